What follows belongs to an exercise in optimizing a design on an open flow for small area, a short achievable clock period and few clock cycles; a production flow would make more cautious choices. The RTL was checked by simulation tests, not by an equivalence proof against the original design. Order is by start time. A run may have started before the one above it ended, and the first run may already hold edits. Some runs may be left out. An edit can pass the tests and still lose a function that they never use. Power figures rest on the tool's default switching activity, not on a simulated workload.

--- run.sh ---
#!/bin/bash
# synth_recipe.tcl (not shown) runs the flow's synth.tcl, then flattens the netlist and writes it again
# the make line also repeats each setting of config.mk as NAME=value (left out here)
make -C /OpenROAD-flow-scripts/flow DESIGN_CONFIG=/design/flow/config.mk WORK_HOME=/design/flow/orfs CLKGATE_MAP_FILE= SYNTH_SCRIPT=/design/flow/synth_recipe.tcl finish
--- design.v ---
`default_nettype none
package bffa_pkg;
  localparam int MapBitsDefault = 4096;
  localparam int WordBits       = 64;
  localparam int WordSelW       = 6;
  localparam int StartW   = 12;
  localparam int LenW     = 13;
  localparam int StatusW  = 2;
  localparam int TotalW   = 13;
  localparam int FdbW     = 12;
  localparam int CfgDataW = 13;
  localparam int CfgIdxW  = 1;
  localparam logic [TotalW-1:0] TotalReset = TotalW'(1024);
  localparam logic [FdbW-1:0]   FdbReset   = FdbW'(32);
  typedef enum logic {
    CMD_ALLOC = 1'b0,
    CMD_FREE  = 1'b1
  } cmd_e;
  typedef enum logic [StatusW-1:0] {
    ST_OK       = 2'd0,
    ST_NO_SPACE = 2'd1,
    ST_ZERO_LEN = 2'd2,
    ST_RANGE    = 2'd3
  } status_e;
  typedef enum logic [CfgIdxW-1:0] {
    CFG_VOLUME_BLOCKS    = 1'b0,
    CFG_FIRST_DATA_BLOCK = 1'b1
  } cfg_idx_e;
  typedef struct packed {
    logic                hit;
    logic [WordSelW-1:0] pos;
    logic [LenW-1:0]     carry;
  } fit_res_t;
endpackage
`default_nettype wire
`default_nettype none
module bffa_ram #(
  parameter int Width = 64,
  parameter int Depth = 64,
  localparam int AddrW = (Depth > 1) ? $clog2(Depth) : 1
) (
  input  wire logic             clk_i,
  input  wire logic             we_i,
  input  wire logic [AddrW-1:0] waddr_i,
  input  wire logic [Width-1:0] wdata_i,
  input  wire logic [AddrW-1:0] raddr_i,
  output logic      [Width-1:0] rdata_o
);
  logic [Width-1:0] mem [Depth];
  always_ff @(posedge clk_i) begin
    if (we_i) begin
      mem[waddr_i] <= wdata_i;
    end
    rdata_o <= mem[raddr_i];
  end
endmodule
`default_nettype wire
`default_nettype none
module bffa_fit (
  input  wire logic [bffa_pkg::WordBits-1:0] used_i,
  input  wire logic [bffa_pkg::LenW-1:0]     carry_i,
  input  wire logic [bffa_pkg::LenW-1:0]     len_i,
  output bffa_pkg::fit_res_t                 res_o
);
  localparam int NW   = bffa_pkg::WordBits;
  localparam int SelW = bffa_pkg::WordSelW;
  localparam int RunW = bffa_pkg::LenW + 1;
  logic [SelW:0][NW-1:0]           have_s;
  logic [SelW:0][NW-1:0][SelW-1:0] pos_s;
  logic [NW-1:0][RunW-1:0]         run_len;
  logic [NW-1:0]                   hit_vec;
  always_comb begin
    for (int j = 0; j < NW; j++) begin
      have_s[0][j] = used_i[j];
      pos_s[0][j]  = SelW'(j);
    end
    for (int k = 0; k < SelW; k++) begin
      for (int j = 0; j < NW; j++) begin
        if (!have_s[k][j] && (j >= (1 << k))) begin
          have_s[k+1][j] = have_s[k][(j >= (1 << k)) ? j - (1 << k) : j];
          pos_s[k+1][j]  = pos_s[k][(j >= (1 << k)) ? j - (1 << k) : j];
        end else begin
          have_s[k+1][j] = have_s[k][j];
          pos_s[k+1][j]  = pos_s[k][j];
        end
      end
    end
  end
  always_comb begin
    for (int j = 0; j < NW; j++) begin
      if (have_s[SelW][j]) begin
        run_len[j] = RunW'(j) - RunW'(pos_s[SelW][j]);
      end else begin
        run_len[j] = RunW'(carry_i) + RunW'(j + 1);
      end
      hit_vec[j] = (run_len[j] >= RunW'(len_i));
    end
  end
  always_comb begin
    res_o.hit = |hit_vec;
    res_o.pos = '0;
    for (int j = NW - 1; j >= 0; j--) begin
      if (hit_vec[j]) begin
        res_o.pos = SelW'(j);
      end
    end
    res_o.carry = run_len[NW-1][bffa_pkg::LenW-1:0];
  end
endmodule
`default_nettype wire
`default_nettype none
module bitmap_first_fit_extent_allocator_unit (
  input  wire logic                          clk_i,
  input  wire logic                          rst_ni,
  input  wire logic                          cfg_we_i,
  input  wire logic [bffa_pkg::CfgIdxW-1:0]  cfg_idx_i,
  input  wire logic [bffa_pkg::CfgDataW-1:0] cfg_data_i,
  input  wire logic                          req_valid_i,
  output      logic                          req_ready_o,
  input  wire logic                          req_command_i,
  input  wire logic [bffa_pkg::StartW-1:0]   req_start_block_i,
  input  wire logic [bffa_pkg::LenW-1:0]     req_run_length_i,
  output      logic                          rsp_valid_o,
  input  wire logic                          rsp_ready_i,
  output      logic [bffa_pkg::StatusW-1:0]  rsp_status_o,
  output      logic [bffa_pkg::StartW-1:0]   rsp_granted_start_o
);
  localparam int MapBits  = bffa_pkg::MapBitsDefault;
  localparam int NW       = bffa_pkg::WordBits;
  localparam int SelW     = bffa_pkg::WordSelW;
  localparam int LenW     = bffa_pkg::LenW;
  localparam int StartW   = bffa_pkg::StartW;
  localparam int MapWords = MapBits / NW;
  localparam int AddrW    = (MapWords > 1) ? $clog2(MapWords) : 1;
  localparam int BlkW     = ($clog2(MapBits) + 1 > 14) ? $clog2(MapBits) + 1 : 14;
  localparam int WordW    = BlkW - SelW;
  localparam logic [NW-1:0] Ones = '1;
  typedef enum logic [4:0] {
    S_CLEAR = 5'b00001,
    S_IDLE  = 5'b00010,
    S_SCAN  = 5'b00100,
    S_MARK  = 5'b01000,
    S_RESP  = 5'b10000
  } state_e;
  state_e state_q, state_d;
  logic [WordW-1:0] ptr_q, ptr_d;      
  logic [WordW-1:0] cur_q, cur_d;      
  logic             pend_q, pend_d;    
  logic [WordW-1:0] ws_q, ws_d;        
  logic [WordW-1:0] we_q, we_d;
  logic [NW-1:0]    lo_mask_q, lo_mask_d;
  logic [NW-1:0]    hi_mask_q, hi_mask_d;
  logic [LenW-1:0]  len_q, len_d;
  logic [LenW-1:0]  carry_q, carry_d;
  logic [BlkW-1:0]  lo_q, lo_d;        
  logic [BlkW-1:0]  hi_q, hi_d;
  logic             set_q, set_d;
  bffa_pkg::status_e status_q, status_d;
  logic [StartW-1:0] granted_q, granted_d;
  logic [bffa_pkg::TotalW-1:0] total_q;
  logic [bffa_pkg::FdbW-1:0]   fdb_q;
  logic                      out_valid_q;
  bffa_pkg::status_e         out_status_q;
  logic [StartW-1:0]         out_start_q;
  logic                      resp_load;
  logic             ram_we;
  logic [AddrW-1:0] ram_waddr;
  logic [NW-1:0]    ram_wdata;
  logic [NW-1:0]    ram_rdata;
  logic [NW-1:0]      scan_used;
  bffa_pkg::fit_res_t fit_res;
  logic [BlkW-1:0] total_ext, fdb_ext, limit, lim_m1, start_ext, len_ext, free_end;
  logic [BlkW-1:0] hit_end, hit_start;
  logic [SelW-1:0] mk_a, mk_b;
  logic [NW-1:0]   mark_mask;
  bffa_ram #(
    .Width (NW),
    .Depth (MapWords)
  ) u_map (
    .clk_i   (clk_i),
    .we_i    (ram_we),
    .waddr_i (ram_waddr),
    .wdata_i (ram_wdata),
    .raddr_i (ptr_q[AddrW-1:0]),
    .rdata_o (ram_rdata)
  );
  assign scan_used = ram_rdata
                   | ((cur_q == ws_q) ? lo_mask_q : '0)
                   | ((cur_q == we_q) ? hi_mask_q : '0);
  bffa_fit u_fit (
    .used_i  (scan_used),
    .carry_i (carry_q),
    .len_i   (len_q),
    .res_o   (fit_res)
  );
  assign total_ext = BlkW'(total_q);
  assign fdb_ext   = BlkW'(fdb_q);
  assign limit     = (total_ext < BlkW'(MapBits)) ? total_ext : BlkW'(MapBits);
  assign lim_m1    = limit - BlkW'(1);
  assign start_ext = BlkW'(req_start_block_i);
  assign len_ext   = BlkW'(req_run_length_i);
  assign free_end  = start_ext + len_ext;
  assign hit_end   = {cur_q, fit_res.pos};
  assign hit_start = hit_end + BlkW'(1) - BlkW'(len_q);
  assign mk_a      = (cur_q == lo_q[BlkW-1:SelW]) ? lo_q[SelW-1:0] : '0;
  assign mk_b      = (cur_q == hi_q[BlkW-1:SelW]) ? hi_q[SelW-1:0] : '1;
  assign mark_mask = (Ones << mk_a) & (Ones >> (SelW'(NW - 1) - mk_b));
  assign req_ready_o = (state_q == S_IDLE);
  always_comb begin
    state_d   = state_q;
    ptr_d     = ptr_q;
    cur_d     = cur_q;
    pend_d    = pend_q;
    ws_d      = ws_q;
    we_d      = we_q;
    lo_mask_d = lo_mask_q;
    hi_mask_d = hi_mask_q;
    len_d     = len_q;
    carry_d   = carry_q;
    lo_d      = lo_q;
    hi_d      = hi_q;
    set_d     = set_q;
    status_d  = status_q;
    granted_d = granted_q;
    ram_we    = 1'b0;
    ram_waddr = cur_q[AddrW-1:0];
    ram_wdata = '0;
    resp_load = 1'b0;
    case (state_q)
      S_CLEAR: begin
        ram_we    = 1'b1;
        ram_waddr = ptr_q[AddrW-1:0];
        ptr_d     = ptr_q + WordW'(1);
        if (ptr_q == WordW'(MapWords - 1)) begin
          ptr_d   = '0;
          state_d = S_IDLE;
        end
      end
      S_IDLE: begin
        if (req_valid_i) begin
          len_d     = req_run_length_i;
          carry_d   = '0;
          pend_d    = 1'b0;
          granted_d = '0;
          if (req_run_length_i == '0) begin
            status_d = bffa_pkg::ST_ZERO_LEN;
            state_d  = S_RESP;
          end else if (req_command_i == bffa_pkg::CMD_ALLOC) begin
            set_d = 1'b1;
            if (fdb_ext >= limit) begin
              status_d = bffa_pkg::ST_NO_SPACE;
              state_d  = S_RESP;
            end else begin
              ws_d      = fdb_ext[BlkW-1:SelW];
              we_d      = lim_m1[BlkW-1:SelW];
              ptr_d     = fdb_ext[BlkW-1:SelW];
              lo_mask_d = ~(Ones << fdb_ext[SelW-1:0]);
              hi_mask_d = ~(Ones >> (SelW'(NW - 1) - lim_m1[SelW-1:0]));
              state_d   = S_SCAN;
            end
          end else begin
            set_d = 1'b0;
            if (free_end > BlkW'(MapBits)) begin
              status_d = bffa_pkg::ST_RANGE;
              state_d  = S_RESP;
            end else begin
              lo_d     = start_ext;
              hi_d     = free_end - BlkW'(1);
              ptr_d    = start_ext[BlkW-1:SelW];
              status_d = bffa_pkg::ST_OK;
              state_d  = S_MARK;
            end
          end
        end
      end
      S_SCAN: begin
        if (ptr_q <= we_q) begin
          pend_d = 1'b1;
          cur_d  = ptr_q;
          ptr_d  = ptr_q + WordW'(1);
        end else begin
          pend_d = 1'b0;
        end
        if (pend_q) begin
          if (fit_res.hit) begin
            lo_d      = hit_start;
            hi_d      = hit_end;
            granted_d = hit_start[StartW-1:0];
            status_d  = bffa_pkg::ST_OK;
            ptr_d     = hit_start[BlkW-1:SelW];
            pend_d    = 1'b0;
            state_d   = S_MARK;
          end else begin
            carry_d = fit_res.carry;
            if (cur_q == we_q) begin
              status_d = bffa_pkg::ST_NO_SPACE;
              state_d  = S_RESP;
            end
          end
        end
      end
      S_MARK: begin
        if (ptr_q <= hi_q[BlkW-1:SelW]) begin
          pend_d = 1'b1;
          cur_d  = ptr_q;
          ptr_d  = ptr_q + WordW'(1);
        end else begin
          pend_d = 1'b0;
        end
        if (pend_q) begin
          ram_we    = 1'b1;
          ram_waddr = cur_q[AddrW-1:0];
          ram_wdata = set_q ? (ram_rdata | mark_mask) : (ram_rdata & ~mark_mask);
          if (cur_q == hi_q[BlkW-1:SelW]) begin
            state_d = S_RESP;
          end
        end
      end
      S_RESP: begin
        if (!out_valid_q || rsp_ready_i) begin
          resp_load = 1'b1;
          state_d   = S_IDLE;
        end
      end
      default: begin
        state_d = S_IDLE;
      end
    endcase
  end
  always_ff @(posedge clk_i or negedge rst_ni) begin
    if (!rst_ni) begin
      state_q <= S_CLEAR;
      ptr_q   <= '0;
      pend_q  <= 1'b0;
    end else begin
      state_q <= state_d;
      ptr_q   <= ptr_d;
      pend_q  <= pend_d;
    end
  end
  always_ff @(posedge clk_i) begin
    cur_q     <= cur_d;
    ws_q      <= ws_d;
    we_q      <= we_d;
    lo_mask_q <= lo_mask_d;
    hi_mask_q <= hi_mask_d;
    len_q     <= len_d;
    carry_q   <= carry_d;
    lo_q      <= lo_d;
    hi_q      <= hi_d;
    set_q     <= set_d;
    status_q  <= status_d;
    granted_q <= granted_d;
  end
  always_ff @(posedge clk_i or negedge rst_ni) begin
    if (!rst_ni) begin
      total_q <= bffa_pkg::TotalReset;
      fdb_q   <= bffa_pkg::FdbReset;
    end else if (cfg_we_i) begin
      case (cfg_idx_i)
        bffa_pkg::CFG_VOLUME_BLOCKS: begin
          total_q <= cfg_data_i[bffa_pkg::TotalW-1:0];
        end
        bffa_pkg::CFG_FIRST_DATA_BLOCK: begin
          fdb_q <= cfg_data_i[bffa_pkg::FdbW-1:0];
        end
        default: begin
        end
      endcase
    end
  end
  always_ff @(posedge clk_i or negedge rst_ni) begin
    if (!rst_ni) begin
      out_valid_q <= 1'b0;
    end else if (resp_load) begin
      out_valid_q <= 1'b1;
    end else if (rsp_ready_i) begin
      out_valid_q <= 1'b0;
    end
  end
  always_ff @(posedge clk_i) begin
    if (resp_load) begin
      out_status_q <= status_q;
      out_start_q  <= granted_q;
    end
  end
  assign rsp_valid_o         = out_valid_q;
  assign rsp_status_o        = out_status_q;
  assign rsp_granted_start_o = out_start_q;
endmodule
`default_nettype wire
--- config.mk ---
export PLATFORM = sky130hd
export DESIGN_NAME = bitmap_first_fit_extent_allocator_unit
export DESIGN_NICKNAME = bitmap_first_fit_extent_allocator_unit
export VERILOG_FILES = /design/flow/design.v
export SDC_FILE = /design/flow/constraint.sdc
export NUM_CORES = 4
export LEC_CHECK = 0
export CAP_MARGIN = 20
export CORE_MARGIN = 2
export CORE_UTILIZATION = 40
export PLACE_DENSITY = 0.6
export SETUP_SLACK_MARGIN = 0.1
export SLEW_MARGIN = 20
--- constraint.sdc ---
create_clock -name core_clock -period 12.0 [get_ports {clk_i}]
set_input_delay 2.4000 -clock core_clock [delete_from_list [all_inputs] [get_ports {clk_i}]]
set_output_delay 2.4000 -clock core_clock [all_outputs]
set_load 0.01 [all_outputs]
==> results of run 1 <==
## state kept, by name, indices dropped and copies added (netlist names), 2 cells and up
name and cells:
ptr_q 8, fdb_q 12, out_start_q 12, we_q 8, state_q 5, lo_mask_q 63, carry_q 13, cur_q 8
status_q 2, hi_mask_q 63, u_map.rdata_o 64, len_q 13, out_status_q 2, granted_q 12, total_q 13, u_map.mem 4096
ws_q 6, lo_q 14, hi_q 14
## stage by stage
stage | setup WS [ns] | util | cell area [um2]
3_5_place_dp | 0.482 | 0.431 | 230000
6_report | 0.520 | 0.459 | 244000
4_1_cts | 0.420 | 0.457 | 244000
2_1_floorplan | 2.43 | - | 214000
3_3_place_gp | 0.106 | 0.431 | 229000
5_1_grt | 0.181 | 0.459 | 244000
## cell families after synthesis
logic type | count (synthesis) | share of synthesized area
xor+xnor | 638 | 0.0261
fa+ha+maj | 989 | 0.0579
buf+inv | 826 | 0.0152
simple gates | 2822 | 0.0608
mux | 1486 | 0.148
compound gates | 2476 | 0.0740
flops | 4431 | 0.618
## cell type report
| class | instances | area, um2 | share of cell area |
|---|---|---|---|
| sequential | 4431 | 132000 | 0.541 |
| clock buffer | 588 | 11800 | 0.0481 |
| inverter | 152 | 583 | 0.00238 |
| clock inverter | 205 | 1960 | 0.00801 |
| antenna | 30 | 75.1 | 0.000307 |
| multi-input combinational | 8411 | 79800 | 0.327 |
| timing repair buffer | 1047 | 9240 | 0.0378 |
| tap | 7020 | 8780 | 0.0359 |
## final timing paths
check | from | to | slack [ns] | cells past startpoint
setup / recovery | cur_q[1] | ptr_q[7] | 0.52 | 43
hold / removal | granted_q[0] | out_start_q[0] | 0.42 | 0
setup reg to reg | cur_q[1] | ptr_q[7] | 0.52 | 43
hold reg to reg | granted_q[0] | out_start_q[0] | 0.42 | 0
max in group asynchronous | rst_ni | ptr_q[0] | 9.79 | 1
min in group asynchronous | rst_ni | out_valid_q | 1.49 | 1
## synthesized netlist by cell type, types with 41 or more instances
master / number / area share
mux4_2: 1344 / 0.14
o21a_1: 52 / 0.0018
nand4_1: 76 / 0.0022
ha_1: 987 / 0.058
nand2b_1: 138 / 0.0040
mux2i_1: 104 / 0.0049
clkbuf_1: 516 / 0.0090
nand2_1: 721 / 0.013
a21oi_1: 753 / 0.018
nor2_1: 1129 / 0.020
and3_1: 46 / 0.0013
inv_1: 149 / 0.0026
xnor2_1: 385 / 0.016
o21ai_0: 585 / 0.014
nor2b_1: 72 / 0.0021
a21o_1: 243 / 0.0085
buf_1: 109 / 0.0019
nor4_1: 55 / 0.0016
nand3_1: 168 / 0.0039
dfxtp_1: 64 / 0.0060
xor2_1: 253 / 0.010
a31oi_1: 102 / 0.0030
edfxtp_1: 4327 / 0.61
and2_1: 62 / 0.0018
o22ai_1: 54 / 0.0016
nor3_1: 161 / 0.0038
a21boi_0: 41 / 0.0014
o211ai_1: 65 / 0.0023
a211oi_1: 85 / 0.0030
## routing by layer
metal  routed length (um)  part of all wire  up-vias  GRT usage
li1                     -                 -    56500          -
met1               332000              0.38    73200      0.412
met2               396000              0.46     8218      0.489
met3                76600             0.088     1940     0.0553
met4                62700             0.072       18      0.188
met5                  111           0.00013        -          0
## placed cells by master, fill, tap and decap left out, types with 71 or more instances in the layout
cell and instances:
xnor2_1 383, xor2_1 253, a21oi_1 743, nand3_1 167
o21ai_0 576, edfxtp_1 4327, a31oi_1 100, nor2b_1 71
nor2_1 998, a21o_1 243, buf_4 899, mux2i_1 102
clkbuf_1 125, clkbuf_16 436, ha_1 984, nand2_1 718
clkinv_1 84, nand4_1 76, inv_1 135, a211oi_1 81
nor3_1 150, mux4_2 1344, nand2b_1 137, nor2_4 130
## worst reg2reg max path: cells and delay by family, from the launching register on
family | cells | cell delay, ns
AOI/OAI and AO/OA | 22 | 5.24
and+or+nand+nor | 8 | 2.92
adders and majority gates | 5 | 1.41
buffers and inverters | 4 | 0.67
xor gates and xnor gates | 3 | 0.50
DFF | 1 | 0.44
muxes | 1 | 0.18
## report_power, final
| part | internal, mW | total [mW] | switching, mW |
|---|---|---|---|
| Combinational | 5.70 | 15.2 | 9.49 |
| Sequential | 17.1 | 17.7 | 0.612 |
| Clock | 7.44 | 13.3 | 5.89 |
## repair_timing
action | CTS | global route
setup endpoints to repair | 0 | 12
setup buffers | 0 | 8
resized for setup | 0 | 14
==> run notes, run 1 <==
status finished clean; CTS H-tree depth 5; RSZ-0062 raised after global routing false; DRC errors left 0; dominant synthesized flop cell edfxtp_1; drt total wl 867000 um; syn_area_per_cell 15.7 um2; Synth Cell Area about 210000 um2; first-pass GRT wire length ~1200000 um; Setup crit start kind register; Overflow after GRT 0; Max Transition Viols Final 0; GP Congestion ~1.1; maximum vdd ir drop 0.211 mV; crit share post-route 0.957; synth unique cells ~120; cts hold-fix bufs 0; via count ~140k; Mapped Cells 13700; # rows 268; Finish-stage setup viols 0; Max Fclk between 0.08 and 0.09 GHz; share of layout cells above drive strength 1 0.223; initial antenna violation count 48; Crit path max-delay family compound AO/OA/AOI/OAI gates; Power, Total 46.2 mW; core area 533000 um2; CP arrival 12.39 ns; CP most frequent cell a21oi_1; CP endpoint kind register; deepest clock path buffer count 4; max_slew headroom 0.142; Ys Warns 3; Seq cells post-synth 4431; CP required 12.91 ns; post-layout min period 11.48 ns; I/O Buffers 60; maxcap violations 0; pwr dens 189 nW/um2; critical path class reg -> reg; Setup TNS 0 ns; # fillers 46100; Finished Layout Cells 21900; Hold WS about 0.42 ns; CTS buffer count roughly 430; slowest stage delay, CP 0.69 ns; DIE HEIGHT 736 um; placed cell count between 20000 and 25000; Final #Nets roughly 16000; crit-path max FO 15; worst hold-check path type reg -> reg; Final ANT Viol Nets 0; die width 736 um; overall global routing resource usage 0.313; vias in the first global route 134000; sequential fraction of the synthesis area 0.618; Num Clock Sinks ~4400; clock root cell clkbuf_16; Buffers & Inverters on Critical Path 4; clk latency of the worst-skew pair 1.08 ns; Synthesized Nets 14700; Worst Max-Slew Pin Slew 1.28 ns; slowest stage cell on the critical path nor4_1; Synth async-reset ratio 0.00903; First DRT Iteration DRCs 20400; TritonCTS clock tree done; largest net degree at the start of global routing 144; initial core utilization 0.402; leakage 92.4 nW; synthesis-to-layout area growth 14.2%; WL/cell 39.6 um; die area 541000 um2; hpwl dp 567000 um; clk slew on worst S/H paths roughly 0.060 ns; I/O pin cnt 61; first-pass iteration count of the detailed router 14; Setup Skew 0.0843 ns; Post-synth EDFFs 4327; Final Hold Viols 0; Vias/cell 6.39
Testbench counts, summed over its fixed seeds: cycles 68,570.
==> run 2: changes to the inputs <==
==> design.v (replaced) <==
`default_nettype none
package bffa_pkg;
  localparam int MapBitsDefault = 4096;
  localparam int WordBits       = 64;
  localparam int WordSelW       = 6;
  localparam int StartW   = 12;
  localparam int LenW     = 13;
  localparam int StatusW  = 2;
  localparam int TotalW   = 13;
  localparam int FdbW     = 12;
  localparam int CfgDataW = 13;
  localparam int CfgIdxW  = 1;
  localparam logic [TotalW-1:0] TotalReset = TotalW'(1024);
  localparam logic [FdbW-1:0]   FdbReset   = FdbW'(32);
  typedef enum logic {
    CMD_ALLOC = 1'b0,
    CMD_FREE  = 1'b1
  } cmd_e;
  typedef enum logic [StatusW-1:0] {
    ST_OK       = 2'd0,
    ST_NO_SPACE = 2'd1,
    ST_ZERO_LEN = 2'd2,
    ST_RANGE    = 2'd3
  } status_e;
  typedef enum logic [CfgIdxW-1:0] {
    CFG_VOLUME_BLOCKS    = 1'b0,
    CFG_FIRST_DATA_BLOCK = 1'b1
  } cfg_idx_e;
  typedef struct packed {
    logic                hit;
    logic [WordSelW-1:0] pos;
    logic [LenW-1:0]     carry;
  } fit_res_t;
endpackage
`default_nettype wire
`default_nettype none
module bffa_ram #(
  parameter int W  = 512,
  parameter int NC = 8,
  localparam int CW = (NC > 1) ? $clog2(NC) : 1
) (
  input  wire logic          clk_i,
  input  wire logic [NC-1:0] ce_i,
  input  wire logic [W-1:0]  mask_i,
  input  wire logic          wbit_i,
  input  wire logic [CW-1:0] raddr_i,
  output logic      [W-1:0]  rdata_o
);
  logic [W-1:0] mem [NC];
  always_ff @(posedge clk_i) begin
    for (int k = 0; k < NC; k++) begin
      for (int b = 0; b < W; b++) begin
        if (ce_i[k] && mask_i[b]) mem[k][b] <= wbit_i;
      end
    end
  end
  assign rdata_o = mem[raddr_i];
endmodule
`default_nettype wire
`default_nettype none
module bffa_fit #(
  parameter int W = 512,
  parameter int P = 9             
) (
  input  wire logic [W-1:0]              free_i,
  input  wire logic [bffa_pkg::LenW-1:0] carry_i,
  input  wire logic [bffa_pkg::LenW-1:0] len_i,
  output logic                           hit_o,
  output logic [P-1:0]                   pos_o,
  output logic [bffa_pkg::LenW-1:0]      carry_o
);
  localparam int LenW = bffa_pkg::LenW;
  logic [P+1:0][W-1:0] A;
  logic [P+1:0][W-1:0] Z;
  logic [P+1:0]        zmod;      
  logic [W-1:0]        inner;
  logic                len_small;
  always_comb begin
    A[0] = free_i;
    Z[0] = '1;
    zmod[0] = 1'b1;
    for (int k = 0; k <= P; k++) begin
      zmod[k+1] = zmod[k] & ~len_i[k];
      for (int j = 0; j < W; j++) begin
        if (len_i[k]) begin
          if (j >= (1 << k)) Z[k+1][j] = A[k][j] & Z[k][(j >= (1 << k)) ? j - (1 << k) : 0];
          else if (j == (1 << k) - 1) Z[k+1][j] = A[k][j] & zmod[k];
          else Z[k+1][j] = 1'b0;
        end else begin
          Z[k+1][j] = Z[k][j];
        end
        if (j >= (1 << k)) A[k+1][j] = A[k][j] & A[k][(j >= (1 << k)) ? j - (1 << k) : 0];
        else A[k+1][j] = 1'b0;
      end
    end
    len_small = (len_i >> (P + 1)) == '0;
    inner = Z[P+1] & {W{len_small}};
  end
  logic          in_any;
  logic [P-1:0]  in_pos;
  logic          u_any;
  logic [P-1:0]  u_first;
  logic [P-1:0]  u_last;
  always_comb begin
    in_any = |inner;
    in_pos = '0;
    for (int j = W - 1; j >= 0; j--) if (inner[j]) in_pos = P'(j);
    u_any = ~&free_i;
    u_first = '0;
    for (int j = W - 1; j >= 0; j--) if (!free_i[j]) u_first = P'(j);
    u_last = '0;
    for (int j = 0; j < W; j++) if (!free_i[j]) u_last = P'(j);
  end
  logic [LenW-1:0] t;
  logic            t_neg;
  logic            pre_hit;
  always_comb begin
    t_neg = carry_i >= len_i;
    t = len_i - LenW'(1) - carry_i;
    if (t_neg) pre_hit = 1'b1;
    else if (t >= LenW'(W)) pre_hit = 1'b0;
    else pre_hit = !u_any || (t[P-1:0] < u_first);
    hit_o = pre_hit | in_any;
    if (pre_hit) pos_o = t_neg ? '0 : t[P-1:0];
    else pos_o = in_pos;
    if (!u_any) carry_o = carry_i + LenW'(W);
    else carry_o = LenW'(W - 1) - LenW'(u_last);
  end
endmodule
`default_nettype wire
`default_nettype none
module bitmap_first_fit_extent_allocator_unit (
  input  wire logic                          clk_i,
  input  wire logic                          rst_ni,
  input  wire logic                          cfg_we_i,
  input  wire logic [bffa_pkg::CfgIdxW-1:0]  cfg_idx_i,
  input  wire logic [bffa_pkg::CfgDataW-1:0] cfg_data_i,
  input  wire logic                          req_valid_i,
  output      logic                          req_ready_o,
  input  wire logic                          req_command_i,
  input  wire logic [bffa_pkg::StartW-1:0]   req_start_block_i,
  input  wire logic [bffa_pkg::LenW-1:0]     req_run_length_i,
  output      logic                          rsp_valid_o,
  input  wire logic                          rsp_ready_i,
  output      logic [bffa_pkg::StatusW-1:0]  rsp_status_o,
  output      logic [bffa_pkg::StartW-1:0]   rsp_granted_start_o
);
  localparam int MapBits = bffa_pkg::MapBitsDefault;
  localparam int W       = 512;
  localparam int P       = 9;
  localparam int NC      = MapBits / W;
  localparam int CW      = (NC > 1) ? $clog2(NC) : 1;
  localparam int LenW    = bffa_pkg::LenW;
  localparam int StartW  = bffa_pkg::StartW;
  localparam int BlkW    = 14;
  logic [bffa_pkg::TotalW-1:0] total_q;
  logic [bffa_pkg::FdbW-1:0]   fdb_q;
  always_ff @(posedge clk_i or negedge rst_ni) begin
    if (!rst_ni) begin
      total_q <= bffa_pkg::TotalReset;
      fdb_q   <= bffa_pkg::FdbReset;
    end else if (cfg_we_i) begin
      case (cfg_idx_i)
        bffa_pkg::CFG_VOLUME_BLOCKS:    total_q <= cfg_data_i[bffa_pkg::TotalW-1:0];
        bffa_pkg::CFG_FIRST_DATA_BLOCK: fdb_q   <= cfg_data_i[bffa_pkg::FdbW-1:0];
        default: ;
      endcase
    end
  end
  logic [BlkW-1:0]   limit, lim_m1;
  logic              no_window;
  logic [CW-1:0]     fdb_chunk, last_chunk;
  logic [P-1:0]      fdb_off;
  assign limit      = (BlkW'(total_q) < BlkW'(MapBits)) ? BlkW'(total_q) : BlkW'(MapBits);
  assign lim_m1     = limit - BlkW'(1);
  assign no_window  = BlkW'(fdb_q) >= limit;
  assign fdb_chunk  = fdb_q[StartW-1:P];
  assign fdb_off    = fdb_q[P-1:0];
  assign last_chunk = lim_m1[StartW-1:P];
  logic clr_q, rdy_q;
  always_ff @(posedge clk_i or negedge rst_ni) begin
    if (!rst_ni) begin
      clr_q <= 1'b1;
      rdy_q <= 1'b0;
    end else begin
      clr_q <= 1'b0;
      rdy_q <= 1'b1;
    end
  end
  logic [1:0]        q_cnt;
  logic              q0_cmd, q1_cmd;
  logic [StartW-1:0] q0_start, q1_start;
  logic [LenW-1:0]   q0_len, q1_len;
  logic              q_push, q_pop;
  assign req_ready_o = rdy_q && (q_cnt != 2'd2);
  assign q_push      = req_valid_i && req_ready_o;
  always_ff @(posedge clk_i or negedge rst_ni) begin
    if (!rst_ni) begin
      q_cnt <= '0;
    end else begin
      q_cnt <= q_cnt + (q_push ? 2'd1 : 2'd0) - (q_pop ? 2'd1 : 2'd0);
    end
  end
  always_ff @(posedge clk_i) begin
    if (q_pop) begin
      q0_cmd   <= q1_cmd;
      q0_start <= q1_start;
      q0_len   <= q1_len;
    end
    if (q_push) begin
      if (q_cnt == 2'd0 || (q_cnt == 2'd1 && q_pop)) begin
        q0_cmd   <= req_command_i;
        q0_start <= req_start_block_i;
        q0_len   <= req_run_length_i;
      end else begin
        q1_cmd   <= req_command_i;
        q1_start <= req_start_block_i;
        q1_len   <= req_run_length_i;
      end
    end
  end
  logic              pm_valid;
  logic [StartW-1:0] pm_lo, pm_hi;
  logic              pm_set;
  logic [CW-1:0]     pm_chunk;
  logic              pm_last, pm_free;
  logic [W-1:0]      pm_mask;
  assign pm_chunk = pm_lo[StartW-1:P];
  assign pm_last  = pm_valid && (pm_hi[StartW-1:P] == pm_chunk);
  assign pm_free  = !pm_valid || pm_last;
  always_comb begin
    for (int b = 0; b < W; b++) begin
      pm_mask[b] = pm_valid && (P'(b) >= pm_lo[P-1:0]) &&
                   (!pm_last || (P'(b) <= pm_hi[P-1:0]));
    end
  end
  logic [NC-1:0] ram_ce;
  logic [W-1:0]  ram_mask;
  logic [W-1:0]  ram_rdata;
  logic [CW-1:0] cptr_q;
  always_comb begin
    for (int k = 0; k < NC; k++) begin
      ram_ce[k] = clr_q || (pm_valid && pm_chunk == CW'(k));
    end
    ram_mask = clr_q ? '1 : pm_mask;
  end
  bffa_ram #(
    .W  (W),
    .NC (NC)
  ) u_map (
    .clk_i   (clk_i),
    .ce_i    (ram_ce),
    .mask_i  (ram_mask),
    .wbit_i  (pm_set && !clr_q),
    .raddr_i (cptr_q),
    .rdata_o (ram_rdata)
  );
  logic              act_valid;
  logic              act_cmd;
  logic [StartW-1:0] act_start;
  logic [LenW-1:0]   act_len;
  logic [LenW-1:0]   carry_q;
  logic [W-1:0]      fwd, scan_free;
  logic              fit_hit;
  logic [P-1:0]      fit_pos;
  logic [LenW-1:0]   fit_carry;
  always_comb begin
    for (int b = 0; b < W; b++) begin
      fwd[b] = pm_mask[b] && (pm_chunk == cptr_q);
      scan_free[b] = !((ram_rdata[b] && !(fwd[b] && !pm_set)) || (fwd[b] && pm_set) ||
                       (cptr_q == fdb_chunk && P'(b) < fdb_off));
    end
  end
  bffa_fit #(
    .W (W),
    .P (P)
  ) u_fit (
    .free_i  (scan_free),
    .carry_i (carry_q),
    .len_i   (act_len),
    .hit_o   (fit_hit),
    .pos_o   (fit_pos),
    .carry_o (fit_carry)
  );
  logic                 out_valid_q;
  bffa_pkg::status_e    out_status_q;
  logic [StartW-1:0]    out_start_q;
  logic                 out_free;
  logic [BlkW-1:0]      free_end, hit_end, hit_start;
  logic                 done, step, load_pm;
  bffa_pkg::status_e    res_status;
  logic [StartW-1:0]    res_start;
  logic [StartW-1:0]    new_lo, new_hi;
  logic                 new_set;
  assign out_free  = !out_valid_q || rsp_ready_i;
  assign free_end  = BlkW'(act_start) + BlkW'(act_len);
  assign hit_end   = {2'b00, cptr_q, fit_pos};
  assign hit_start = hit_end + BlkW'(1) - BlkW'(act_len);
  always_comb begin
    done       = 1'b0;
    step       = 1'b0;
    load_pm    = 1'b0;
    res_status = bffa_pkg::ST_OK;
    res_start  = '0;
    new_lo     = hit_start[StartW-1:0];
    new_hi     = hit_end[StartW-1:0];
    new_set    = 1'b1;
    if (act_valid) begin
      if (act_len == '0) begin
        res_status = bffa_pkg::ST_ZERO_LEN;
        done       = out_free;
      end else if (act_cmd == bffa_pkg::CMD_FREE) begin
        new_lo  = act_start;
        new_hi  = StartW'(free_end - BlkW'(1));
        new_set = 1'b0;
        if (free_end > BlkW'(MapBits)) begin
          res_status = bffa_pkg::ST_RANGE;
          done       = out_free;
        end else begin
          done    = out_free && pm_free;
          load_pm = done;
        end
      end else if (no_window) begin
        res_status = bffa_pkg::ST_NO_SPACE;
        done       = out_free;
      end else if (pm_free) begin
        if (fit_hit && hit_end <= lim_m1) begin
          res_start = hit_start[StartW-1:0];
          done      = out_free;
          load_pm   = done;
        end else if (fit_hit || cptr_q == last_chunk) begin
          res_status = bffa_pkg::ST_NO_SPACE;
          done       = out_free;
        end else begin
          step = 1'b1;
        end
      end
    end
  end
  assign q_pop = (q_cnt != 2'd0) && (!act_valid || done);
  always_ff @(posedge clk_i or negedge rst_ni) begin
    if (!rst_ni) begin
      act_valid <= 1'b0;
      pm_valid  <= 1'b0;
    end else begin
      if (q_pop) act_valid <= 1'b1;
      else if (done) act_valid <= 1'b0;
      if (load_pm) pm_valid <= 1'b1;
      else if (pm_last) pm_valid <= 1'b0;
    end
  end
  always_ff @(posedge clk_i) begin
    if (q_pop) begin
      act_cmd   <= q0_cmd;
      act_start <= q0_start;
      act_len   <= q0_len;
      cptr_q    <= fdb_chunk;
      carry_q   <= '0;
    end else if (step) begin
      cptr_q  <= cptr_q + CW'(1);
      carry_q <= fit_carry;
    end
    if (load_pm) begin
      pm_lo  <= new_lo;
      pm_hi  <= new_hi;
      pm_set <= new_set;
    end else if (pm_valid && !pm_last) begin
      pm_lo <= {pm_chunk + CW'(1), P'(0)};
    end
  end
  always_ff @(posedge clk_i or negedge rst_ni) begin
    if (!rst_ni) begin
      out_valid_q <= 1'b0;
    end else if (done) begin
      out_valid_q <= 1'b1;
    end else if (rsp_ready_i) begin
      out_valid_q <= 1'b0;
    end
  end
  always_ff @(posedge clk_i) begin
    if (done) begin
      out_status_q <= res_status;
      out_start_q  <= res_start;
    end
  end
  assign rsp_valid_o         = out_valid_q;
  assign rsp_status_o        = out_status_q;
  assign rsp_granted_start_o = out_start_q;
endmodule
`default_nettype wire
==> run notes, run 2 <==
Yosys top cell area share 0.401 (was 0.607); most common cell in the netlist nor2_1 (was edfxtp_1); placed cell count 58300 (was 21000); synth cell count leaders 6588 x nor2_1, 4190 x edfxtp_1, 2880 x nand2_1 (was 4327 x edfxtp_1, 1344 x mux4_2, 1129 x nor2_1); clock root cell clkbuf_16 (unchanged); CTS buffer count 421 (was 432); Post-synth EDFFs 4190 (was 4327); Synth area leader edfxtp_1 (unchanged); I/O pin cnt 61 (unchanged); area post-placement 436000 um2 (was 230000 um2); Synth async-reset ratio 0.00751 (was 0.00903); Mapped Cells 36600 (was 13700); overall global routing resource usage 0.858; vias in the first global route 472000; largest cells by area after synthesis edfxtp_1 40%, nor2_1 7.9%, a21oi_1 3.5%, nand2_1 3.4%, nand3_1 3.3% (was edfxtp_1 61%, mux4_2 14%, ha_1 5.8%, nor2_1 2.0%, a21oi_1 1.8%); Synthesized Nets 36800 (was 14700); Seq cells post-synth 4261 (was 4431); hpwl dp 2410000 um (was 567000 um); die width 889 um (was 736 um); sequential fraction of the synthesis area 0.406 (was 0.618); Overflow after GRT 4190; syn_area_per_cell 8.57 um2 (was 15.7 um2); Synth Cell Area 314000 um2 (was 214000 um2); deepest clock path buffer count 4 (unchanged); GP Congestion 1.52 (was 1.09); synth unique cells 160 (was 121); initial core utilization 0.401 (was 0.402); Stopped at global routing (5_1_grt); cts hold-fix bufs 0 (unchanged); Ys Warns 4 (was 3); Run Error [ERROR GRT-0116] Global routing finished with congestion. Check the congestion regions in the DRC Viewer.; largest net degree at the start of global routing 352; DIE HEIGHT 889 um (was 736 um); first-pass GRT wire length 4750000 um; Num Clock Sinks 4261 (was 4431); I/O Buffers 60 (unchanged); status did not finish (was finished clean); # rows 325 (was 268); CTS H-tree depth 5 (unchanged); dominant synthesized flop cell edfxtp_1 (unchanged)
==> run 2: repair_timing <==
item,4_1_cts
cloned,27
setup buffers,73
setup endpoints to repair,175
resized for setup,691
hold endpoints to repair,0
pin swaps,177
==> run 2: stage by stage <==
step	hold WS (ns)	setup TNS, ns	setup WS [ns]
2_1_floorplan	0.409	-	-27.71
4_1_cts	0.428	-25.09	-0.880
3_3_place_gp	0.413	-439.21	-5.02
3_5_place_dp	0.416	-369.19	-4.12
==> run 2: cell families after synthesis <==
family / count (synthesis) / synth area share
and+or+nand+nor: 16900 / 0.257
AOI/OAI and AO/OA: 11100 / 0.252
DFF: 4261 / 0.406
buffers and inverters: 3449 / 0.0523
muxes: 745 / 0.0259
adders and majority gates: 109 / 0.00442
xor gates and xnor gates: 69 / 0.00218
other: 2 / 0.0000239
==> run 2: layer usage <==
metal	global-route usage	overflow
met1	0.876	257
met2	0.945	2192
met3	0.790	326
met4	0.791	1369
met5	0.629	46
==> run 2: worst max path at each step <==
stage / start / endpoint / slack (ns)
3_5_place_dp: cptr_q[0] / pm_lo[10] / -4.12
3_3_place_gp: pm_hi[8] / pm_lo[9] / -5.02
4_1_cts: cptr_q[0] / pm_lo[9] / -0.88
2_1_floorplan: pm_set / u_map.mem[0][0] / -27.71
==> run 2: power by group through the flow <==
| stage | logic, mW | registers, mW | clock network, mW |
|---|---|---|---|
| global placement | 163 | 23.7 | 0 |
| detailed placement | 164 | 24.0 | 0 |
| CTS | 168 | 23.7 | 13.1 |
| floorplan | 55.2 | 25.0 | 0 |
Testbench counts for the RTL of run 2, summed over its fixed seeds: cycles 9,094.
==> run 3: changes to the inputs <==
--- a/design.v
+++ b/design.v
@@ -61,5 +61,7 @@
 module bffa_fit #(
   parameter int W = 512,
-  parameter int P = 9             
+  parameter int P = 9,             
+  parameter int S = 32,
+  parameter int Q = 5              
 ) (
   input  wire logic [W-1:0]              free_i,
@@ -68,62 +70,109 @@
   output logic                           hit_o,
   output logic [P-1:0]                   pos_o,
-  output logic [bffa_pkg::LenW-1:0]      carry_o
+  output logic [bffa_pkg::LenW-1:0]      carry_o,
+  output logic                           cross_o,    
+  output logic                           used_o,     
+  output logic [P-1:0]                   last_o      
 );
   localparam int LenW = bffa_pkg::LenW;
-  logic [P+1:0][W-1:0] A;
-  logic [P+1:0][W-1:0] Z;
-  logic [P+1:0]        zmod;      
-  logic [W-1:0]        inner;
-  logic                len_small;
+  localparam int N    = W / S;
+  localparam int EW   = LenW + 1;      
+  localparam int NL   = $clog2(N + 1);
+  logic [N-1:0]          in_any, u_any;
+  logic [N-1:0][Q-1:0]   in_pos, u_first, u_last;
+  logic                  len_small;
+  assign len_small = (len_i >> Q) == '0;
+  logic [N-1:0][S-1:0]      f;
+  logic [N-1:0][Q:0][S-1:0] A;      
+  logic [N-1:0][Q:0][S-1:0] Z;      
+  logic [Q:0]               zmod;   
+  logic [N-1:0][S-1:0]      inner;
   always_comb begin
-    A[0] = free_i;
-    Z[0] = '1;
     zmod[0] = 1'b1;
-    for (int k = 0; k <= P; k++) begin
-      zmod[k+1] = zmod[k] & ~len_i[k];
-      for (int j = 0; j < W; j++) begin
-        if (len_i[k]) begin
-          if (j >= (1 << k)) Z[k+1][j] = A[k][j] & Z[k][(j >= (1 << k)) ? j - (1 << k) : 0];
-          else if (j == (1 << k) - 1) Z[k+1][j] = A[k][j] & zmod[k];
-          else Z[k+1][j] = 1'b0;
+    for (int k = 0; k < Q; k++) zmod[k+1] = zmod[k] & ~len_i[k];
+    for (int i = 0; i < N; i++) begin
+      f[i] = free_i[i*S +: S];
+      A[i][0] = f[i];
+      Z[i][0] = '1;
+      for (int k = 0; k < Q; k++) begin
+        for (int j = 0; j < S; j++) begin
+          if (len_i[k]) begin
+            if (j >= (1 << k)) Z[i][k+1][j] = A[i][k][j] & Z[i][k][(j >= (1 << k)) ? j - (1 << k) : 0];
+            else if (j == (1 << k) - 1) Z[i][k+1][j] = A[i][k][j] & zmod[k];
+            else Z[i][k+1][j] = 1'b0;
+          end else begin
+            Z[i][k+1][j] = Z[i][k][j];
+          end
+          if (j >= (1 << k)) A[i][k+1][j] = A[i][k][j] & A[i][k][(j >= (1 << k)) ? j - (1 << k) : 0];
+          else A[i][k+1][j] = 1'b0;
+        end
+      end
+      inner[i] = Z[i][Q] & {S{len_small}};
+      in_any[i] = |inner[i];
+      in_pos[i] = '0;
+      for (int j = S - 1; j >= 0; j--) if (inner[i][j]) in_pos[i] = Q'(j);
+      u_any[i] = ~&f[i];
+      u_first[i] = '0;
+      for (int j = S - 1; j >= 0; j--) if (!f[i][j]) u_first[i] = Q'(j);
+      u_last[i] = '0;
+      for (int j = 0; j < S; j++) if (!f[i][j]) u_last[i] = Q'(j);
+    end
+  end
+  logic [NL:0][N:0]         pv;
+  logic [NL:0][N:0][EW-1:0] pe;
+  logic [NL:0][N:0]         pc;     
+  logic                     c_ge;
+  always_comb begin
+    c_ge = carry_i >= len_i;
+    pv[0][0] = 1'b1;
+    pe[0][0] = c_ge ? '0 : EW'(len_i - LenW'(1) - carry_i);
+    pc[0][0] = 1'b1;
+    for (int i = 0; i < N; i++) begin
+      pv[0][i+1] = u_any[i];
+      pe[0][i+1] = EW'(i * S) + EW'(u_last[i]) + EW'(len_i);
+      pc[0][i+1] = 1'b0;
+    end
+    for (int d = 0; d < NL; d++) begin
+      for (int i = 0; i <= N; i++) begin
+        if (((i >> d) & 1) == 1) begin
+          if (pv[d][i]) begin
+            pv[d+1][i] = 1'b1;
+            pe[d+1][i] = pe[d][i];
+            pc[d+1][i] = pc[d][i];
+          end else begin
+            pv[d+1][i] = pv[d][((i >> d) << d) - 1];
+            pe[d+1][i] = pe[d][((i >> d) << d) - 1];
+            pc[d+1][i] = pc[d][((i >> d) << d) - 1];
+          end
         end else begin
-          Z[k+1][j] = Z[k][j];
+          pv[d+1][i] = pv[d][i];
+          pe[d+1][i] = pe[d][i];
+          pc[d+1][i] = pc[d][i];
         end
-        if (j >= (1 << k)) A[k+1][j] = A[k][j] & A[k][(j >= (1 << k)) ? j - (1 << k) : 0];
-        else A[k+1][j] = 1'b0;
       end
     end
-    len_small = (len_i >> (P + 1)) == '0;
-    inner = Z[P+1] & {W{len_small}};
   end
-  logic          in_any;
-  logic [P-1:0]  in_pos;
-  logic          u_any;
-  logic [P-1:0]  u_first;
-  logic [P-1:0]  u_last;
+  logic [N-1:0] pre_hit, sw_hit;
   always_comb begin
-    in_any = |inner;
-    in_pos = '0;
-    for (int j = W - 1; j >= 0; j--) if (inner[j]) in_pos = P'(j);
-    u_any = ~&free_i;
-    u_first = '0;
-    for (int j = W - 1; j >= 0; j--) if (!free_i[j]) u_first = P'(j);
-    u_last = '0;
-    for (int j = 0; j < W; j++) if (!free_i[j]) u_last = P'(j);
-  end
-  logic [LenW-1:0] t;
-  logic            t_neg;
-  logic            pre_hit;
+    for (int i = 0; i < N; i++) begin
+      pre_hit[i] = (pe[NL][i] <= EW'(i * S + S - 1)) &&
+                   (!u_any[i] || pe[NL][i] < EW'(i * S) + EW'(u_first[i]));
+      sw_hit[i]  = pre_hit[i] || in_any[i];
+    end
+  end
   always_comb begin
-    t_neg = carry_i >= len_i;
-    t = len_i - LenW'(1) - carry_i;
-    if (t_neg) pre_hit = 1'b1;
-    else if (t >= LenW'(W)) pre_hit = 1'b0;
-    else pre_hit = !u_any || (t[P-1:0] < u_first);
-    hit_o = pre_hit | in_any;
-    if (pre_hit) pos_o = t_neg ? '0 : t[P-1:0];
-    else pos_o = in_pos;
-    if (!u_any) carry_o = carry_i + LenW'(W);
-    else carry_o = LenW'(W - 1) - LenW'(u_last);
+    hit_o   = |sw_hit;
+    pos_o   = '0;
+    cross_o = 1'b0;
+    for (int i = N - 1; i >= 0; i--) begin
+      if (sw_hit[i]) begin
+        pos_o   = pre_hit[i] ? pe[NL][i][P-1:0] : P'(i * S) + P'(in_pos[i]);
+        cross_o = pre_hit[i] && pc[NL][i] && carry_i != '0;
+      end
+    end
+    used_o = |u_any;
+    last_o = '0;
+    for (int i = 0; i < N; i++) if (u_any[i]) last_o = P'(i * S) + P'(u_last[i]);
+    carry_o = used_o ? LenW'(W - 1) - LenW'(last_o) : carry_i + LenW'(W);
   end
 endmodule
@@ -265,4 +314,6 @@
   logic [P-1:0]      fit_pos;
   logic [LenW-1:0]   fit_carry;
+  logic              fit_cross, fit_used;
+  logic [P-1:0]      fit_last;
   always_comb begin
     for (int b = 0; b < W; b++) begin
@@ -281,5 +332,8 @@
     .hit_o   (fit_hit),
     .pos_o   (fit_pos),
-    .carry_o (fit_carry)
+    .carry_o (fit_carry),
+    .cross_o (fit_cross),
+    .used_o  (fit_used),
+    .last_o  (fit_last)
   );
   logic                 out_valid_q;
@@ -287,5 +341,6 @@
   logic [StartW-1:0]    out_start_q;
   logic                 out_free;
-  logic [BlkW-1:0]      free_end, hit_end, hit_start;
+  logic [BlkW-1:0]      free_end, free_end_m1, hit_end, hit_start;
+  logic                 act_exh;
   logic                 done, step, load_pm;
   bffa_pkg::status_e    res_status;
@@ -295,4 +350,5 @@
   assign out_free  = !out_valid_q || rsp_ready_i;
   assign free_end  = BlkW'(act_start) + BlkW'(act_len);
+  assign free_end_m1 = free_end - BlkW'(1);
   assign hit_end   = {2'b00, cptr_q, fit_pos};
   assign hit_start = hit_end + BlkW'(1) - BlkW'(act_len);
@@ -301,4 +357,6 @@
     step       = 1'b0;
     load_pm    = 1'b0;
+    hit_mark   = 1'b0;
+    scan_fail  = 1'b0;
     res_status = bffa_pkg::ST_OK;
     res_start  = '0;
@@ -312,5 +370,5 @@
       end else if (act_cmd == bffa_pkg::CMD_FREE) begin
         new_lo  = act_start;
-        new_hi  = StartW'(free_end - BlkW'(1));
+        new_hi  = free_end_m1[StartW-1:0];
         new_set = 1'b0;
         if (free_end > BlkW'(MapBits)) begin
@@ -321,5 +379,5 @@
           load_pm = done;
         end
-      end else if (no_window) begin
+      end else if (no_window || act_exh) begin
         res_status = bffa_pkg::ST_NO_SPACE;
         done       = out_free;
@@ -329,9 +387,13 @@
           done      = out_free;
           load_pm   = done;
-        end else if (fit_hit || cptr_q == last_chunk) begin
-          res_status = bffa_pkg::ST_NO_SPACE;
-          done       = out_free;
+          hit_mark  = done;
         end else begin
-          step = 1'b1;
+          scan_fail = 1'b1;
+          if (fit_hit || st_none) begin
+            res_status = bffa_pkg::ST_NO_SPACE;
+            done       = out_free;
+          end else begin
+            step = 1'b1;
+          end
         end
       end
@@ -355,9 +417,10 @@
       act_start <= q0_start;
       act_len   <= q0_len;
-      cptr_q    <= fdb_chunk;
-      carry_q   <= '0;
+      cptr_q    <= ld_chunk;
+      carry_q   <= ld_carry;
+      act_exh   <= ld_none;
     end else if (step) begin
-      cptr_q  <= cptr_q + CW'(1);
-      carry_q <= fit_carry;
+      cptr_q  <= st_chunk;
+      carry_q <= st_carry;
     end
     if (load_pm) begin
@@ -369,4 +432,92 @@
     end
   end
+  logic [NC-1:0]           mv_q, tv_q;
+  logic [NC-1:0][LenW-1:0] m_q;
+  logic [NC-1:0][P-1:0]    tr_q;
+  logic [NC-1:0]           sk_load, sk_step, excl;
+  logic [CW-1:0]           ld_chunk, st_chunk;
+  logic                    ld_none, st_none;
+  logic [LenW-1:0]         ld_carry, st_carry;
+  logic [CW-1:0]           fr_ca, fr_cb;
+  logic                    scan_fail, hit_mark;
+  assign fr_ca = act_start[StartW-1:P];
+  assign fr_cb = free_end_m1[StartW-1:P];
+  always_comb begin
+    for (int c = 0; c < NC; c++) begin
+      excl[c] = cfg_we_i ||
+                (act_valid && act_cmd == bffa_pkg::CMD_ALLOC && CW'(c) == cptr_q) ||
+                (hit_mark && fit_cross && CW'(c) < cptr_q) ||
+                (act_valid && act_cmd == bffa_pkg::CMD_FREE && CW'(c) >= fr_ca);
+      sk_load[c] = mv_q[c] && tv_q[c] && (m_q[c] <= q0_len) && !excl[c];
+      sk_step[c] = mv_q[c] && tv_q[c] && (m_q[c] <= act_len);
+    end
+    ld_none  = 1'b1;
+    ld_chunk = fdb_chunk;
+    for (int c = NC - 1; c >= 0; c--) begin
+      if (CW'(c) >= fdb_chunk && CW'(c) <= last_chunk && !sk_load[c]) begin
+        ld_none  = 1'b0;
+        ld_chunk = CW'(c);
+      end
+    end
+    ld_carry = '0;
+    for (int c = 1; c < NC; c++) begin
+      if (CW'(c) == ld_chunk && ld_chunk != fdb_chunk) ld_carry = LenW'(tr_q[c-1]);
+    end
+    st_none  = 1'b1;
+    st_chunk = cptr_q;
+    for (int c = NC - 1; c >= 0; c--) begin
+      if (CW'(c) > cptr_q && CW'(c) <= last_chunk && !sk_step[c]) begin
+        st_none  = 1'b0;
+        st_chunk = CW'(c);
+      end
+    end
+    st_carry = fit_carry;
+    for (int c = 1; c < NC; c++) begin
+      if (CW'(c) == st_chunk && st_chunk != cptr_q + CW'(1)) st_carry = LenW'(tr_q[c-1]);
+    end
+  end
+  always_ff @(posedge clk_i or negedge rst_ni) begin
+    if (!rst_ni) begin
+      mv_q <= '0;
+      tv_q <= '0;
+    end else if (cfg_we_i) begin
+      mv_q <= '0;
+      tv_q <= '0;
+    end else begin
+      for (int c = 0; c < NC; c++) begin
+        if (scan_fail && CW'(c) == cptr_q) begin
+          mv_q[c] <= 1'b1;
+          tv_q[c] <= fit_used;
+        end
+        if (hit_mark) begin
+          if (CW'(c) == cptr_q) tv_q[c] <= 1'b1;
+          if (fit_cross && CW'(c) < cptr_q) tv_q[c] <= 1'b0;
+        end
+        if (load_pm && !new_set) begin
+          if (CW'(c) >= fr_ca && CW'(c) <= fr_cb) tv_q[c] <= 1'b0;
+          if (CW'(c) >= fr_ca) begin
+            if (CW'(c) <= fr_cb) mv_q[c] <= 1'b0;
+            else begin
+              mv_q[c] <= 1'b0;
+              for (int k = 0; k < NC; k++) begin
+                if (CW'(k) > fr_cb && k < c && tv_q[k]) mv_q[c] <= mv_q[c];
+              end
+            end
+          end
+        end
+      end
+    end
+  end
+  always_ff @(posedge clk_i) begin
+    for (int c = 0; c < NC; c++) begin
+      if (scan_fail && CW'(c) == cptr_q) begin
+        m_q[c]  <= (mv_q[c] && m_q[c] < act_len) ? m_q[c] : act_len;
+        tr_q[c] <= P'(W - 1) - fit_last;
+      end
+      if (hit_mark && CW'(c) == cptr_q) begin
+        tr_q[c] <= P'(W - 1) - ((fit_used && fit_last > fit_pos) ? fit_last : fit_pos);
+      end
+    end
+  end
   always_ff @(posedge clk_i or negedge rst_ni) begin
     if (!rst_ni) begin
--- a/config.mk
+++ b/config.mk
@@ -8,6 +8,7 @@
 export CAP_MARGIN = 20
 export CORE_MARGIN = 2
-export CORE_UTILIZATION = 40
-export PLACE_DENSITY = 0.6
+export CORE_UTILIZATION = 30
+export GPL_TIMING_DRIVEN = 0
+export PLACE_DENSITY = 0.5
 export SETUP_SLACK_MARGIN = 0.1
 export SLEW_MARGIN = 20
==> run notes, run 3 <==
syn_area_per_cell 9.30 um2 (was 8.57 um2); largest net degree at the start of global routing 50; overall global routing resource usage 0.842; I/O Buffers 59 (was 60); cts hold-fix bufs 0 (unchanged); Ys Warns 4 (unchanged); initial core utilization 0.301 (was 0.401); clock root cell clkbuf_16 (unchanged); status did not finish (unchanged); deepest clock path buffer count 5 (was 4); CTS H-tree depth 5 (unchanged); Run Error [ERROR GRT-0116] Global routing finished with congestion. Check the congestion regions in the DRC Viewer. (unchanged); placed cell count 46400 (was 58300); # rows 362 (was 325); hpwl dp 3050000 um (was 2410000 um); die width 992 um (was 889 um); area post-placement 354000 um2 (was 436000 um2); Synthesized Nets 32000 (was 36800); DIE HEIGHT 992 um (was 889 um); synth cell count leaders 5750 x nor2_1, 4371 x edfxtp_1, 2122 x a21oi_1 (was 6588 x nor2_1, 4190 x edfxtp_1, 2880 x nand2_1); first-pass GRT wire length 5590000 um; vias in the first global route about 420k; synth unique cells 155 (was 160); sequential fraction of the synthesis area 0.454 (was 0.406); largest cells by area after synthesis edfxtp_1 45%, nor2_1 7.4%, a21oi_1 3.6%, o21ai_0 3.1%, nand2_1 2.6% (was edfxtp_1 40%, nor2_1 7.9%, a21oi_1 3.5%, nand2_1 3.4%, nand3_1 3.3%); Stopped at global routing (5_1_grt) (unchanged); dominant synthesized flop cell edfxtp_1 (unchanged); Synth async-reset ratio 0.0108 (was 0.00751); Synth Cell Area 293000 um2 (was 314000 um2); I/O pin cnt 61 (unchanged); Post-synth EDFFs 4371 (was 4190); Synth area leader edfxtp_1 (unchanged); GP Congestion 1.39 (was 1.52); most common cell in the netlist nor2_1 (unchanged); Overflow after GRT 9020; Num Clock Sinks 4445 (was 4261); CTS buffer count 468 (was 421); Seq cells post-synth 4445 (was 4261); Mapped Cells 31500 (was 36600); Yosys top cell area share 0.448 (was 0.401)
run 3: cell count changes after synthesis, sizes merged, moves of 342 or more:
cell | previous run | this run
and3 | 523 | 181
nor2 | 6604 | 5759
nor3 | 1282 | 746
nand4 | 978 | 375
ha | 106 | 453
nand2 | 2889 | 2006
nand3 | 2053 | 828
run 3: stage by stage:
stage / power, mW / setup WS (ns)
floorplan: 76.2 / -28.10
CTS: 200 / -5.57
detailed placement: 179 / -16.60
global placement: 162 / -54.24
run 3: cells by family after synthesis:
kind of cell,synth area share
DFF,0.454
buffers and inverters,0.0480
AOI/OAI and AO/OA,0.253
adders and majority gates,0.0206
muxes,0.0255
other,0.0000257
and+or+nand+nor,0.194
xor gates and xnor gates,0.00506
run 3: power groups by stage:
| stage | clock network [mW] | registers [mW] | logic, mW |
|---|---|---|---|
| after CTS | 14.4 | 24.3 | 161 |
| after detailed placement | 0 | 24.6 | 155 |
| after global placement | 0 | 25.8 | 137 |
| after floorplan | 0 | 25.7 | 50.6 |
run 3: repair_timing:
item | in CTS
gates resized for setup | 1395
pin swaps | 216
endpoints found under the setup margin | 436
cloned | 8
setup buffers | 301
run 3: worst min-delay path by stage:
| stage | startpoint | endpoint | slack (ns) | cells after the start |
|---|---|---|---|---|
| after CTS | q0_start[4] | act_start[4] | 0.44 | 0 |
| after global placement | q0_start[10] | act_start[10] | 0.41 | 0 |
| after floorplan | q0_cmd | act_cmd | 0.41 | 0 |
| after detailed placement | q0_start[2] | act_start[2] | 0.42 | 0 |
run 3: metal layers:
layer	GRT overflow	GRT usage
met5	48	0.522
met4	3109	0.796
met3	301	0.754
met2	5343	0.939
met1	219	0.862
Testbench counts for the RTL of run 3, summed over its fixed seeds: cycles 7,469.
==> run 4: changes to the inputs <==
--- a/design.v
+++ b/design.v
@@ -37,6 +37,5 @@
 module bffa_ram #(
   parameter int W  = 512,
-  parameter int NC = 8,
-  localparam int CW = (NC > 1) ? $clog2(NC) : 1
+  parameter int NC = 8
 ) (
   input  wire logic          clk_i,
@@ -44,5 +43,5 @@
   input  wire logic [W-1:0]  mask_i,
   input  wire logic          wbit_i,
-  input  wire logic [CW-1:0] raddr_i,
+  input  wire logic [NC-1:0] rsel_i,
   output logic      [W-1:0]  rdata_o
 );
@@ -55,32 +54,45 @@
     end
   end
-  assign rdata_o = mem[raddr_i];
+  always_comb begin
+    rdata_o = '0;
+    for (int k = 0; k < NC; k++) begin
+      rdata_o = rdata_o | (mem[k] & {W{rsel_i[k]}});
+    end
+  end
 endmodule
 `default_nettype wire
 `default_nettype none
 module bffa_fit #(
-  parameter int W = 512,
-  parameter int P = 9,             
-  parameter int S = 32,
-  parameter int Q = 5              
+  parameter int W  = 512,
+  parameter int P  = 9,             
+  parameter int S  = 32,
+  parameter int Q  = 5,             
+  parameter int CW = 3              
 ) (
-  input  wire logic [W-1:0]              free_i,
-  input  wire logic [bffa_pkg::LenW-1:0] carry_i,
-  input  wire logic [bffa_pkg::LenW-1:0] len_i,
-  output logic                           hit_o,
-  output logic [P-1:0]                   pos_o,
-  output logic [bffa_pkg::LenW-1:0]      carry_o,
-  output logic                           cross_o,    
-  output logic                           used_o,     
-  output logic [P-1:0]                   last_o      
+  input  wire logic [W-1:0]                  free_i,
+  input  wire logic [CW-1:0]                 chunk_i,
+  input  wire logic [bffa_pkg::LenW-1:0]     len_i,
+  input  wire logic [bffa_pkg::LenW-1:0]     lm1_i,
+  input  wire logic [bffa_pkg::LenW-1:0]     carry_i,
+  input  wire logic [bffa_pkg::LenW:0]       e0_i,
+  input  wire logic                          e0_ok_i,
+  input  wire logic [bffa_pkg::StartW-1:0]   st0_i,
+  output logic                               hit_o,
+  output logic [P-1:0]                       pos_o,
+  output logic [bffa_pkg::StartW-1:0]        start_o,
+  output logic [bffa_pkg::LenW-1:0]          carry_o,
+  output logic                               cross_o,    
+  output logic                               used_o,     
+  output logic [P-1:0]                       last_o,     
+  output logic [bffa_pkg::LenW-1:0]          mb_o        
 );
-  localparam int LenW = bffa_pkg::LenW;
-  localparam int N    = W / S;
-  localparam int EW   = LenW + 1;      
-  localparam int NL   = $clog2(N + 1);
-  logic [N-1:0]          in_any, u_any;
-  logic [N-1:0][Q-1:0]   in_pos, u_first, u_last;
-  logic                  len_small;
-  assign len_small = (len_i >> Q) == '0;
+  localparam int LenW   = bffa_pkg::LenW;
+  localparam int StartW = bffa_pkg::StartW;
+  localparam int N      = W / S;
+  localparam int EW     = LenW + 1;          
+  localparam int HW     = EW - Q;            
+  logic [N-1:0]             in_any, u_any;
+  logic [N-1:0][Q-1:0]      in_pos, in_st, u_first, u_last;
+  logic                     len_small;
   logic [N-1:0][S-1:0]      f;
   logic [N-1:0][Q:0][S-1:0] A;      
@@ -88,4 +100,7 @@
   logic [Q:0]               zmod;   
   logic [N-1:0][S-1:0]      inner;
+  logic [N-1:0][Q:0][S-1:0]          ev_in, ev_uf, ev_ul;
+  logic [N-1:0][Q:0][S-1:0][Q-1:0]   ex_in, ex_uf, ex_ul;
+  assign len_small = (len_i >> Q) == '0;
   always_comb begin
     zmod[0] = 1'b1;
@@ -109,65 +124,149 @@
       end
       inner[i] = Z[i][Q] & {S{len_small}};
-      in_any[i] = |inner[i];
-      in_pos[i] = '0;
-      for (int j = S - 1; j >= 0; j--) if (inner[i][j]) in_pos[i] = Q'(j);
-      u_any[i] = ~&f[i];
-      u_first[i] = '0;
-      for (int j = S - 1; j >= 0; j--) if (!f[i][j]) u_first[i] = Q'(j);
-      u_last[i] = '0;
-      for (int j = 0; j < S; j++) if (!f[i][j]) u_last[i] = Q'(j);
-    end
-  end
-  logic [NL:0][N:0]         pv;
-  logic [NL:0][N:0][EW-1:0] pe;
-  logic [NL:0][N:0]         pc;     
-  logic                     c_ge;
+      ev_in[i][0] = inner[i];
+      ev_uf[i][0] = ~f[i];
+      ev_ul[i][0] = ~f[i];
+      for (int j = 0; j < S; j++) begin
+        ex_in[i][0][j] = '0;
+        ex_uf[i][0][j] = '0;
+        ex_ul[i][0][j] = '0;
+      end
+      for (int l = 1; l <= Q; l++) begin
+        for (int n = 0; n < S; n++) begin
+          ev_in[i][l][n] = 1'b0; ex_in[i][l][n] = '0;
+          ev_uf[i][l][n] = 1'b0; ex_uf[i][l][n] = '0;
+          ev_ul[i][l][n] = 1'b0; ex_ul[i][l][n] = '0;
+          if (n < (S >> l)) begin
+            ev_in[i][l][n] = ev_in[i][l-1][2*n] | ev_in[i][l-1][2*n+1];
+            ex_in[i][l][n] = ev_in[i][l-1][2*n] ? ex_in[i][l-1][2*n] : (ex_in[i][l-1][2*n+1] | Q'(1 << (l - 1)));
+            ev_uf[i][l][n] = ev_uf[i][l-1][2*n] | ev_uf[i][l-1][2*n+1];
+            ex_uf[i][l][n] = ev_uf[i][l-1][2*n] ? ex_uf[i][l-1][2*n] : (ex_uf[i][l-1][2*n+1] | Q'(1 << (l - 1)));
+            ev_ul[i][l][n] = ev_ul[i][l-1][2*n] | ev_ul[i][l-1][2*n+1];
+            ex_ul[i][l][n] = ev_ul[i][l-1][2*n+1] ? (ex_ul[i][l-1][2*n+1] | Q'(1 << (l - 1))) : ex_ul[i][l-1][2*n];
+          end
+        end
+      end
+      in_any[i]  = ev_in[i][Q][0];
+      in_pos[i]  = ex_in[i][Q][0];
+      in_st[i]   = in_pos[i] - lm1_i[Q-1:0];
+      u_any[i]   = ev_uf[i][Q][0];
+      u_first[i] = ex_uf[i][Q][0];
+      u_last[i]  = ex_ul[i][Q][0];
+    end
+  end
+  logic [N-1:0][Q:0]        ff;             
+  logic [N-1:0][Q-1:0]      trl;            
+  logic [N-1:0][N-1:0]      sel;            
+  logic [N-1:0]             sel0;
+  logic [N-1:0]             ok0;
+  logic [N-1:0][N-1:0]      okp;
+  logic [N-1:0]             x_neg, x_big;   
+  logic [N-1:0][Q+1:0]      x_low;
+  logic [N-1:0]             y_neg, y_big;   
+  logic [N-1:0][Q:0]        y_low;
+  logic [N-1:0]             pre_hit, sw_hit, first;
   always_comb begin
-    c_ge = carry_i >= len_i;
-    pv[0][0] = 1'b1;
-    pe[0][0] = c_ge ? '0 : EW'(len_i - LenW'(1) - carry_i);
-    pc[0][0] = 1'b1;
+    for (int d = 0; d < N; d++) begin
+      logic [LenW:0] x;
+      x = {1'b0, len_i} - (LenW+1)'(d * S);
+      x_neg[d] = x[LenW] || x == '0;
+      x_big[d] = !x[LenW] && x > (LenW+1)'(2 * S - 1);
+      x_low[d] = x[Q+1:0];
+    end
     for (int i = 0; i < N; i++) begin
-      pv[0][i+1] = u_any[i];
-      pe[0][i+1] = EW'(i * S) + EW'(u_last[i]) + EW'(len_i);
-      pc[0][i+1] = 1'b0;
-    end
-    for (int d = 0; d < NL; d++) begin
-      for (int i = 0; i <= N; i++) begin
-        if (((i >> d) & 1) == 1) begin
-          if (pv[d][i]) begin
-            pv[d+1][i] = 1'b1;
-            pe[d+1][i] = pe[d][i];
-            pc[d+1][i] = pc[d][i];
-          end else begin
-            pv[d+1][i] = pv[d][((i >> d) << d) - 1];
-            pe[d+1][i] = pe[d][((i >> d) << d) - 1];
-            pc[d+1][i] = pc[d][((i >> d) << d) - 1];
-          end
-        end else begin
-          pv[d+1][i] = pv[d][i];
-          pe[d+1][i] = pe[d][i];
-          pc[d+1][i] = pc[d][i];
+      logic [LenW+1:0] y;
+      y = {2'b00, len_i} - {2'b00, carry_i} - (LenW+2)'(i * S);
+      y_neg[i] = y[LenW+1] || y == '0;
+      y_big[i] = !y[LenW+1] && y > (LenW+2)'(S);
+      y_low[i] = y[Q:0];
+    end
+    for (int i = 0; i < N; i++) begin
+      ff[i]  = u_any[i] ? {1'b0, u_first[i]} : (Q+1)'(S);
+      trl[i] = ~u_last[i];
+    end
+    for (int i = 0; i < N; i++) begin
+      sel0[i] = 1'b1;
+      for (int j = 0; j < N; j++) begin
+        sel[j][i] = 1'b0;
+        if (j < i) begin
+          sel[j][i] = u_any[j];
+          for (int k = j + 1; k < N; k++) if (k < i && u_any[k]) sel[j][i] = 1'b0;
+          if (u_any[j]) sel0[i] = 1'b0;
         end
       end
     end
-  end
-  logic [N-1:0] pre_hit, sw_hit;
-  always_comb begin
     for (int i = 0; i < N; i++) begin
-      pre_hit[i] = (pe[NL][i] <= EW'(i * S + S - 1)) &&
-                   (!u_any[i] || pe[NL][i] < EW'(i * S) + EW'(u_first[i]));
-      sw_hit[i]  = pre_hit[i] || in_any[i];
+      ok0[i] = y_neg[i] || (!y_big[i] && ff[i] >= y_low[i]);
+      for (int j = 0; j < N; j++) begin
+        okp[j][i] = 1'b0;
+        if (j < i) begin
+          okp[j][i] = x_neg[i-j-1] ||
+                      (!x_big[i-j-1] && ((Q+2)'(trl[j]) + (Q+2)'(ff[i])) >= x_low[i-j-1]);
+        end
+      end
+    end
+    for (int i = 0; i < N; i++) begin
+      pre_hit[i] = sel0[i] && ok0[i];
+      for (int j = 0; j < N; j++) if (j < i && sel[j][i] && okp[j][i]) pre_hit[i] = 1'b1;
+      sw_hit[i] = pre_hit[i] || in_any[i];
+    end
+    for (int i = 0; i < N; i++) begin
+      first[i] = sw_hit[i];
+      for (int k = 0; k < i; k++) if (sw_hit[k]) first[i] = 1'b0;
     end
   end
+  logic            w_pre, w_c0;
+  logic [N-1:0]    w_cand;          
+  logic [N-1:0][Q-1:0]    c_end;    
+  logic [N-1:0][P-1:0]    c_st;     
+  logic [N-1:0]           c_stw;
+  logic [Q-1:0]    w_end, w_in_pos, w_in_st;
+  logic [P-1:0]    w_st;
+  logic            w_stw;
+  logic [P-Q-1:0]  w_sw;
   always_comb begin
-    hit_o   = |sw_hit;
-    pos_o   = '0;
-    cross_o = 1'b0;
-    for (int i = N - 1; i >= 0; i--) begin
-      if (sw_hit[i]) begin
-        pos_o   = pre_hit[i] ? pe[NL][i][P-1:0] : P'(i * S) + P'(in_pos[i]);
-        cross_o = pre_hit[i] && pc[NL][i] && carry_i != '0;
-      end
+    for (int j = 0; j < N; j++) begin
+      c_end[j] = u_last[j] + len_i[Q-1:0];
+      {c_stw[j], c_st[j]} = {1'b0, P'(j * S) + P'(u_last[j])} + (P+1)'(1);
+    end
+    hit_o  = |sw_hit;
+    w_pre  = 1'b0;
+    w_c0   = 1'b0;
+    w_cand = '0;
+    w_in_pos = '0;
+    w_in_st  = '0;
+    w_sw     = '0;
+    for (int i = 0; i < N; i++) begin
+      if (first[i]) begin
+        w_pre = pre_hit[i];
+        w_c0  = sel0[i];
+        w_in_pos = in_pos[i];
+        w_in_st  = in_st[i];
+        w_sw     = (P-Q)'(i);
+      end
+      for (int j = 0; j < N; j++) if (first[i] && sel[j][i]) w_cand[j] = 1'b1;
+    end
+    w_end = '0;
+    w_st  = '0;
+    w_stw = 1'b0;
+    for (int j = 0; j < N; j++) begin
+      if (w_cand[j]) begin
+        w_end = w_end | c_end[j];
+        w_st  = w_st | c_st[j];
+        w_stw = w_stw | c_stw[j];
+      end
+    end
+    if (w_pre && w_c0) begin
+      pos_o   = e0_i[P-1:0];
+      start_o = st0_i;
+      cross_o = carry_i != '0;
+    end else if (w_pre) begin
+      pos_o   = {w_sw, w_end};
+      start_o = w_stw ? {chunk_i + CW'(1), P'(0)} : {chunk_i, w_st};
+      cross_o = 1'b0;
+    end else begin
+      pos_o   = {w_sw, w_in_pos};
+      start_o = {chunk_i, w_sw, w_in_st};
+      cross_o = 1'b0;
     end
     used_o = |u_any;
@@ -176,4 +275,25 @@
     carry_o = used_o ? LenW'(W - 1) - LenW'(last_o) : carry_i + LenW'(W);
   end
+  logic [Q-1:0]              any_k;
+  logic [LenW-1:0]           ib;
+  logic [N-1:0][LenW-1:0]    rb;
+  logic [LenW-1:0]           mx;
+  always_comb begin
+    for (int k = 0; k < Q; k++) begin
+      any_k[k] = 1'b0;
+      for (int i = 0; i < N; i++) any_k[k] = any_k[k] | (|A[i][k]);
+    end
+    ib = '0;
+    for (int k = 0; k < Q; k++) if (any_k[k]) ib = LenW'((2 << k) - 1);
+    for (int i = 0; i < N; i++) begin
+      rb[i] = sel0[i] ? carry_i + LenW'(i * S) + LenW'(ff[i]) : '0;
+      for (int j = 0; j < N; j++) begin
+        if (j < i && sel[j][i]) rb[i] = rb[i] | (LenW'(trl[j]) + LenW'((i - j - 1) * S) + LenW'(ff[i]));
+      end
+    end
+    mx = (ib > carry_o) ? ib : carry_o;
+    for (int i = 0; i < N; i++) if (rb[i] > mx) mx = rb[i];
+    mb_o = (mx >= len_i) ? len_i : mx + LenW'(1);
+  end
 endmodule
 `default_nettype wire
@@ -196,6 +316,8 @@
 );
   localparam int MapBits = bffa_pkg::MapBitsDefault;
-  localparam int W       = 512;
-  localparam int P       = 9;
+  localparam int W       = 256;
+  localparam int P       = 8;
+  localparam int S       = 32;
+  localparam int Q       = 5;
   localparam int NC      = MapBits / W;
   localparam int CW      = (NC > 1) ? $clog2(NC) : 1;
@@ -217,14 +339,18 @@
     end
   end
-  logic [BlkW-1:0]   limit, lim_m1;
-  logic              no_window;
-  logic [CW-1:0]     fdb_chunk, last_chunk;
-  logic [P-1:0]      fdb_off;
-  assign limit      = (BlkW'(total_q) < BlkW'(MapBits)) ? BlkW'(total_q) : BlkW'(MapBits);
-  assign lim_m1     = limit - BlkW'(1);
-  assign no_window  = BlkW'(fdb_q) >= limit;
+  logic [BlkW-1:0] lim_m1_q;
+  logic            no_window_q;
+  logic [BlkW-1:0] limit;
+  logic [CW-1:0]   fdb_chunk, last_chunk;
+  logic [P-1:0]    fdb_off, lim_off;
+  assign limit = (BlkW'(total_q) < BlkW'(MapBits)) ? BlkW'(total_q) : BlkW'(MapBits);
+  always_ff @(posedge clk_i) begin
+    lim_m1_q    <= limit - BlkW'(1);
+    no_window_q <= BlkW'(fdb_q) >= limit;
+  end
   assign fdb_chunk  = fdb_q[StartW-1:P];
   assign fdb_off    = fdb_q[P-1:0];
-  assign last_chunk = lim_m1[StartW-1:P];
+  assign last_chunk = lim_m1_q[StartW-1:P];
+  assign lim_off    = lim_m1_q[P-1:0];
   logic clr_q, rdy_q;
   always_ff @(posedge clk_i or negedge rst_ni) begin
@@ -274,12 +400,28 @@
   logic [CW-1:0]     pm_chunk;
   logic              pm_last, pm_free;
+  logic [StartW-1:0] new_lo, new_hi;
+  logic              load_pm;
   logic [W-1:0]      pm_mask;
   assign pm_chunk = pm_lo[StartW-1:P];
   assign pm_last  = pm_valid && (pm_hi[StartW-1:P] == pm_chunk);
   assign pm_free  = !pm_valid || pm_last;
+  localparam int NS = W / S;
+  logic [NS-1:0] pm_sw_all, pm_sw_lo, pm_sw_hi, pm_sw_both;
+  logic [S-1:0]  pm_th_lo, pm_th_hi;
   always_comb begin
+    for (int l = 0; l < S; l++) begin
+      pm_th_lo[l] = Q'(l) >= pm_lo[Q-1:0];
+      pm_th_hi[l] = Q'(l) <= pm_hi[Q-1:0];
+    end
+    for (int i = 0; i < NS; i++) begin
+      pm_sw_all[i]  = (i > pm_lo[P-1:Q]) && (!pm_last || i < pm_hi[P-1:Q]);
+      pm_sw_lo[i]   = (i == pm_lo[P-1:Q]) && (!pm_last || i < pm_hi[P-1:Q]);
+      pm_sw_hi[i]   = (i > pm_lo[P-1:Q]) && pm_last && i == pm_hi[P-1:Q];
+      pm_sw_both[i] = (i == pm_lo[P-1:Q]) && pm_last && i == pm_hi[P-1:Q];
+    end
     for (int b = 0; b < W; b++) begin
-      pm_mask[b] = pm_valid && (P'(b) >= pm_lo[P-1:0]) &&
-                   (!pm_last || (P'(b) <= pm_hi[P-1:0]));
+      pm_mask[b] = pm_sw_all[b / S] || (pm_sw_lo[b / S] && pm_th_lo[b % S]) ||
+                   (pm_sw_hi[b / S] && pm_th_hi[b % S]) ||
+                   (pm_sw_both[b / S] && pm_th_lo[b % S] && pm_th_hi[b % S]);
     end
   end
@@ -287,5 +429,5 @@
   logic [W-1:0]  ram_mask;
   logic [W-1:0]  ram_rdata;
-  logic [CW-1:0] cptr_q;
+  logic [NC-1:0] rsel_q;           
   always_comb begin
     for (int k = 0; k < NC; k++) begin
@@ -302,5 +444,5 @@
     .mask_i  (ram_mask),
     .wbit_i  (pm_set && !clr_q),
-    .raddr_i (cptr_q),
+    .rsel_i  (rsel_q),
     .rdata_o (ram_rdata)
   );
@@ -309,6 +451,13 @@
   logic [StartW-1:0] act_start;
   logic [LenW-1:0]   act_len;
+  logic [LenW-1:0]   lm1_q;            
+  logic [CW-1:0]     cptr_q;
+  logic              is_fdb_q, is_last_q;
   logic [LenW-1:0]   carry_q;
-  logic [W-1:0]      fwd, scan_free;
+  logic              act_exh;
+  logic              fwd_en;
+  logic [S-1:0]      win_th_lo, win_th_hi;
+  logic [NS-1:0]     win_sw_lo, win_sw_loe, win_sw_hi, win_sw_hie;
+  logic [W-1:0]      scan_free;
   logic              fit_hit;
   logic [P-1:0]      fit_pos;
@@ -316,24 +465,53 @@
   logic              fit_cross, fit_used;
   logic [P-1:0]      fit_last;
+  logic [LenW-1:0]   fit_mb;
   always_comb begin
+    fwd_en = 1'b0;
+    for (int k = 0; k < NC; k++) begin
+      if (rsel_q[k] && pm_valid && pm_chunk == CW'(k)) fwd_en = 1'b1;
+    end
+    for (int l = 0; l < S; l++) begin
+      win_th_lo[l] = Q'(l) < fdb_off[Q-1:0];
+      win_th_hi[l] = Q'(l) > lim_off[Q-1:0];
+    end
+    for (int i = 0; i < NS; i++) begin
+      win_sw_lo[i]  = is_fdb_q && i < fdb_off[P-1:Q];
+      win_sw_loe[i] = is_fdb_q && i == fdb_off[P-1:Q];
+      win_sw_hi[i]  = is_last_q && i > lim_off[P-1:Q];
+      win_sw_hie[i] = is_last_q && i == lim_off[P-1:Q];
+    end
     for (int b = 0; b < W; b++) begin
-      fwd[b] = pm_mask[b] && (pm_chunk == cptr_q);
-      scan_free[b] = !((ram_rdata[b] && !(fwd[b] && !pm_set)) || (fwd[b] && pm_set) ||
-                       (cptr_q == fdb_chunk && P'(b) < fdb_off));
+      scan_free[b] = !(((fwd_en && pm_mask[b]) ? pm_set : ram_rdata[b]) ||
+                       win_sw_lo[b / S] || (win_sw_loe[b / S] && win_th_lo[b % S]) ||
+                       win_sw_hi[b / S] || (win_sw_hie[b / S] && win_th_hi[b % S]));
     end
   end
+  logic [LenW:0]     fit_e0;
+  logic [StartW-1:0] fit_st0, fit_start;
+  assign fit_e0  = {1'b0, lm1_q} - {1'b0, carry_q};
+  assign fit_st0 = {cptr_q, P'(0)} - StartW'(carry_q);
   bffa_fit #(
-    .W (W),
-    .P (P)
+    .W  (W),
+    .P  (P),
+    .S  (S),
+    .Q  (Q),
+    .CW (CW)
   ) u_fit (
     .free_i  (scan_free),
-    .carry_i (carry_q),
+    .chunk_i (cptr_q),
     .len_i   (act_len),
+    .lm1_i   (lm1_q),
+    .carry_i (carry_q),
+    .e0_i    (fit_e0),
+    .e0_ok_i (carry_q < act_len),
+    .st0_i   (fit_st0),
     .hit_o   (fit_hit),
     .pos_o   (fit_pos),
+    .start_o (fit_start),
     .carry_o (fit_carry),
     .cross_o (fit_cross),
     .used_o  (fit_used),
-    .last_o  (fit_last)
+    .last_o  (fit_last),
+    .mb_o    (fit_mb)
   );
   logic                 out_valid_q;
@@ -342,21 +520,25 @@
   logic                 out_free;
   logic [BlkW-1:0]      free_end, free_end_m1, hit_end, hit_start;
-  logic                 act_exh;
-  logic                 done, step, load_pm;
+  logic                 is_alloc, scan_ok, upd;
+  logic                 done, hit_mark, scan_fail;
   bffa_pkg::status_e    res_status;
   logic [StartW-1:0]    res_start;
-  logic [StartW-1:0]    new_lo, new_hi;
   logic                 new_set;
-  assign out_free  = !out_valid_q || rsp_ready_i;
-  assign free_end  = BlkW'(act_start) + BlkW'(act_len);
+  logic [CW-1:0]        ld_chunk, st_chunk;
+  logic                 ld_none, st_none;
+  logic [LenW-1:0]      ld_carry, st_carry;
+  assign out_free    = !out_valid_q || rsp_ready_i;
+  assign free_end    = BlkW'(act_start) + BlkW'(act_len);
   assign free_end_m1 = free_end - BlkW'(1);
-  assign hit_end   = {2'b00, cptr_q, fit_pos};
-  assign hit_start = hit_end + BlkW'(1) - BlkW'(act_len);
+  assign hit_end     = {2'b00, cptr_q, fit_pos};
+  assign hit_start   = BlkW'(fit_start);
+  assign is_alloc = act_valid && act_len != '0 && act_cmd == bffa_pkg::CMD_ALLOC;
+  assign scan_ok  = pm_free && out_free;
+  assign upd      = is_alloc && !no_window_q && !act_exh && scan_ok;
+  assign hit_mark  = upd && fit_hit;
+  assign scan_fail = upd && !fit_hit;
   always_comb begin
     done       = 1'b0;
-    step       = 1'b0;
     load_pm    = 1'b0;
-    hit_mark   = 1'b0;
-    scan_fail  = 1'b0;
     res_status = bffa_pkg::ST_OK;
     res_start  = '0;
@@ -379,21 +561,15 @@
           load_pm = done;
         end
-      end else if (no_window || act_exh) begin
+      end else if (no_window_q || act_exh) begin
         res_status = bffa_pkg::ST_NO_SPACE;
         done       = out_free;
-      end else if (pm_free) begin
-        if (fit_hit && hit_end <= lim_m1) begin
+      end else if (scan_ok) begin
+        if (fit_hit) begin
           res_start = hit_start[StartW-1:0];
-          done      = out_free;
-          load_pm   = done;
-          hit_mark  = done;
-        end else begin
-          scan_fail = 1'b1;
-          if (fit_hit || st_none) begin
-            res_status = bffa_pkg::ST_NO_SPACE;
-            done       = out_free;
-          end else begin
-            step = 1'b1;
-          end
+          done      = 1'b1;
+          load_pm   = 1'b1;
+        end else if (is_last_q || st_none) begin
+          res_status = bffa_pkg::ST_NO_SPACE;
+          done       = 1'b1;
         end
       end
@@ -417,10 +593,17 @@
       act_start <= q0_start;
       act_len   <= q0_len;
+      lm1_q     <= q0_len - LenW'(1);
       cptr_q    <= ld_chunk;
       carry_q   <= ld_carry;
       act_exh   <= ld_none;
-    end else if (step) begin
-      cptr_q  <= st_chunk;
-      carry_q <= st_carry;
+      is_fdb_q  <= ld_chunk == fdb_chunk;
+      is_last_q <= ld_chunk == last_chunk;
+      for (int k = 0; k < NC; k++) rsel_q[k] <= ld_chunk == CW'(k);
+    end else if (upd) begin
+      cptr_q    <= st_chunk;
+      carry_q   <= st_carry;
+      is_fdb_q  <= 1'b0;
+      is_last_q <= st_chunk == last_chunk;
+      for (int k = 0; k < NC; k++) rsel_q[k] <= st_chunk == CW'(k);
     end
     if (load_pm) begin
@@ -436,9 +619,18 @@
   logic [NC-1:0][P-1:0]    tr_q;
   logic [NC-1:0]           sk_load, sk_step, excl;
-  logic [CW-1:0]           ld_chunk, st_chunk;
-  logic                    ld_none, st_none;
-  logic [LenW-1:0]         ld_carry, st_carry;
   logic [CW-1:0]           fr_ca, fr_cb;
-  logic                    scan_fail, hit_mark;
+  logic                    hm_q, hm_used;
+  logic [NC-1:0]           hm_sel;
+  logic [P-1:0]            hm_pos, hm_last;
+  always_ff @(posedge clk_i or negedge rst_ni) begin
+    if (!rst_ni) hm_q <= 1'b0;
+    else         hm_q <= hit_mark && !cfg_we_i;
+  end
+  always_ff @(posedge clk_i) begin
+    hm_sel  <= rsel_q;
+    hm_pos  <= fit_pos;
+    hm_last <= fit_last;
+    hm_used <= fit_used;
+  end
   assign fr_ca = act_start[StartW-1:P];
   assign fr_cb = free_end_m1[StartW-1:P];
@@ -446,9 +638,10 @@
     for (int c = 0; c < NC; c++) begin
       excl[c] = cfg_we_i ||
-                (act_valid && act_cmd == bffa_pkg::CMD_ALLOC && CW'(c) == cptr_q) ||
-                (hit_mark && fit_cross && CW'(c) < cptr_q) ||
+                (is_alloc && rsel_q[c]) ||
+                (hm_q && hm_sel[c]) ||
+                (is_alloc && carry_q != '0 && CW'(c) < cptr_q) ||
                 (act_valid && act_cmd == bffa_pkg::CMD_FREE && CW'(c) >= fr_ca);
       sk_load[c] = mv_q[c] && tv_q[c] && (m_q[c] <= q0_len) && !excl[c];
-      sk_step[c] = mv_q[c] && tv_q[c] && (m_q[c] <= act_len);
+      sk_step[c] = mv_q[c] && tv_q[c] && (m_q[c] <= act_len) && !(hm_q && hm_sel[c]);
     end
     ld_none  = 1'b1;
@@ -486,12 +679,10 @@
     end else begin
       for (int c = 0; c < NC; c++) begin
-        if (scan_fail && CW'(c) == cptr_q) begin
+        if (hm_q && hm_sel[c]) tv_q[c] <= 1'b1;
+        if (scan_fail && rsel_q[c]) begin
           mv_q[c] <= 1'b1;
           tv_q[c] <= fit_used;
         end
-        if (hit_mark) begin
-          if (CW'(c) == cptr_q) tv_q[c] <= 1'b1;
-          if (fit_cross && CW'(c) < cptr_q) tv_q[c] <= 1'b0;
-        end
+        if (hit_mark && fit_cross && CW'(c) < cptr_q) tv_q[c] <= 1'b0;
         if (load_pm && !new_set) begin
           if (CW'(c) >= fr_ca && CW'(c) <= fr_cb) tv_q[c] <= 1'b0;
@@ -511,11 +702,9 @@
   always_ff @(posedge clk_i) begin
     for (int c = 0; c < NC; c++) begin
-      if (scan_fail && CW'(c) == cptr_q) begin
-        m_q[c]  <= (mv_q[c] && m_q[c] < act_len) ? m_q[c] : act_len;
-        tr_q[c] <= P'(W - 1) - fit_last;
-      end
-      if (hit_mark && CW'(c) == cptr_q) begin
-        tr_q[c] <= P'(W - 1) - ((fit_used && fit_last > fit_pos) ? fit_last : fit_pos);
+      if (hm_q && hm_sel[c]) begin
+        tr_q[c] <= ~((hm_used && hm_last > hm_pos) ? hm_last : hm_pos);
       end
+      if (scan_fail && rsel_q[c]) m_q[c] <= (mv_q[c] && m_q[c] < fit_mb) ? m_q[c] : fit_mb;
+      if (scan_fail && rsel_q[c]) tr_q[c] <= ~fit_last;
     end
   end
--- a/config.mk
+++ b/config.mk
@@ -8,7 +8,7 @@
 export CAP_MARGIN = 20
 export CORE_MARGIN = 2
-export CORE_UTILIZATION = 30
+export CORE_UTILIZATION = 35
 export GPL_TIMING_DRIVEN = 0
-export PLACE_DENSITY = 0.5
+export PLACE_DENSITY = 0.55
 export SETUP_SLACK_MARGIN = 0.1
 export SLEW_MARGIN = 20
==> run notes, run 4 <==
Yosys top cell area share 0.491 (was 0.448); hpwl dp 1950000 um (was 3050000 um); overall global routing resource usage 0.680; deepest clock path buffer count 4 (was 5); Ys Warns 4 (unchanged); Synth async-reset ratio 0.0138 (was 0.0108); dominant synthesized flop cell edfxtp_1 (unchanged); Stopped at global routing (5_1_grt) (unchanged); status did not finish (unchanged); I/O pin cnt 61 (unchanged); die width 897 um (was 992 um); Mapped Cells 27600 (was 31500); most common cell in the netlist nor2_1 (unchanged); Synth Cell Area 279000 um2 (was 293000 um2); syn_area_per_cell 10.1 um2 (was 9.30 um2); I/O Buffers 60 (was 59); Synth area leader edfxtp_1 (unchanged); largest net degree at the start of global routing 45; Seq cells post-synth 4696 (was 4445); Run Error [ERROR GRT-0116] Global routing finished with congestion. Check the congestion regions in the DRC Viewer. (unchanged); CTS H-tree depth 6 (was 5); synth cell count leaders 5528 x nor2_1, 4559 x edfxtp_1, 1511 x clkbuf_1 (was 5750 x nor2_1, 4371 x edfxtp_1, 2122 x a21oi_1); Synthesized Nets 29100 (was 32000); GP Congestion 1.26 (was 1.39); cts hold-fix bufs 0 (unchanged); synth unique cells 136 (was 155); sequential fraction of the synthesis area 0.502 (was 0.454); Post-synth EDFFs 4559 (was 4371); largest cells by area after synthesis edfxtp_1 49%, nor2_1 7.4%, ha_1 6.0%, a22oi_1 2.8%, a221oi_1 2.7% (was edfxtp_1 45%, nor2_1 7.4%, a21oi_1 3.6%, o21ai_0 3.1%, nand2_1 2.6%); # rows 327 (was 362); Num Clock Sinks 4696 (was 4445); first-pass GRT wire length 3670000 um; clock root cell clkbuf_16 (unchanged); Overflow after GRT 898; DIE HEIGHT 897 um (was 992 um); CTS buffer count 536 (was 468); area post-placement 319000 um2 (was 354000 um2); vias in the first global route 313000; initial core utilization 0.352 (was 0.301)
[run 4: cell count changes after synthesis, sizes merged, moves of 291 or more]
cell,change
ha,+883
buf,-300
nand2,-564
a21oi,-774
a221oi,+535
a22oi,+626
a222oi,-293
a31oi,-291
o21ai,-951
[run 4: cells by family after synthesis]
logic type / Yosys count / synth area share
xor gates and xnor gates: 362 / 0.0114
DFF: 4696 / 0.502
adders and majority gates: 1394 / 0.0640
muxes: 518 / 0.0196
and+or+nand+nor: 10300 / 0.167
AOI/OAI and AO/OA: 7583 / 0.195
other: 2 / 0.0000269
buffers and inverters: 2787 / 0.0409
[run 4: what timing repair did]
| action | in CTS |
|---|---|
| resized for setup | 2961 |
| setup buffers | 635 |
| pin swaps | 337 |
| cloned | 7 |
| setup endpoints to repair | 936 |
[run 4: how the worst min path moves through the flow]
stage                          from         to  slack [ns]  cells after the start
after CTS                 rsel_q[4]  hm_sel[4]        0.39                      0
after floorplan           rsel_q[0]  hm_sel[0]        0.34                      0
after global placement    rsel_q[8]  hm_sel[8]        0.35                      0
after detailed placement  rsel_q[4]  hm_sel[4]        0.35                      0
[run 4: metrics by stage]
| step | std cells | worst slack (ns) | hold WS (ns) | total power, mW | util |
|---|---|---|---|---|---|
| 4_1_cts | 40900 | -18.76 | 0.393 | 141 | 0.446 |
| 3_5_place_dp | 39300 | -35.93 | 0.351 | 117 | 0.402 |
| 3_3_place_gp | 38200 | -56.67 | 0.349 | 105 | 0.369 |
| 2_1_floorplan | 27600 | -28.01 | 0.343 | 62.4 | - |
[run 4: power groups by stage]
stage	Combinational (mW)	Sequential (mW)	Clock, mW
detailed placement	89.0	27.7	0
CTS	97.8	27.2	16.4
global placement	77.0	28.2	0
floorplan	34.0	28.5	0
[run 4: routing by layer]
| layer | overflow | global-route usage |
|---|---|---|
| met1 | 2 | 0.729 |
| met2 | 455 | 0.848 |
| met3 | 13 | 0.484 |
| met4 | 426 | 0.620 |
| met5 | 2 | 0.200 |
Testbench counts for the RTL of run 4, summed over its fixed seeds: cycles 8,964.
==> run 5: changes to the inputs <==
--- a/design.v
+++ b/design.v
@@ -70,4 +70,6 @@
   parameter int CW = 3              
 ) (
+  input  wire logic                          clk_i,
+  input  wire logic                          adv_i,      
   input  wire logic [W-1:0]                  free_i,
   input  wire logic [CW-1:0]                 chunk_i,
@@ -84,6 +86,5 @@
   output logic                               cross_o,    
   output logic                               used_o,     
-  output logic [P-1:0]                       last_o,     
-  output logic [bffa_pkg::LenW-1:0]          mb_o        
+  output logic [P-1:0]                       last_o      
 );
   localparam int LenW   = bffa_pkg::LenW;
@@ -92,6 +93,7 @@
   localparam int EW     = LenW + 1;          
   localparam int HW     = EW - Q;            
-  logic [N-1:0]             in_any, u_any;
+  logic [N-1:0]             in_any, u_any, c_in_any, c_u_any;
   logic [N-1:0][Q-1:0]      in_pos, in_st, u_first, u_last;
+  logic [N-1:0][Q-1:0]      c_in_pos, c_in_st, c_u_first, c_u_last;
   logic                     len_small;
   logic [N-1:0][S-1:0]      f;
@@ -147,10 +149,20 @@
         end
       end
-      in_any[i]  = ev_in[i][Q][0];
-      in_pos[i]  = ex_in[i][Q][0];
-      in_st[i]   = in_pos[i] - lm1_i[Q-1:0];
-      u_any[i]   = ev_uf[i][Q][0];
-      u_first[i] = ex_uf[i][Q][0];
-      u_last[i]  = ex_ul[i][Q][0];
+      c_in_any[i]  = ev_in[i][Q][0];
+      c_in_pos[i]  = ex_in[i][Q][0];
+      c_in_st[i]   = c_in_pos[i] - lm1_i[Q-1:0];
+      c_u_any[i]   = ev_uf[i][Q][0];
+      c_u_first[i] = ex_uf[i][Q][0];
+      c_u_last[i]  = ex_ul[i][Q][0];
+    end
+  end
+  always_ff @(posedge clk_i) begin
+    if (adv_i) begin
+      in_any  <= c_in_any;
+      in_pos  <= c_in_pos;
+      in_st   <= c_in_st;
+      u_any   <= c_u_any;
+      u_first <= c_u_first;
+      u_last  <= c_u_last;
     end
   end
@@ -275,25 +287,4 @@
     carry_o = used_o ? LenW'(W - 1) - LenW'(last_o) : carry_i + LenW'(W);
   end
-  logic [Q-1:0]              any_k;
-  logic [LenW-1:0]           ib;
-  logic [N-1:0][LenW-1:0]    rb;
-  logic [LenW-1:0]           mx;
-  always_comb begin
-    for (int k = 0; k < Q; k++) begin
-      any_k[k] = 1'b0;
-      for (int i = 0; i < N; i++) any_k[k] = any_k[k] | (|A[i][k]);
-    end
-    ib = '0;
-    for (int k = 0; k < Q; k++) if (any_k[k]) ib = LenW'((2 << k) - 1);
-    for (int i = 0; i < N; i++) begin
-      rb[i] = sel0[i] ? carry_i + LenW'(i * S) + LenW'(ff[i]) : '0;
-      for (int j = 0; j < N; j++) begin
-        if (j < i && sel[j][i]) rb[i] = rb[i] | (LenW'(trl[j]) + LenW'((i - j - 1) * S) + LenW'(ff[i]));
-      end
-    end
-    mx = (ib > carry_o) ? ib : carry_o;
-    for (int i = 0; i < N; i++) if (rb[i] > mx) mx = rb[i];
-    mb_o = (mx >= len_i) ? len_i : mx + LenW'(1);
-  end
 endmodule
 `default_nettype wire
@@ -452,5 +443,8 @@
   logic [LenW-1:0]   act_len;
   logic [LenW-1:0]   lm1_q;            
-  logic [CW-1:0]     cptr_q;
+  logic [CW-1:0]     cptr_q;           
+  logic [CW-1:0]     c2_q;             
+  logic [NC-1:0]     rsel2_q;
+  logic              s1v_q, s2v_q;
   logic              is_fdb_q, is_last_q;
   logic [LenW-1:0]   carry_q;
@@ -465,5 +459,4 @@
   logic              fit_cross, fit_used;
   logic [P-1:0]      fit_last;
-  logic [LenW-1:0]   fit_mb;
   always_comb begin
     fwd_en = 1'b0;
@@ -490,5 +483,5 @@
   logic [StartW-1:0] fit_st0, fit_start;
   assign fit_e0  = {1'b0, lm1_q} - {1'b0, carry_q};
-  assign fit_st0 = {cptr_q, P'(0)} - StartW'(carry_q);
+  assign fit_st0 = {c2_q, P'(0)} - StartW'(carry_q);
   bffa_fit #(
     .W  (W),
@@ -498,6 +491,8 @@
     .CW (CW)
   ) u_fit (
+    .clk_i   (clk_i),
+    .adv_i   (upd),
     .free_i  (scan_free),
-    .chunk_i (cptr_q),
+    .chunk_i (c2_q),
     .len_i   (act_len),
     .lm1_i   (lm1_q),
@@ -512,6 +507,5 @@
     .cross_o (fit_cross),
     .used_o  (fit_used),
-    .last_o  (fit_last),
-    .mb_o    (fit_mb)
+    .last_o  (fit_last)
   );
   logic                 out_valid_q;
@@ -531,11 +525,11 @@
   assign free_end    = BlkW'(act_start) + BlkW'(act_len);
   assign free_end_m1 = free_end - BlkW'(1);
-  assign hit_end     = {2'b00, cptr_q, fit_pos};
+  assign hit_end     = {2'b00, c2_q, fit_pos};
   assign hit_start   = BlkW'(fit_start);
   assign is_alloc = act_valid && act_len != '0 && act_cmd == bffa_pkg::CMD_ALLOC;
   assign scan_ok  = pm_free && out_free;
-  assign upd      = is_alloc && !no_window_q && !act_exh && scan_ok;
-  assign hit_mark  = upd && fit_hit;
-  assign scan_fail = upd && !fit_hit;
+  assign hit_mark  = is_alloc && !no_window_q && !act_exh && scan_ok && s2v_q && fit_hit;
+  assign scan_fail = is_alloc && !no_window_q && !act_exh && scan_ok && s2v_q && !fit_hit;
+  assign upd       = is_alloc && !no_window_q && !act_exh && scan_ok && s1v_q && !hit_mark;
   always_comb begin
     done       = 1'b0;
@@ -564,10 +558,10 @@
         res_status = bffa_pkg::ST_NO_SPACE;
         done       = out_free;
-      end else if (scan_ok) begin
+      end else if (scan_ok && s2v_q) begin
         if (fit_hit) begin
           res_start = hit_start[StartW-1:0];
           done      = 1'b1;
           load_pm   = 1'b1;
-        end else if (is_last_q || st_none) begin
+        end else if (!s1v_q) begin
           res_status = bffa_pkg::ST_NO_SPACE;
           done       = 1'b1;
@@ -579,4 +573,16 @@
   always_ff @(posedge clk_i or negedge rst_ni) begin
     if (!rst_ni) begin
+      s1v_q <= 1'b0;
+      s2v_q <= 1'b0;
+    end else if (q_pop) begin
+      s1v_q <= !ld_none;
+      s2v_q <= 1'b0;
+    end else if (upd) begin
+      s1v_q <= !st_none;
+      s2v_q <= 1'b1;
+    end
+  end
+  always_ff @(posedge clk_i or negedge rst_ni) begin
+    if (!rst_ni) begin
       act_valid <= 1'b0;
       pm_valid  <= 1'b0;
@@ -601,6 +607,8 @@
       for (int k = 0; k < NC; k++) rsel_q[k] <= ld_chunk == CW'(k);
     end else if (upd) begin
+      c2_q      <= cptr_q;
+      rsel2_q   <= rsel_q;
+      if (s2v_q) carry_q <= st_carry;
       cptr_q    <= st_chunk;
-      carry_q   <= st_carry;
       is_fdb_q  <= 1'b0;
       is_last_q <= st_chunk == last_chunk;
@@ -628,5 +636,5 @@
   end
   always_ff @(posedge clk_i) begin
-    hm_sel  <= rsel_q;
+    hm_sel  <= rsel2_q;
     hm_pos  <= fit_pos;
     hm_last <= fit_last;
@@ -638,7 +646,7 @@
     for (int c = 0; c < NC; c++) begin
       excl[c] = cfg_we_i ||
-                (is_alloc && rsel_q[c]) ||
+                (is_alloc && rsel2_q[c]) ||
                 (hm_q && hm_sel[c]) ||
-                (is_alloc && carry_q != '0 && CW'(c) < cptr_q) ||
+                (is_alloc && carry_q != '0 && CW'(c) < c2_q) ||
                 (act_valid && act_cmd == bffa_pkg::CMD_FREE && CW'(c) >= fr_ca);
       sk_load[c] = mv_q[c] && tv_q[c] && (m_q[c] <= q0_len) && !excl[c];
@@ -667,5 +675,5 @@
     st_carry = fit_carry;
     for (int c = 1; c < NC; c++) begin
-      if (CW'(c) == st_chunk && st_chunk != cptr_q + CW'(1)) st_carry = LenW'(tr_q[c-1]);
+      if (CW'(c) == cptr_q && cptr_q != c2_q + CW'(1)) st_carry = LenW'(tr_q[c-1]);
     end
   end
@@ -680,9 +688,9 @@
       for (int c = 0; c < NC; c++) begin
         if (hm_q && hm_sel[c]) tv_q[c] <= 1'b1;
-        if (scan_fail && rsel_q[c]) begin
+        if (scan_fail && rsel2_q[c]) begin
           mv_q[c] <= 1'b1;
           tv_q[c] <= fit_used;
         end
-        if (hit_mark && fit_cross && CW'(c) < cptr_q) tv_q[c] <= 1'b0;
+        if (hit_mark && fit_cross && CW'(c) < c2_q) tv_q[c] <= 1'b0;
         if (load_pm && !new_set) begin
           if (CW'(c) >= fr_ca && CW'(c) <= fr_cb) tv_q[c] <= 1'b0;
@@ -705,6 +713,6 @@
         tr_q[c] <= ~((hm_used && hm_last > hm_pos) ? hm_last : hm_pos);
       end
-      if (scan_fail && rsel_q[c]) m_q[c] <= (mv_q[c] && m_q[c] < fit_mb) ? m_q[c] : fit_mb;
-      if (scan_fail && rsel_q[c]) tr_q[c] <= ~fit_last;
+      if (scan_fail && rsel2_q[c]) m_q[c] <= (mv_q[c] && m_q[c] < act_len) ? m_q[c] : act_len;
+      if (scan_fail && rsel2_q[c]) tr_q[c] <= ~fit_last;
     end
   end
--- a/config.mk
+++ b/config.mk
@@ -8,7 +8,7 @@
 export CAP_MARGIN = 20
 export CORE_MARGIN = 2
-export CORE_UTILIZATION = 35
+export CORE_UTILIZATION = 30
 export GPL_TIMING_DRIVEN = 0
-export PLACE_DENSITY = 0.55
+export PLACE_DENSITY = 0.5
 export SETUP_SLACK_MARGIN = 0.1
 export SLEW_MARGIN = 20
==> run notes, run 5 <==
vias in the first global route 240000; maximum vdd ir drop between 0.2 and 0.25 mV; DIE HEIGHT 945 um (was 897 um); post-layout min period between 10 and 15 ns; critical path class reg -> reg; initial core utilization 0.301 (was 0.352); crit share post-route 1.06; Hold Path Depth 0; area of the multi-input gates 114000 um2; DRT met1 WL 812000 um; clk slew on worst S/H paths roughly 0.070 ns; Worst R2R Start rsel_q[4]; GP Congestion 1.14 (was 1.26); Hold EP hm_sel[4]; I/O Buffers 59 (was 60); sequential fraction of the synthesis area 0.550 (was 0.502); Setup Slack @ Placement -2.53 ns (was -35.93 ns); Setup TNS -6.20 ns; DRC errors left 0; first-pass iteration count of the detailed router 8; hpwl dp 1860000 um (was 1950000 um); worst hold-check path type reg -> reg; crit-path max FO 15; Final ANT Viol Nets 0; register area 146000 um2; die area approximately 900000 um2; synthesis-to-layout area growth 24.2%; leakage 120 nW; Seq cells post-synth 4894 (was 4696); Finished Layout Cells 39700; Final #Nets about 28000; Setup Skew 0.161 ns; CTS buffer count 570 (was 536); Hold Startpoint rsel2_q[4]; Mapped Cells 24900 (was 27600); Vias/cell 6.92; I/O pin cnt 61 (unchanged); most common cell in the netlist nor2_1 (unchanged); Synthesized Nets 25900 (was 29100); worst r2r dst u_fit.in_st[19]; drt total wl 2380000 um; Synth Cell Area 265000 um2 (was 279000 um2); CTS H-tree depth 6 (unchanged); syn_area_per_cell 10.7 um2 (was 10.1 um2); violated checks max-capacitance violations, max-slew violations, negative setup slack; biggest regs u_map.mem (4096), m_q (208), tr_q (120); TritonCTS clock tree done; Final Hold Viols 0; Hold WS between 0.4 and 0.5 ns; pwr dens 363 nW/um2; met3 WL post-DR 304000 um; CP arrival ~14 ns; Yosys top cell area share 0.538 (was 0.491); reg2reg path depth 26; synth unique cells 150 (was 136); most frequent cells in the layout 5072 x nor2_1, 4755 x edfxtp_1, 1115 x nand2_1; First DRT Iteration DRCs slightly above 50000; initial antenna violation count 540; synth cell count leaders 5220 x nor2_1, 4755 x edfxtp_1, 1404 x clkbuf_1 (was 5528 x nor2_1, 4559 x edfxtp_1, 1511 x clkbuf_1); deepest clock path buffer count 4 (unchanged); die width 945 um (was 897 um); Setup crit start kind register; RSZ-0062 raised after global routing false; max FFs per register around 4000; first-pass GRT wire length slightly below 3000000 um; worst setup margin -0.668 ns; Ys Warns 4 (unchanged); WL/cell 60.0 um; Power, Total around 120 mW; Finish-stage setup viols 31; placed cell count 37800 (was 39300); commonest non-fill, non-tap cell in the layout nor2_1; Max Transition Viols Final 16; Overflow after GRT 0; largest net degree at the start of global routing 46; clk latency of the worst-skew pair 1.28 ns; Post-synth EDFFs 4755 (was 4559); most flop-heavy register u_map.mem; clock root cell clkbuf_16 (unchanged); core area 882000 um2; highest routed layer met5; # rows 345 (was 327); largest cells by area after synthesis edfxtp_1 54%, nor2_1 7.4%, ha_1 4.5%, a22oi_1 3.1%, a221oi_1 2.5% (was edfxtp_1 49%, nor2_1 7.4%, ha_1 6.0%, a22oi_1 2.8%, a221oi_1 2.7%); CP endpoint kind register; Reg2Reg Setup Slack -0.67 ns; share of layout cells above drive strength 1 0.160; Synth area leader edfxtp_1 (unchanged); Max Fclk between 0.07 and 0.08 GHz; Worst Max-Slew Pin Slew 1.57 ns; max_slew headroom -0.0496; Synth async-reset ratio 0.0137 (was 0.0138); maxcap violations 2; Num Clock Sinks 4894 (was 4696); status finished with violations (was did not finish); # fillers 87800; overall global routing resource usage 0.513; dominant synthesized flop cell edfxtp_1 (unchanged); via count 275000; WL met2 974000 um; CP required 12.86 ns
-- run 5: layer usage --
| layer | vias up | global-route usage |
|---|---|---|
| met5 | - | 0.0189 |
| met2 | 26300 | 0.726 |
| met4 | 122 | 0.506 |
| met1 | 140000 | 0.568 |
| met3 | 8147 | 0.218 |
| li1 | 99500 | - |
-- run 5: worst max path at each step --
stage	startpoint	endpoint	cells past startpoint
2_1_floorplan	pm_set	u_map.mem[0][0]	9
3_3_place_gp	clr_q	u_map.mem[0][73]	5
3_5_place_dp	act_len[0]	pm_lo[3]	36
4_1_cts	rsel_q[13]	u_fit.in_st[9]	24
5_1_grt	pm_lo[11]	u_fit.in_st[9]	29
6_report	rsel_q[4]	u_fit.in_st[19]	26
-- run 5: timing repair --
action | in CTS | in global routing
gates resized for setup | 77 | 44
pin swaps | 4 | 2
hold endpoints to repair | 0 | 0
setup buffers | 8 | 4
setup endpoints to repair | 945 | 37
hold buffers | 0 | 0
-- run 5: cells by family after synthesis --
kind of cell             share of synthesized area
adder cells (fa/ha/maj)                     0.0485
XOR/XNOR                                   0.00932
other                                    0.0000283
multiplexers                                0.0168
buffers and inverters                       0.0396
AND/OR/NAND/NOR                              0.152
AO/OA/AOI/OAI                                0.184
flip-flops                                   0.550
-- run 5: critical path, stage by stage (launching register included) --
cell       delay (ns)
edfxtp_1         0.92
buf_2            0.51
buf_2            0.59
buf_2            0.68
buf_2            1.04
buf_4            0.75
buf_2            0.70
clkbuf_2         0.58
clkbuf_2         0.56
clkbuf_2         0.55
a221oi_1         0.20
nand4_1          0.63
mux2i_1          0.57
o2111ai_1        0.65
nor2_1           0.34
o221ai_1         0.48
a21oi_1          0.14
a41oi_1          0.44
o21bai_1         0.17
a31o_1           0.32
ha_1             0.27
fa_1             0.45
inv_1            0.08
a21o_1           0.11
a21oi_1          0.07
xnor2_1          0.13
xnor2_1          0.18
-- run 5: stage by stage --
stage / area, um2 / util
after CTS: 327000 / 0.371
after global routing: 328000 / 0.372
after detailed placement: 309000 / 0.350
after floorplan: 265000 / -
final: 330000 / 0.374
after global placement: 281000 / 0.318
-- run 5: layout make-up --
| cell class | count | share of cell area |
|---|---|---|
| Multi-Input combinational cell | 17400 | 0.347 |
| Inverter | 515 | 0.00589 |
| Antenna cell | 778 | 0.00591 |
| Tap cell | 11800 | 0.0448 |
| Buffer | 2054 | 0.0300 |
| Clock buffer | 711 | 0.0452 |
| Timing Repair Buffer | 1227 | 0.0689 |
| Sequential cell | 4894 | 0.443 |
| Clock inverter | 312 | 0.0102 |
-- run 5: where the power goes --
| group | total (mW) | internal, mW | leakage, nW | switching [mW] |
|---|---|---|---|---|
| Clock | 17.9 | 9.55 | 8.78 | 8.33 |
| Combinational | 75.5 | 17.4 | 62.2 | 58.1 |
| Sequential | 26.3 | 24.5 | 48.7 | 1.90 |
Testbench counts for the RTL of run 5, summed over its fixed seeds: cycles 13,238.
==> run 6: changes to the inputs <==
==> design.v (replaced) <==
`default_nettype none
package bffa_pkg;
  localparam int MapBitsDefault = 4096;
  localparam int WordBits       = 64;
  localparam int WordSelW       = 6;
  localparam int StartW   = 12;
  localparam int LenW     = 13;
  localparam int StatusW  = 2;
  localparam int TotalW   = 13;
  localparam int FdbW     = 12;
  localparam int CfgDataW = 13;
  localparam int CfgIdxW  = 1;
  localparam logic [TotalW-1:0] TotalReset = TotalW'(1024);
  localparam logic [FdbW-1:0]   FdbReset   = FdbW'(32);
  typedef enum logic {
    CMD_ALLOC = 1'b0,
    CMD_FREE  = 1'b1
  } cmd_e;
  typedef enum logic [StatusW-1:0] {
    ST_OK       = 2'd0,
    ST_NO_SPACE = 2'd1,
    ST_ZERO_LEN = 2'd2,
    ST_RANGE    = 2'd3
  } status_e;
  typedef enum logic [CfgIdxW-1:0] {
    CFG_VOLUME_BLOCKS    = 1'b0,
    CFG_FIRST_DATA_BLOCK = 1'b1
  } cfg_idx_e;
  typedef struct packed {
    logic                hit;
    logic [WordSelW-1:0] pos;
    logic [LenW-1:0]     carry;
  } fit_res_t;
endpackage
`default_nettype wire
`default_nettype none
module bffa_ram #(
  parameter int Width = 64,
  parameter int Depth = 64,
  localparam int AddrW = (Depth > 1) ? $clog2(Depth) : 1
) (
  input  wire logic             clk_i,
  input  wire logic             we_i,
  input  wire logic [AddrW-1:0] waddr_i,
  input  wire logic [Width-1:0] wdata_i,
  input  wire logic [AddrW-1:0] raddr_i,
  output logic      [Width-1:0] rdata_o
);
  logic [Width-1:0] mem [Depth];
  always_ff @(posedge clk_i) begin
    if (we_i) begin
      mem[waddr_i] <= wdata_i;
    end
    rdata_o <= mem[raddr_i];
  end
endmodule
`default_nettype wire
`default_nettype none
module bffa_fit (
  input  wire logic [bffa_pkg::WordBits-1:0] used_i,
  input  wire logic [bffa_pkg::LenW-1:0]     carry_i,
  input  wire logic [bffa_pkg::LenW-1:0]     len_i,
  output bffa_pkg::fit_res_t                 res_o
);
  localparam int NW   = bffa_pkg::WordBits;
  localparam int SelW = bffa_pkg::WordSelW;
  localparam int RunW = bffa_pkg::LenW + 1;
  logic [SelW:0][NW-1:0]           have_s;
  logic [SelW:0][NW-1:0][SelW-1:0] pos_s;
  logic [NW-1:0][RunW-1:0]         run_len;
  logic [NW-1:0]                   hit_vec;
  always_comb begin
    for (int j = 0; j < NW; j++) begin
      have_s[0][j] = used_i[j];
      pos_s[0][j]  = SelW'(j);
    end
    for (int k = 0; k < SelW; k++) begin
      for (int j = 0; j < NW; j++) begin
        if (!have_s[k][j] && (j >= (1 << k))) begin
          have_s[k+1][j] = have_s[k][(j >= (1 << k)) ? j - (1 << k) : j];
          pos_s[k+1][j]  = pos_s[k][(j >= (1 << k)) ? j - (1 << k) : j];
        end else begin
          have_s[k+1][j] = have_s[k][j];
          pos_s[k+1][j]  = pos_s[k][j];
        end
      end
    end
  end
  always_comb begin
    for (int j = 0; j < NW; j++) begin
      if (have_s[SelW][j]) begin
        run_len[j] = RunW'(j) - RunW'(pos_s[SelW][j]);
      end else begin
        run_len[j] = RunW'(carry_i) + RunW'(j + 1);
      end
      hit_vec[j] = (run_len[j] >= RunW'(len_i));
    end
  end
  always_comb begin
    res_o.hit = |hit_vec;
    res_o.pos = '0;
    for (int j = NW - 1; j >= 0; j--) begin
      if (hit_vec[j]) begin
        res_o.pos = SelW'(j);
      end
    end
    res_o.carry = run_len[NW-1][bffa_pkg::LenW-1:0];
  end
endmodule
`default_nettype wire
`default_nettype none
module bitmap_first_fit_extent_allocator_unit (
  input  wire logic                          clk_i,
  input  wire logic                          rst_ni,
  input  wire logic                          cfg_we_i,
  input  wire logic [bffa_pkg::CfgIdxW-1:0]  cfg_idx_i,
  input  wire logic [bffa_pkg::CfgDataW-1:0] cfg_data_i,
  input  wire logic                          req_valid_i,
  output      logic                          req_ready_o,
  input  wire logic                          req_command_i,
  input  wire logic [bffa_pkg::StartW-1:0]   req_start_block_i,
  input  wire logic [bffa_pkg::LenW-1:0]     req_run_length_i,
  output      logic                          rsp_valid_o,
  input  wire logic                          rsp_ready_i,
  output      logic [bffa_pkg::StatusW-1:0]  rsp_status_o,
  output      logic [bffa_pkg::StartW-1:0]   rsp_granted_start_o
);
  localparam int MapBits  = bffa_pkg::MapBitsDefault;
  localparam int NW       = bffa_pkg::WordBits;
  localparam int SelW     = bffa_pkg::WordSelW;
  localparam int LenW     = bffa_pkg::LenW;
  localparam int StartW   = bffa_pkg::StartW;
  localparam int MapWords = MapBits / NW;
  localparam int AddrW    = (MapWords > 1) ? $clog2(MapWords) : 1;
  localparam int BlkW     = ($clog2(MapBits) + 1 > 14) ? $clog2(MapBits) + 1 : 14;
  localparam int WordW    = BlkW - SelW;
  localparam logic [NW-1:0] Ones = '1;
  typedef enum logic [4:0] {
    S_CLEAR = 5'b00001,
    S_IDLE  = 5'b00010,
    S_SCAN  = 5'b00100,
    S_MARK  = 5'b01000,
    S_RESP  = 5'b10000
  } state_e;
  state_e state_q, state_d;
  logic [WordW-1:0] ptr_q, ptr_d;      
  logic [WordW-1:0] cur_q, cur_d;      
  logic             pend_q, pend_d;    
  logic [WordW-1:0] ws_q, ws_d;        
  logic [WordW-1:0] we_q, we_d;
  logic [NW-1:0]    lo_mask_q, lo_mask_d;
  logic [NW-1:0]    hi_mask_q, hi_mask_d;
  logic [LenW-1:0]  len_q, len_d;
  logic [LenW-1:0]  carry_q, carry_d;
  logic [BlkW-1:0]  lo_q, lo_d;        
  logic [BlkW-1:0]  hi_q, hi_d;
  logic             set_q, set_d;
  bffa_pkg::status_e status_q, status_d;
  logic [StartW-1:0] granted_q, granted_d;
  logic [bffa_pkg::TotalW-1:0] total_q;
  logic [bffa_pkg::FdbW-1:0]   fdb_q;
  logic                      out_valid_q;
  bffa_pkg::status_e         out_status_q;
  logic [StartW-1:0]         out_start_q;
  logic                      resp_load;
  logic             ram_we;
  logic [AddrW-1:0] ram_waddr;
  logic [NW-1:0]    ram_wdata;
  logic [NW-1:0]    ram_rdata;
  logic [AddrW-1:0] ram_raddr;
  logic             resp_direct;    
  logic [NW-1:0]      scan_used;
  bffa_pkg::fit_res_t fit_res;
  logic [BlkW-1:0] total_ext, fdb_ext, limit, lim_m1, start_ext, len_ext, free_end;
  logic [BlkW-1:0] hit_end, hit_start;
  logic [SelW-1:0] mk_a, mk_b;
  logic [NW-1:0]   mark_mask;
  bffa_ram #(
    .Width (NW),
    .Depth (MapWords)
  ) u_map (
    .clk_i   (clk_i),
    .we_i    (ram_we),
    .waddr_i (ram_waddr),
    .wdata_i (ram_wdata),
    .raddr_i (ram_raddr),
    .rdata_o (ram_rdata)
  );
  assign scan_used = ram_rdata
                   | ((cur_q == ws_q) ? lo_mask_q : '0)
                   | ((cur_q == we_q) ? hi_mask_q : '0);
  bffa_fit u_fit (
    .used_i  (scan_used),
    .carry_i (carry_q),
    .len_i   (len_q),
    .res_o   (fit_res)
  );
  assign total_ext = BlkW'(total_q);
  assign fdb_ext   = BlkW'(fdb_q);
  assign limit     = (total_ext < BlkW'(MapBits)) ? total_ext : BlkW'(MapBits);
  assign lim_m1    = limit - BlkW'(1);
  assign start_ext = BlkW'(req_start_block_i);
  assign len_ext   = BlkW'(req_run_length_i);
  assign free_end  = start_ext + len_ext;
  assign hit_end   = {cur_q, fit_res.pos};
  assign hit_start = hit_end + BlkW'(1) - BlkW'(len_q);
  assign mk_a      = (cur_q == lo_q[BlkW-1:SelW]) ? lo_q[SelW-1:0] : '0;
  assign mk_b      = (cur_q == hi_q[BlkW-1:SelW]) ? hi_q[SelW-1:0] : '1;
  assign mark_mask = (Ones << mk_a) & (Ones >> (SelW'(NW - 1) - mk_b));
  assign req_ready_o = (state_q == S_IDLE);
  always_comb begin
    ram_raddr = ptr_q[AddrW-1:0];
    if (state_q == S_IDLE) begin
      ram_raddr = (req_command_i == bffa_pkg::CMD_ALLOC) ? fdb_ext[SelW+AddrW-1:SelW]
                                                       : start_ext[SelW+AddrW-1:SelW];
    end
  end
  always_comb begin
    state_d   = state_q;
    ptr_d     = ptr_q;
    cur_d     = cur_q;
    pend_d    = pend_q;
    ws_d      = ws_q;
    we_d      = we_q;
    lo_mask_d = lo_mask_q;
    hi_mask_d = hi_mask_q;
    len_d     = len_q;
    carry_d   = carry_q;
    lo_d      = lo_q;
    hi_d      = hi_q;
    set_d     = set_q;
    status_d  = status_q;
    granted_d = granted_q;
    ram_we    = 1'b0;
    ram_waddr = cur_q[AddrW-1:0];
    ram_wdata = '0;
    resp_load = 1'b0;
    resp_direct = 1'b0;
    case (state_q)
      S_CLEAR: begin
        ram_we    = 1'b1;
        ram_waddr = ptr_q[AddrW-1:0];
        ptr_d     = ptr_q + WordW'(1);
        if (ptr_q == WordW'(MapWords - 1)) begin
          ptr_d   = '0;
          state_d = S_IDLE;
        end
      end
      S_IDLE: begin
        if (req_valid_i) begin
          len_d     = req_run_length_i;
          carry_d   = '0;
          pend_d    = 1'b0;
          granted_d = '0;
          if (req_run_length_i == '0) begin
            status_d = bffa_pkg::ST_ZERO_LEN;
            state_d  = S_RESP;
          end else if (req_command_i == bffa_pkg::CMD_ALLOC) begin
            set_d = 1'b1;
            if (fdb_ext >= limit) begin
              status_d = bffa_pkg::ST_NO_SPACE;
              state_d  = S_RESP;
            end else begin
              ws_d      = fdb_ext[BlkW-1:SelW];
              we_d      = lim_m1[BlkW-1:SelW];
              cur_d     = fdb_ext[BlkW-1:SelW];
              pend_d    = 1'b1;
              ptr_d     = fdb_ext[BlkW-1:SelW] + WordW'(1);
              lo_mask_d = ~(Ones << fdb_ext[SelW-1:0]);
              hi_mask_d = ~(Ones >> (SelW'(NW - 1) - lim_m1[SelW-1:0]));
              state_d   = S_SCAN;
            end
          end else begin
            set_d = 1'b0;
            if (free_end > BlkW'(MapBits)) begin
              status_d = bffa_pkg::ST_RANGE;
              state_d  = S_RESP;
            end else begin
              lo_d     = start_ext;
              hi_d     = free_end - BlkW'(1);
              cur_d    = start_ext[BlkW-1:SelW];
              pend_d   = 1'b1;
              ptr_d    = start_ext[BlkW-1:SelW] + WordW'(1);
              status_d = bffa_pkg::ST_OK;
              state_d  = S_MARK;
            end
          end
        end
      end
      S_SCAN: begin
        if (ptr_q <= we_q) begin
          pend_d = 1'b1;
          cur_d  = ptr_q;
          ptr_d  = ptr_q + WordW'(1);
        end else begin
          pend_d = 1'b0;
        end
        if (pend_q) begin
          if (fit_res.hit) begin
            lo_d      = hit_start;
            hi_d      = hit_end;
            granted_d = hit_start[StartW-1:0];
            status_d  = bffa_pkg::ST_OK;
            ptr_d     = hit_start[BlkW-1:SelW];
            pend_d    = 1'b0;
            state_d   = S_MARK;
          end else begin
            carry_d = fit_res.carry;
            if (cur_q == we_q) begin
              status_d = bffa_pkg::ST_NO_SPACE;
              state_d  = S_RESP;
              if (!out_valid_q || rsp_ready_i) begin
                resp_direct = 1'b1;
                state_d     = S_IDLE;
              end
            end
          end
        end
      end
      S_MARK: begin
        if (ptr_q <= hi_q[BlkW-1:SelW]) begin
          pend_d = 1'b1;
          cur_d  = ptr_q;
          ptr_d  = ptr_q + WordW'(1);
        end else begin
          pend_d = 1'b0;
        end
        if (pend_q) begin
          ram_we    = 1'b1;
          ram_waddr = cur_q[AddrW-1:0];
          ram_wdata = set_q ? (ram_rdata | mark_mask) : (ram_rdata & ~mark_mask);
          if (cur_q == hi_q[BlkW-1:SelW]) begin
            state_d = S_RESP;
            if (!out_valid_q || rsp_ready_i) begin
              resp_direct = 1'b1;
              state_d     = S_IDLE;
            end
          end
        end
      end
      S_RESP: begin
        if (!out_valid_q || rsp_ready_i) begin
          resp_load = 1'b1;
          state_d   = S_IDLE;
        end
      end
      default: begin
        state_d = S_IDLE;
      end
    endcase
    if (state_q == S_IDLE && state_d == S_RESP && (!out_valid_q || rsp_ready_i)) begin
      resp_direct = 1'b1;
      state_d     = S_IDLE;
    end
  end
  always_ff @(posedge clk_i or negedge rst_ni) begin
    if (!rst_ni) begin
      state_q <= S_CLEAR;
      ptr_q   <= '0;
      pend_q  <= 1'b0;
    end else begin
      state_q <= state_d;
      ptr_q   <= ptr_d;
      pend_q  <= pend_d;
    end
  end
  always_ff @(posedge clk_i) begin
    cur_q     <= cur_d;
    ws_q      <= ws_d;
    we_q      <= we_d;
    lo_mask_q <= lo_mask_d;
    hi_mask_q <= hi_mask_d;
    len_q     <= len_d;
    carry_q   <= carry_d;
    lo_q      <= lo_d;
    hi_q      <= hi_d;
    set_q     <= set_d;
    status_q  <= status_d;
    granted_q <= granted_d;
  end
  always_ff @(posedge clk_i or negedge rst_ni) begin
    if (!rst_ni) begin
      total_q <= bffa_pkg::TotalReset;
      fdb_q   <= bffa_pkg::FdbReset;
    end else if (cfg_we_i) begin
      case (cfg_idx_i)
        bffa_pkg::CFG_VOLUME_BLOCKS: begin
          total_q <= cfg_data_i[bffa_pkg::TotalW-1:0];
        end
        bffa_pkg::CFG_FIRST_DATA_BLOCK: begin
          fdb_q <= cfg_data_i[bffa_pkg::FdbW-1:0];
        end
        default: begin
        end
      endcase
    end
  end
  always_ff @(posedge clk_i or negedge rst_ni) begin
    if (!rst_ni) begin
      out_valid_q <= 1'b0;
    end else if (resp_load || resp_direct) begin
      out_valid_q <= 1'b1;
    end else if (rsp_ready_i) begin
      out_valid_q <= 1'b0;
    end
  end
  always_ff @(posedge clk_i) begin
    if (resp_direct) begin
      out_status_q <= status_d;
      out_start_q  <= granted_d;
    end else if (resp_load) begin
      out_status_q <= status_q;
      out_start_q  <= granted_q;
    end
  end
  assign rsp_valid_o         = out_valid_q;
  assign rsp_status_o        = out_status_q;
  assign rsp_granted_start_o = out_start_q;
endmodule
`default_nettype wire
--- a/config.mk
+++ b/config.mk
@@ -8,7 +8,6 @@
 export CAP_MARGIN = 20
 export CORE_MARGIN = 2
-export CORE_UTILIZATION = 30
-export GPL_TIMING_DRIVEN = 0
-export PLACE_DENSITY = 0.5
+export CORE_UTILIZATION = 40
+export PLACE_DENSITY = 0.6
 export SETUP_SLACK_MARGIN = 0.1
 export SLEW_MARGIN = 20
==> run notes, run 6 <==
status finished clean (was finished with violations); CP endpoint kind register (unchanged); most common cell in the netlist edfxtp_1 (was nor2_1); Yosys top cell area share 0.599 (was 0.538); sequential fraction of the synthesis area 0.611 (was 0.550); Setup TNS 0 ns (was -6.20 ns); RSZ-0062 raised after global routing false (unchanged); CP arrival 12.67 ns (was 13.53 ns); TritonCTS clock tree done (unchanged); DRC errors left 0 (unchanged); synth cell count leaders 4313 x edfxtp_1, 1133 x nor2_1, 1024 x mux4_2 (was 5220 x nor2_1, 4755 x edfxtp_1, 1404 x clkbuf_1); Hold Startpoint granted_q[7] (was rsel2_q[4]); via count 147000 (was 275000); I/O Buffers 60 (was 59); slowest stage cell on the critical path or3_1 (was buf_2); initial core utilization 0.401 (was 0.301); largest cells by area after synthesis edfxtp_1 60%, mux4_2 11%, ha_1 5.7%, a21oi_1 2.3%, nor2_1 2.0% (was edfxtp_1 54%, nor2_1 7.4%, ha_1 4.5%, a22oi_1 3.1%, a221oi_1 2.5%); largest net degree at the start of global routing 142 (was 46); Setup crit start kind register (unchanged); Comb pwr share 0.431 (was 0.631); GP Congestion 1.08 (was 1.14); Ys Warns 3 (was 4); commonest non-fill, non-tap cell in the layout edfxtp_1 (was nor2_1); Setup crit start cur_q[3] (was rsel_q[4]); CTS H-tree depth 5 (was 6); Seq cells post-synth 4431 (was 4894); Mapped Cells 14800 (was 24900); First DRT Iteration DRCs 20100 (was 50400); synthesis-to-layout area growth 14.1% (was 24.2%); Setup Slack @ Placement 0.154 ns (was -2.53 ns); crit-path max FO 10 (was 15); post-layout min period 11.72 ns (was 12.67 ns); worst setup margin 0.278 ns (was -0.668 ns); Finish-stage setup viols 0 (was 31); CP most frequent cell a21oi_1 (was buf_2); maxcap violations 0 (was 2); Int Pwr 33.2 mW (was 51.4 mW); first-pass iteration count of the detailed router 8 (unchanged); CP required 12.95 ns (was 12.86 ns); drt total wl 866000 um (was 2380000 um); Final ANT Viol Nets 0 (unchanged); share of layout cells above drive strength 1 0.192 (was 0.160); crit share post-route 0.977 (was 1.06); Synthesized Nets 15900 (was 25900); Vias/cell 6.34 (was 6.92); # rows 270 (was 345); most frequent cells in the layout 4313 x edfxtp_1, 1024 x mux4_2, 998 x nor2_1 (was 5072 x nor2_1, 4755 x edfxtp_1, 1115 x nand2_1); initial antenna violation count 49 (was 540); pwr dens 223 nW/um2 (was 363 nW/um2); clock root cell clkbuf_16 (unchanged); max_slew headroom 0.0882 (was -0.0496); Synth area leader edfxtp_1 (unchanged); biggest regs u_map.mem (4096), u_map.rdata_o (64) (was u_map.mem (4096), m_q (208), tr_q (120)); WL/cell 37.4 um (was 60.0 um); cts hold-fix bufs 0 (unchanged); Worst R2R Start cur_q[3] (was rsel_q[4]); hpwl dp 563000 um (was 1860000 um); first-pass GRT wire length 1170000 um (was 2910000 um); Switching Share 0.396 (was 0.571); slowest stage delay, CP 0.73 ns (was 1.04 ns); Synth async-reset ratio 0.00903 (was 0.0137); Hold WS 0.449 ns (was 0.404 ns); clock power share 0.241 (was 0.149); die area 547000 um2 (was 892000 um2); Util after Layout 0.458 (was 0.374); clk latency of the worst-skew pair 1.07 ns (was 1.28 ns); synth unique cells 120 (was 150); sequential share of power 0.328 (was 0.220); die width 739 um (was 945 um); I/O pin cnt 61 (unchanged); CTS buffer count 419 (was 570); Overflow after GRT 0 (unchanged); overall global routing resource usage 0.308 (was 0.513); Post-synth EDFFs 4313 (was 4755); Power, Total 55.0 mW (was 120 mW); worst hold-check path type reg -> reg (unchanged); Design Area, Final 247000 um2 (was 330000 um2); Max Transition Viols Final 0 (was 16); Num Clock Sinks 4431 (was 4894); Max Fclk 0.0853 GHz (was 0.0789 GHz); area post-placement 233000 um2 (was 309000 um2); syn_area_per_cell 14.6 um2 (was 10.7 um2); Net Sw Power 21.8 mW (was 68.3 mW); max FFs per register 4096 (unchanged); Finished Layout Cells 23100 (was 39700); Synth Cell Area 216000 um2 (was 265000 um2); maximum vdd ir drop 0.341 mV (was 0.216 mV); DIE HEIGHT 739 um (was 945 um); clk slew on worst S/H paths 0.07 ns (about the same); vias in the first global route 139000 (was 240000); placed cell count 22300 (was 37800); most flop-heavy register u_map.mem (unchanged); core area 540000 um2 (was 882000 um2); Worst Max-Slew Pin Slew 1.37 ns (was 1.57 ns); critical path class reg -> reg (unchanged); leakage 75.3 nW (was 120 nW); Setup Skew 0.119 ns (was 0.161 ns); Final Hold Viols 0 (unchanged); deepest clock path buffer count 4 (unchanged); dominant synthesized flop cell edfxtp_1 (unchanged); Final #Nets 16600 (was 27700)
run 6: cell count changes after synthesis, moves of 564 or more:
cell	delta
clkbuf_1	-803
mux4_2	+1024
nor2_1	-4087
a221oi_1	-713
a22o_1	-564
a22oi_1	-1084
run 6: path summary, 6_finish.rpt:
path,end,slack [ns],depth (start not counted)
max,ptr_q[7],0.28,45
min,granted_q[7],0.45,1
max reg2reg,ptr_q[7],0.28,45
min reg2reg,granted_q[7],0.45,1
max in group asynchronous,fdb_q[0],9.81,1
min in group asynchronous,out_valid_q,1.51,1
run 6: logic make-up (layout without fill, tap and decap cells):
| logic type | Yosys count | in the layout | share of synthesized area |
|---|---|---|---|
| flip-flops | 4431 | 4431 | 0.611 |
| multiplexers | 1425 | 1425 | 0.126 |
| adder cells (fa/ha/maj) | 989 | 989 | 0.0573 |
| other | 0 | 29 | 0 |
| XOR/XNOR | 646 | 646 | 0.0262 |
| buffers and inverters | 982 | 2060 | 0.0178 |
| AND/OR/NAND/NOR | 3124 | 3126 | 0.0671 |
| AO/OA/AOI/OAI | 3225 | 3225 | 0.0954 |
run 6: power by group through the flow:
| stage | combinational [mW] | clock [mW] | sequential, mW |
|---|---|---|---|
| final | 23.7 | 13.3 | 18.1 |
| after global routing | 24.9 | 14.0 | 18.0 |
| after CTS | 23.2 | 13.4 | 18.0 |
| after detailed placement | 23.2 | 0 | 18.4 |
| after global placement | 23.2 | 0 | 18.4 |
| after floorplan | 14.2 | 0 | 17.9 |
run 6: layout make-up:
cell class | instances | area [um2]
well taps | 7208 | 9020
inverters | 187 | 713
clock buffers | 539 | 11300
multi-input cells | 9411 | 81800
diodes | 29 | 72.6
fillers | 47400 | 293000
clock inverters | 242 | 2310
repair buffers | 1092 | 9530
flip-flops and latches | 4431 | 132000
run 6: metal layers:
layer / vias to the layer above / wire length [um] / track usage
met5: - / 241 / 0
met4: 36 / 53300 / 0.155
met3: 1941 / 79700 / 0.0608
met2: 8485 / 390000 / 0.479
met1: 76000 / 342000 / 0.413
li1: 60200 / - / -
run 6: timing repair:
action	4_1_cts	5_1_grt
gates resized for setup	0	26
setup endpoints to repair	0	21
setup buffers	0	14
run 6: critical path: cells and delay by family, from the launching register on:
family	cells	cell delay, ns
buffers and inverters	3	0.70
flip-flops	1	0.46
AND/OR/NAND/NOR	11	2.64
AO/OA/AOI/OAI	24	5.74
XOR/XNOR	2	0.44
adder cells (fa/ha/maj)	5	1.58
Testbench counts for the RTL of run 6, summed over its fixed seeds: cycles 58,970.
==> run 7: changes to the inputs <==
--- a/design.v
+++ b/design.v
@@ -170,4 +170,7 @@
   logic [AddrW-1:0] ram_raddr;
   logic             resp_direct;    
+  logic [NW-1:0]    hold_q;         
+  logic             use_hold, hold_v_q;
+  logic [NW-1:0]    mark_src;
   logic [NW-1:0]      scan_used;
   bffa_pkg::fit_res_t fit_res;
@@ -237,4 +240,5 @@
     resp_load = 1'b0;
     resp_direct = 1'b0;
+    use_hold = 1'b0;
     case (state_q)
       S_CLEAR: begin
@@ -305,4 +309,10 @@
             pend_d    = 1'b0;
             state_d   = S_MARK;
+            if (hit_start[BlkW-1:SelW] == cur_q) begin
+              cur_d    = cur_q;
+              ptr_d    = cur_q + WordW'(1);
+              pend_d   = 1'b1;
+              use_hold = 1'b1;
+            end
           end else begin
             carry_d = fit_res.carry;
@@ -329,5 +339,5 @@
           ram_we    = 1'b1;
           ram_waddr = cur_q[AddrW-1:0];
-          ram_wdata = set_q ? (ram_rdata | mark_mask) : (ram_rdata & ~mark_mask);
+          ram_wdata = set_q ? (mark_src | mark_mask) : (mark_src & ~mark_mask);
           if (cur_q == hi_q[BlkW-1:SelW]) begin
             state_d = S_RESP;
@@ -354,4 +364,12 @@
     end
   end
+  assign mark_src = hold_v_q ? hold_q : ram_rdata;
+  always_ff @(posedge clk_i) begin
+    hold_q <= ram_rdata;
+  end
+  always_ff @(posedge clk_i or negedge rst_ni) begin
+    if (!rst_ni) hold_v_q <= 1'b0;
+    else         hold_v_q <= use_hold;
+  end
   always_ff @(posedge clk_i or negedge rst_ni) begin
     if (!rst_ni) begin
==> run notes, run 7 <==
crit share post-route 0.971 (was 0.977); share of layout cells above drive strength 1 0.218 (was 0.192); Hold WS 0.457 ns (was 0.449 ns); most flop-heavy register u_map.mem (unchanged); CTS H-tree depth 5 (unchanged); Finished Layout Cells 24000 (was 23100); biggest regs u_map.mem (4096), hold_q (64), u_map.rdata_o (64) (was u_map.mem (4096), u_map.rdata_o (64)); Overflow after GRT 0 (unchanged); Worst Max-Slew Pin Slew 1.29 ns (was 1.37 ns); die width 745 um (was 739 um); slowest stage cell on the critical path a211oi_1 (was or3_1); initial antenna violation count 59 (was 49); first-pass GRT wire length 1240000 um (was 1170000 um); critical path class reg -> reg (unchanged); GP Congestion 1.12 (was 1.08); Power, Total 58.6 mW (was 55.0 mW); status finished clean (unchanged); clk slew on worst S/H paths 0.06 ns (was 0.07 ns); sequential fraction of the synthesis area 0.608 (was 0.611); most common cell in the netlist edfxtp_1 (unchanged); cts hold-fix bufs 0 (unchanged); largest cells by area after synthesis edfxtp_1 59%, mux4_2 11%, ha_1 5.6%, a21oi_1 2.4%, a211oi_1 2.1% (was edfxtp_1 60%, mux4_2 11%, ha_1 5.7%, a21oi_1 2.3%, nor2_1 2.0%); initial core utilization 0.402 (was 0.401); Max Transition Viols Final 0 (unchanged); Yosys top cell area share 0.590 (was 0.599); Vias/cell 6.32 (was 6.34); DRC errors left 0 (unchanged); DIE HEIGHT 745 um (was 739 um); clock root cell clkbuf_16 (unchanged); Mapped Cells 15100 (was 14800); maxcap violations 0 (unchanged); largest net degree at the start of global routing 118 (was 142); # fillers 47700 (was 47400); worst setup margin 0.347 ns (was 0.278 ns); I/O pin cnt 61 (unchanged); Synthesized Nets 16100 (was 15900); slowest stage delay, CP 0.52 ns (was 0.73 ns); leakage 78.7 nW (was 75.3 nW); CP endpoint kind register (unchanged); synthesis-to-layout area growth 16.3% (was 14.1%); clk latency of the worst-skew pair 1.09 ns (was 1.07 ns); syn_area_per_cell 14.5 um2 (was 14.6 um2); CP required 12.80 ns (was 12.95 ns); register area 133000 um2 (was 132000 um2); deepest clock path buffer count 4 (unchanged); max FFs per register 4096 (unchanged); synth cell count leaders 4313 x edfxtp_1, 1126 x nor2_1, 1036 x a21oi_1 (was 4313 x edfxtp_1, 1133 x nor2_1, 1024 x mux4_2); Design Area, Final 255000 um2 (was 247000 um2); Synth async-reset ratio 0.00912 (was 0.00903); Ys Warns 3 (unchanged); Util after Layout 0.468 (was 0.458); dominant synthesized flop cell edfxtp_1 (unchanged); RSZ-0062 raised after global routing false (unchanged); first-pass iteration count of the detailed router 7 (was 8); TritonCTS clock tree done (unchanged); Post-synth EDFFs 4313 (unchanged); vias in the first global route 145000 (was 139000); synth unique cells 112 (was 120); post-layout min period 11.65 ns (was 11.72 ns); Setup crit start kind register (unchanged); First DRT Iteration DRCs 20000 (was 20100); most frequent cells in the layout 4313 x edfxtp_1, 1453 x buf_4, 1039 x nor2_1 (was 4313 x edfxtp_1, 1024 x mux4_2, 998 x nor2_1); core area 546000 um2 (was 540000 um2); Final #Nets 17400 (was 16600); placed cell count 23100 (was 22300); maximum vdd ir drop 0.311 mV (was 0.341 mV); worst hold-check path type reg -> reg (unchanged); die area 554000 um2 (was 547000 um2); Setup Slack @ Placement -0.472 ns (was 0.154 ns); max_slew headroom 0.130 (was 0.0882); # rows 271 (was 270); CP most frequent cell buf_4 (was a21oi_1); via count 151000 (was 147000); Finish-stage setup viols 0 (unchanged); drt total wl 919000 um (was 866000 um); Setup TNS 0 ns (unchanged); Synth Cell Area 219000 um2 (was 216000 um2); WL/cell 38.3 um (was 37.4 um); Num Clock Sinks 4496 (was 4431); Synth area leader edfxtp_1 (unchanged); area post-placement 240000 um2 (was 233000 um2); Seq cells post-synth 4496 (was 4431); CP arrival 12.45 ns (was 12.67 ns); CTS buffer count 438 (was 419); area of the multi-input gates 84100 um2 (was 81800 um2); commonest non-fill, non-tap cell in the layout edfxtp_1 (unchanged); I/O Buffers 60 (unchanged); hpwl dp 627000 um (was 563000 um); Final ANT Viol Nets 0 (unchanged); Max Fclk 0.0858 GHz (was 0.0853 GHz); overall global routing resource usage 0.325 (was 0.308); crit-path max FO 11 (was 10); Final Hold Viols 0 (unchanged); Setup Skew 0.0924 ns (was 0.119 ns); pwr dens 230 nW/um2 (was 223 nW/um2)
==> run 7: final cells by class <==
type / count / share of cell area
Antenna cell: 33 / 0.000324
Sequential cell: 4496 / 0.523
Multi-Input combinational cell: 9621 / 0.330
Clock buffer: 572 / 0.0465
Tap cell: 7234 / 0.0355
Clock inverter: 234 / 0.00932
Inverter: 176 / 0.00264
Timing Repair Buffer: 1615 / 0.0529
==> run 7: final timing paths <==
path / startpoint / endpoint / slack [ns] / depth (start not counted)
max: cur_q[2] / cur_q[1] / 0.35 / 51
min: u_map.rdata_o[6] / hold_q[6] / 0.46 / 0
max reg2reg: cur_q[2] / cur_q[1] / 0.35 / 51
min reg2reg: u_map.rdata_o[6] / hold_q[6] / 0.46 / 0
max in group asynchronous: rst_ni / fdb_q[5] / 10.18 / 2
min in group asynchronous: rst_ni / out_valid_q / 1.25 / 1
==> run 7: what timing repair did <==
| action | in CTS | in global routing |
|---|---|---|
| pin swaps | 7 | 32 |
| cloned | 0 | 0 |
| setup buffers | 4 | 13 |
| endpoints found under the setup margin | 18 | 18 |
| gates resized for setup | 34 | 110 |
==> run 7: cell families after synthesis <==
family | after synthesis | synth area share
simple gates | 3198 | 0.0689
fa+ha+maj | 990 | 0.0565
mux | 1407 | 0.123
xor+xnor | 657 | 0.0262
compound gates | 3369 | 0.0993
flops | 4496 | 0.608
buf+inv | 988 | 0.0179
==> run 7: critical path, delay by kind of cell, from the launching register on <==
family / cells / cell delay (ns)
simple gates: 15 / 3.37
compound gates: 16 / 3.50
flops: 1 / 0.39
xor+xnor: 2 / 0.31
fa+ha+maj: 4 / 1.09
buf+inv: 14 / 2.65
==> run 7: metal layers <==
| metal | track usage | vias up | part of all wire |
|---|---|---|---|
| met3 | 0.0540 | 1812 | 0.083 |
| met4 | 0.187 | 18 | 0.070 |
| met2 | 0.495 | 7899 | 0.44 |
| met5 | 0 | - | 0.00012 |
| met1 | 0.442 | 79400 | 0.40 |
| li1 | - | 62400 | - |
==> run 7: report_power, final <==
| part | internal [mW] | leakage, nW | total (mW) | switching [mW] |
|---|---|---|---|---|
| Clock | 7.76 | 6.92 | 13.7 | 5.97 |
| Combinational | 9.71 | 38.8 | 26.6 | 16.9 |
| Sequential | 17.6 | 33.0 | 18.3 | 0.682 |
Testbench counts for the RTL of run 7, summed over its fixed seeds: cycles 56,592.

[static timing again, ports no longer ideal]
In the flow no input, the clock included, has a driving cell. The finished layouts below were timed again as built, in two steps.
Step 1: set_driving_cell puts a clkbuf_16 on clk_i and a buf_2 on each other input, an assumption about the parent block.
Step 2 times the ports against the registers' clock, not the clock port: input delays grow and output delays shrink by t, the midpoint of the rising clock arrivals with the driver on.
a / b / c = ideal / step 1 / step 2; a / b = the first two.
| run | t (ns) | setup slack, ns | hold WS [ns] | worst data-port slew with drivers (ns) | pins driven straight from the clock port |
|---|---|---|---|---|---|
| run 1 | 1.127 | 0.520 / 0.520 / 0.520 | 0.420 / 0.420 / 0.420 | 0.11 | 1 |
| run 5 | 1.373 | -0.668 / -0.668 / -0.668 | 0.404 / 0.404 / 0.404 | 0.15 | 1 |
| run 6 | 1.118 | 0.278 / 0.278 / 0.278 | 0.449 / 0.449 / 0.449 | 0.15 | 1 |
| run 7 | 1.155 | 0.347 / 0.347 / 0.347 | 0.457 / 0.457 / 0.457 | 0.13 | 1 |
